Context: an optimization exercise on an open-source flow, tuned for small area. The choices shown serve that exercise and are no tape-out recipe.
RTL that was checked went through simulation tests only; none was proved equivalent to the original.
Order is by start time. A run may have started before the one above it ended, and the first run may already hold edits.
Not every run is shown, and edits may drop behaviour that the tests do not exercise.
For runs 1 to 4, only the layout was checked, not whether the RTL still works.
Power and IR drop assume default switching activity.

==> flow/design.v <==
package moller_cfg_pkg;
    localparam int NUM_ADC_CH = 16;     
    localparam int SAMPLE_W   = 18;     
    localparam int TS_W       = 64;     
    localparam int WORD_W     = 64;     
    localparam int CH_SEL_W   = 4;      
    localparam int NSAMP_W    = 16;     
    localparam int RATE_DIV_W = 7;      
    localparam int RATE_W     = 8;      
endpackage
package moller_regs_pkg;
    localparam int APB_ADDR_W = 12;
    localparam int APB_DATA_W = 32;
    localparam logic [APB_DATA_W-1:0] MOLLER_REVISION = 32'h0002_0105;
    localparam logic [APB_ADDR_W-1:0] REG_REVISION    = 12'h000;
    localparam logic [APB_ADDR_W-1:0] REG_ADC_CTRL    = 12'h004;
    localparam logic [APB_ADDR_W-1:0] REG_STREAM_CTRL = 12'h008;
    localparam logic [APB_ADDR_W-1:0] REG_STATUS      = 12'h00C;
    localparam logic [APB_ADDR_W-1:0] REG_DROP_COUNT  = 12'h010;   
    localparam logic [APB_ADDR_W-1:0] REG_TS_LO       = 12'h014;   
    localparam logic [APB_ADDR_W-1:0] REG_TS_HI       = 12'h018;   
    localparam int ADC_TESTPAT_BIT = 0;
    localparam int ADC_PD_BIT      = 1;    
    localparam int ADC_RATE_LSB    = 8;
    localparam int ADC_RATE_MSB    = 15;
    localparam int STR_ENA_BIT   = 31;
    localparam int STR_RDIV_LSB  = 24;
    localparam int STR_RDIV_MSB  = 30;
    localparam int STR_CH1_LSB   = 20;
    localparam int STR_CH1_MSB   = 23;
    localparam int STR_CH0_LSB   = 16;
    localparam int STR_CH0_MSB   = 19;
    localparam int STR_NSAMP_LSB = 0;
    localparam int STR_NSAMP_MSB = 15;
    localparam int STAT_LOCK_BIT = 0;      
    localparam int STAT_HOLD_BIT = 1;      
endpackage
`timescale 1ns/1ps
module apb_regmap (
    input  logic clk,
    input  logic rst_n,
    input  logic [moller_regs_pkg::APB_ADDR_W-1:0] paddr,
    input  logic                                   psel,
    input  logic                                   penable,
    input  logic                                   pwrite,
    input  logic [moller_regs_pkg::APB_DATA_W-1:0] pwdata,
    output logic [moller_regs_pkg::APB_DATA_W-1:0] prdata,
    output logic                                   pready,
    output logic                                   pslverr,
    input  logic                                   lmk_lock_detect,
    input  logic                                   lmk_holdover,
    input  logic [moller_regs_pkg::APB_DATA_W-1:0] drop_count,
    input  logic [moller_cfg_pkg::TS_W-1:0]        ts_cnt,
    output logic                                   adc_testpat,
    output logic                                   adc_pd_n,
    output logic [moller_cfg_pkg::RATE_W-1:0]      sample_rate,
    output logic                                   stream_ena,
    output logic [moller_cfg_pkg::RATE_DIV_W-1:0]  rate_div,
    output logic [moller_cfg_pkg::CH_SEL_W-1:0]    ch0_sel,
    output logic [moller_cfg_pkg::CH_SEL_W-1:0]    ch1_sel,
    output logic [moller_cfg_pkg::NSAMP_W-1:0]     num_samples,
    output logic                                   drop_load,
    output logic                                   ts_load_lo,
    output logic                                   ts_load_hi
);
    logic [moller_regs_pkg::APB_DATA_W-1:0] adc_ctrl_q;
    logic [moller_regs_pkg::APB_DATA_W-1:0] stream_ctrl_q;
    logic [1:0] lock_sync;                  
    logic [1:0] hold_sync;
    logic       access;
    logic       wr_en;
    logic       addr_hit;
    assign pready = 1'b1;                   
    assign access = psel & penable;
    assign wr_en  = access & pwrite;
    always_ff @(posedge clk) begin
        if (!rst_n) begin
            adc_ctrl_q    <= '0;            
            stream_ctrl_q <= '0;
            lock_sync     <= '0;
            hold_sync     <= '0;
        end else begin
            lock_sync <= {lock_sync[0], lmk_lock_detect};
            hold_sync <= {hold_sync[0], lmk_holdover};
            if (wr_en && paddr == moller_regs_pkg::REG_ADC_CTRL)
                adc_ctrl_q <= pwdata;
            if (wr_en && paddr == moller_regs_pkg::REG_STREAM_CTRL)
                stream_ctrl_q <= pwdata;
        end
    end
    always_comb begin
        prdata   = '0;
        addr_hit = 1'b1;
        case (paddr)
            moller_regs_pkg::REG_REVISION:    prdata = moller_regs_pkg::MOLLER_REVISION;
            moller_regs_pkg::REG_ADC_CTRL:    prdata = adc_ctrl_q;
            moller_regs_pkg::REG_STREAM_CTRL: prdata = stream_ctrl_q;
            moller_regs_pkg::REG_STATUS: begin
                prdata[moller_regs_pkg::STAT_LOCK_BIT] = lock_sync[1];
                prdata[moller_regs_pkg::STAT_HOLD_BIT] = hold_sync[1];
            end
            moller_regs_pkg::REG_DROP_COUNT:  prdata = drop_count;
            moller_regs_pkg::REG_TS_LO:       prdata = ts_cnt[31:0];
            moller_regs_pkg::REG_TS_HI:       prdata = ts_cnt[63:32];
            default:                          addr_hit = 1'b0;    
        endcase
    end
    assign pslverr    = access & ~addr_hit;
    assign drop_load  = wr_en & (paddr == moller_regs_pkg::REG_DROP_COUNT);   
    assign ts_load_lo = wr_en & (paddr == moller_regs_pkg::REG_TS_LO);
    assign ts_load_hi = wr_en & (paddr == moller_regs_pkg::REG_TS_HI);
    assign adc_testpat = adc_ctrl_q[moller_regs_pkg::ADC_TESTPAT_BIT];
    assign adc_pd_n    = ~adc_ctrl_q[moller_regs_pkg::ADC_PD_BIT];
    assign sample_rate = adc_ctrl_q[moller_regs_pkg::ADC_RATE_MSB:moller_regs_pkg::ADC_RATE_LSB];
    assign stream_ena  = stream_ctrl_q[moller_regs_pkg::STR_ENA_BIT];
    assign rate_div    = stream_ctrl_q[moller_regs_pkg::STR_RDIV_MSB:moller_regs_pkg::STR_RDIV_LSB];
    assign ch1_sel     = stream_ctrl_q[moller_regs_pkg::STR_CH1_MSB:moller_regs_pkg::STR_CH1_LSB];
    assign ch0_sel     = stream_ctrl_q[moller_regs_pkg::STR_CH0_MSB:moller_regs_pkg::STR_CH0_LSB];
    assign num_samples =
        stream_ctrl_q[moller_regs_pkg::STR_NSAMP_MSB:moller_regs_pkg::STR_NSAMP_LSB];
endmodule
`timescale 1ns/1ps
module convert_timer (
    input  logic                              clk,
    input  logic                              rst_n,
    input  logic [moller_cfg_pkg::RATE_W-1:0] sample_rate,    
    input  logic                              ts_load_lo,     
    input  logic                              ts_load_hi,     
    input  logic [31:0]                       ts_wdata,
    output logic                              adc_convert,
    output logic [moller_cfg_pkg::TS_W-1:0]   convert_ts,
    output logic [moller_cfg_pkg::TS_W-1:0]   ts_cnt        
);
    logic [moller_cfg_pkg::RATE_W-1:0] period_cnt;  
    always_ff @(posedge clk) begin
        if (!rst_n)
            ts_cnt <= '0;                   
        else if (ts_load_lo)
            ts_cnt <= {ts_cnt[63:32], ts_wdata};    
        else if (ts_load_hi)
            ts_cnt <= {ts_wdata, ts_cnt[31:0]};
        else
            ts_cnt <= ts_cnt + 1'b1;
    end
    always_ff @(posedge clk) begin
        if (!rst_n) begin
            period_cnt  <= '0;
            adc_convert <= 1'b0;
        end else if (sample_rate == '0) begin
            period_cnt  <= '0;              
            adc_convert <= 1'b0;
        end else if (period_cnt == '0) begin
            period_cnt  <= sample_rate - 1'b1;
            adc_convert <= 1'b1;
        end else begin
            period_cnt  <= period_cnt - 1'b1;
            adc_convert <= 1'b0;
        end
    end
    always_ff @(posedge clk) begin
        if (adc_convert)
            convert_ts <= ts_cnt;
    end
endmodule
`timescale 1ns/1ps
module stream_decimator #(
    parameter int NUM_CH = 16
)(
    input  logic clk,
    input  logic rst_n,
    input  logic                                            adc_valid,
    input  logic [NUM_CH-1:0][moller_cfg_pkg::SAMPLE_W-1:0] adc_data,
    input  logic [moller_cfg_pkg::TS_W-1:0]                 convert_ts,
    input  logic                                  stream_ena,
    input  logic [moller_cfg_pkg::RATE_DIV_W-1:0] rate_div,
    input  logic [moller_cfg_pkg::CH_SEL_W-1:0]   ch0_sel,
    input  logic [moller_cfg_pkg::CH_SEL_W-1:0]   ch1_sel,
    input  logic [moller_cfg_pkg::NSAMP_W-1:0]    num_samples,
    output logic                                pick_valid,
    output logic                                pick_first,
    output logic                                pick_last,
    output logic [moller_cfg_pkg::SAMPLE_W-1:0] pick_ch0,
    output logic [moller_cfg_pkg::SAMPLE_W-1:0] pick_ch1,
    output logic [moller_cfg_pkg::TS_W-1:0]     pick_ts
);
    logic [moller_cfg_pkg::RATE_DIV_W-1:0] div_cnt;    
    logic [moller_cfg_pkg::NSAMP_W-1:0]    samp_cnt;   
    logic [moller_cfg_pkg::NSAMP_W-1:0]    last_idx;
    logic                                  take;
    logic                                  is_last;
    assign last_idx = (num_samples == '0) ? '0 : num_samples - 1'b1;
    assign is_last  = (samp_cnt == last_idx);
    assign take     = adc_valid & stream_ena & (div_cnt == '0);
    always_ff @(posedge clk) begin
        if (!rst_n || !stream_ena) begin
            div_cnt  <= '0;
            samp_cnt <= '0;
        end else if (adc_valid) begin
            div_cnt <= (div_cnt == '0) ? rate_div : div_cnt - 1'b1;
            if (take)
                samp_cnt <= is_last ? '0 : samp_cnt + 1'b1;
        end
    end
    always_ff @(posedge clk) begin
        if (!rst_n)
            pick_valid <= 1'b0;
        else
            pick_valid <= take;             
    end
    always_ff @(posedge clk) begin
        if (take) begin
            pick_first <= (samp_cnt == '0);
            pick_last  <= is_last;
            pick_ch0   <= adc_data[ch0_sel];
            pick_ch1   <= adc_data[ch1_sel];
            pick_ts    <= convert_ts;
        end
    end
endmodule
`timescale 1ns/1ps
module stream_packer #(
    parameter int FIFO_DEPTH = 8            
)(
    input  logic clk,
    input  logic rst_n,
    input  logic                                pick_valid,
    input  logic                                pick_first,
    input  logic                                pick_last,
    input  logic [moller_cfg_pkg::SAMPLE_W-1:0] pick_ch0,
    input  logic [moller_cfg_pkg::SAMPLE_W-1:0] pick_ch1,
    input  logic [moller_cfg_pkg::TS_W-1:0]     pick_ts,
    input  logic stream_ready,
    input  logic        drop_load,          
    input  logic [31:0] drop_wdata,
    output logic [moller_cfg_pkg::WORD_W-1:0] stream_data,
    output logic                              stream_last,
    output logic                              stream_valid,
    output logic [31:0]                       drop_count
);
    localparam int PTR_W  = $clog2(FIFO_DEPTH);
    localparam int HALF_W = moller_cfg_pkg::WORD_W / 2;
    localparam int EXT_W  = HALF_W - moller_cfg_pkg::SAMPLE_W;
    logic [moller_cfg_pkg::WORD_W:0] mem [FIFO_DEPTH];    
    logic [PTR_W:0]   wr_ptr;
    logic [PTR_W:0]   rd_ptr;
    logic [PTR_W:0]   count;
    logic [PTR_W-1:0] wr_idx;
    logic [PTR_W-1:0] wr_idx_nxt;
    logic [1:0]       need;
    logic             pend_hdr;             
    logic             hdr_needed;
    logic             space_ok;
    logic             drop;
    logic [moller_cfg_pkg::WORD_W-1:0] sample_word;
    assign sample_word = {{EXT_W{pick_ch1[moller_cfg_pkg::SAMPLE_W-1]}}, pick_ch1,
                          {EXT_W{pick_ch0[moller_cfg_pkg::SAMPLE_W-1]}}, pick_ch0};
    assign count      = wr_ptr - rd_ptr;
    assign wr_idx     = wr_ptr[PTR_W-1:0];
    assign wr_idx_nxt = wr_idx + 1'b1;
    assign hdr_needed = pick_first | pend_hdr;
    assign need       = hdr_needed ? 2'd2 : 2'd1;
    assign space_ok   = ({1'b0, count} + {{PTR_W{1'b0}}, need}) <= (PTR_W+2)'(FIFO_DEPTH);
    assign drop       = pick_valid & ~space_ok;
    always_ff @(posedge clk) begin
        if (pick_valid && space_ok) begin
            if (hdr_needed) begin
                mem[wr_idx]     <= {1'b0, pick_ts};
                mem[wr_idx_nxt] <= {pick_last, sample_word};
            end else begin
                mem[wr_idx]     <= {pick_last, sample_word};
            end
        end
    end
    always_ff @(posedge clk) begin
        if (!rst_n) begin
            wr_ptr     <= '0;
            rd_ptr     <= '0;
            pend_hdr   <= 1'b0;
            drop_count <= '0;
        end else begin
            if (pick_valid && space_ok)
                wr_ptr <= wr_ptr + {{(PTR_W-1){1'b0}}, need};
            if (stream_valid && stream_ready)
                rd_ptr <= rd_ptr + 1'b1;
            if (pick_valid)
                pend_hdr <= hdr_needed & ~space_ok;   
            if (drop_load)
                drop_count <= drop_wdata;
            else if (drop && !(&drop_count))
                drop_count <= drop_count + 1'b1;      
        end
    end
    assign stream_valid              = (count != '0);
    assign {stream_last, stream_data} = mem[rd_ptr[PTR_W-1:0]];
endmodule
`timescale 1ns/1ps
module moller_top #(
    parameter int NUM_CH     = moller_cfg_pkg::NUM_ADC_CH,
    parameter int FIFO_DEPTH = 8                           
)(
    input  logic clk,
    input  logic rst_n,
    input  logic [moller_regs_pkg::APB_ADDR_W-1:0] paddr,
    input  logic                                   psel,
    input  logic                                   penable,
    input  logic                                   pwrite,
    input  logic [moller_regs_pkg::APB_DATA_W-1:0] pwdata,
    output logic [moller_regs_pkg::APB_DATA_W-1:0] prdata,
    output logic                                   pready,
    output logic                                   pslverr,
    input  logic lmk_lock_detect,
    input  logic lmk_holdover,
    input  logic                                       adc_valid,
    input  logic [NUM_CH-1:0][moller_cfg_pkg::SAMPLE_W-1:0] adc_data,
    output logic                                       adc_convert,
    output logic                                       adc_testpat,
    output logic                                       adc_pd_n,
    output logic [moller_cfg_pkg::WORD_W-1:0] stream_data,
    output logic                              stream_last,
    output logic                              stream_valid,
    input  logic                              stream_ready
);
    logic [moller_cfg_pkg::RATE_W-1:0]     sample_rate;
    logic                                  stream_ena;
    logic [moller_cfg_pkg::RATE_DIV_W-1:0] rate_div;
    logic [moller_cfg_pkg::CH_SEL_W-1:0]   ch0_sel;
    logic [moller_cfg_pkg::CH_SEL_W-1:0]   ch1_sel;
    logic [moller_cfg_pkg::NSAMP_W-1:0]    num_samples;
    logic [31:0]                     drop_count;
    logic                            drop_load;
    logic                            ts_load_lo;
    logic                            ts_load_hi;
    logic [moller_cfg_pkg::TS_W-1:0] convert_ts;    
    logic [moller_cfg_pkg::TS_W-1:0] ts_cnt;        
    logic                                pick_valid;
    logic                                pick_first;
    logic                                pick_last;
    logic [moller_cfg_pkg::SAMPLE_W-1:0] pick_ch0;
    logic [moller_cfg_pkg::SAMPLE_W-1:0] pick_ch1;
    logic [moller_cfg_pkg::TS_W-1:0]     pick_ts;
    apb_regmap u_regmap (
        .clk(clk), .rst_n(rst_n),
        .paddr(paddr), .psel(psel), .penable(penable), .pwrite(pwrite),
        .pwdata(pwdata), .prdata(prdata), .pready(pready), .pslverr(pslverr),
        .lmk_lock_detect(lmk_lock_detect), .lmk_holdover(lmk_holdover),
        .drop_count(drop_count), .ts_cnt(ts_cnt),
        .adc_testpat(adc_testpat), .adc_pd_n(adc_pd_n), .sample_rate(sample_rate),
        .stream_ena(stream_ena), .rate_div(rate_div),
        .ch0_sel(ch0_sel), .ch1_sel(ch1_sel), .num_samples(num_samples),
        .drop_load(drop_load), .ts_load_lo(ts_load_lo), .ts_load_hi(ts_load_hi)
    );
    convert_timer u_timer (
        .clk(clk), .rst_n(rst_n),
        .sample_rate(sample_rate),
        .ts_load_lo(ts_load_lo), .ts_load_hi(ts_load_hi), .ts_wdata(pwdata),
        .adc_convert(adc_convert),
        .convert_ts(convert_ts), .ts_cnt(ts_cnt)
    );
    stream_decimator #(.NUM_CH(NUM_CH)) u_decim (
        .clk(clk), .rst_n(rst_n),
        .adc_valid(adc_valid), .adc_data(adc_data), .convert_ts(convert_ts),
        .stream_ena(stream_ena), .rate_div(rate_div),
        .ch0_sel(ch0_sel), .ch1_sel(ch1_sel), .num_samples(num_samples),
        .pick_valid(pick_valid), .pick_first(pick_first), .pick_last(pick_last),
        .pick_ch0(pick_ch0), .pick_ch1(pick_ch1), .pick_ts(pick_ts)
    );
    stream_packer #(.FIFO_DEPTH(FIFO_DEPTH)) u_packer (
        .clk(clk), .rst_n(rst_n),
        .pick_valid(pick_valid), .pick_first(pick_first), .pick_last(pick_last),
        .pick_ch0(pick_ch0), .pick_ch1(pick_ch1), .pick_ts(pick_ts),
        .stream_ready(stream_ready), .drop_load(drop_load), .drop_wdata(pwdata),
        .stream_data(stream_data), .stream_last(stream_last),
        .stream_valid(stream_valid), .drop_count(drop_count)
    );
endmodule
==> flow/run.sh <==
#!/bin/bash
# synth_recipe.tcl (not shown) runs the flow's synth.tcl, then flattens the netlist and writes it again
# the make line also repeats each setting of config.mk as NAME=value (left out here)
make -C /OpenROAD-flow-scripts/flow DESIGN_CONFIG=/design/flow/config.mk WORK_HOME=/design/flow/orfs CLKGATE_MAP_FILE= SYNTH_SCRIPT=/design/flow/synth_recipe.tcl finish
==> flow/config.mk <==
export PLATFORM = sky130hd
export DESIGN_NAME = moller_top
export DESIGN_NICKNAME = moller_top
export VERILOG_FILES = /design/flow/design.v
export SDC_FILE = /design/flow/constraint.sdc
export NUM_CORES = 4
export LEC_CHECK = 0
export CAP_MARGIN = 20
export CORE_MARGIN = 2
export CORE_UTILIZATION = 40
export SLEW_MARGIN = 20
==> flow/constraint.sdc <==
create_clock -name core_clock -period 8.0 [get_ports {clk}]
set_input_delay 1.6000 -clock core_clock [delete_from_list [all_inputs] [get_ports {clk}]]
set_output_delay 1.6000 -clock core_clock [all_outputs]
set_load 0.01 [all_outputs]
==> flow_metrics.tcl, run 1 <==
set metrics [dict create \
    worstRegToRegCells 13 \
    final_cell_count_no_fill 5310 \
    max_cap_viol_count 0 \
    overflow 0 \
    timing.hold.worst_path_depth 0 \
    global_route_wire_length_before_repair_um 226000 \
    cellPowerDensity_mw_per_mm2 197 \
    synth.top_cells.by_count "sky130_fd_sc_hd__edfxtp_1, sky130_fd_sc_hd__mux2_2, sky130_fd_sc_hd__mux4_2, sky130_fd_sc_hd__nand2_1, sky130_fd_sc_hd__dfxtp_1" \
    post_cts_resized 0 \
    worst_setup_path_start_kind "input port" \
    number_of_global_route_vias_before_repair 31457 \
    smallest_hold_slack_ns 0.418 \
    fin_skew_ns 0.0279 \
    placement.setup.worst_slack_ns 1.54 \
    routed-via-count 32525 \
    cts.root.buffer_cell "sky130_fd_sc_hd__clkbuf_16" \
    reg2reg_to "u_packer.mem[4][43]" \
    run_status "complete, no violations" \
    setup-tns-final_ns 0 \
    ys_types 72 \
    tritoncts "built" \
    final_hold_violating_endpoints 0 \
    die_width_um 347 \
    drt_first_pass_iters 9 \
    total_wirelength_of_the_detailed_routed_design_um 156000 \
    routedWlPerCell_um 29.4 \
    synthesis_to_layout_area_growth_pct 19.9 \
    die_height_um 347 \
    criticalPathCategory "input port to output port" \
    cts_inserted_buffers 94 \
    synth.yosys.warnings 4 \
    rsz0062_at_grt "no" \
    final_critical_path_setup_slack_ns 1.47 \
    number_of_flops_mapped_to_enable_cells_by_yosys 686 \
    drt_iter0_drc 4065 \
    clock_latency_ns 0.68 \
    post_synth_inst_count 3387 \
    post-synth-top-area-cell "sky130_fd_sc_hd__edfxtp_1" \
    number_of_buffers_inserted_by_hold_repair_at_cts 0 \
    max-clock-path-buffers 3 \
    slew_headroom 0.215 \
    synth.cell_area_sq_mm 0.0469 \
    grt_start_max_net_pins 121 \
    layout_worst_path_cycle_share 0.816 \
    drc 0 \
    worstHoldStart "u_timer.convert_ts[11]" \
    postSynthAreaPerCell_sq_um 13.9 \
    boundaryPins 444 \
    final_layout_size_suffix_gt1_frac 0.303 \
    buffer_ports.inserted 442 \
    groute.usage.overall 0.255 \
    coreArea_sq_mm 0.116 \
    yosysSeqAreaShare 0.528 \
    largest_driver_fanout_on_the_critical_path 22 \
    period_minus_slack_ns 6.53 \
    number_of_antenna_violations_at_the_first_check_in_global_routing 22 \
    place.detailed.instances 5125 \
    timing_worst_slew_pin_value_ns 1.18 \
    standard_cell_row_count 125 \
    timing_max_transition_violations_final 0 \
    worst_setup_hold_path_clk_slew_ns 0.06 \
    clock_sink_count 895 \
    worst_hold_endpoint "u_decim.pick_ts[11]" \
    power.static_leakage_nw 18.0 \
    hpwlAfterDp_um 101000 \
    final_antenna_net_count 0 \
    ys.flop_type "sky130_fd_sc_hd__edfxtp_1" \
    floorplan.initialDensity 0.403 \
    cts_setup_buffers 0 \
    synth_most_common_cell "sky130_fd_sc_hd__edfxtp_1" \
    synth_area_leaders "sky130_fd_sc_hd__edfxtp_1, sky130_fd_sc_hd__mux4_2, sky130_fd_sc_hd__mux2_2" \
    synth-seq-cells 895 \
    area_share_of_the_largest_cell_type_after_synthesis 0.439 \
    synth_nets 3748 \
    asyncSetResetFlopFracSynth 0 \
    reg2reg_slack_ns 2.64 \
    nNetsFinal 4059 \
    fillerInstances 10189 \
    via_per_inst 6.13 \
    worst-endpoint-required_ns 6.40 \
    final_core_utilization 0.484 \
    power.ir.vdd_worst_v 0.000168 \
    arrival_ns 4.93 \
    critPathCaptureType "output port" \
    regToRegStartpoint "u_packer.wr_ptr[0]" \
    cts.htree.levels 3 \
    die_area_sq_mm 0.120 \
    routabilityCongestion 0.973 \
    setup_viol 0 \
    min_path_type "flop to flop" \
    peak_freq_ghz 0.153 \
]
[per-layer routing]
layer	wire length, um	global-route usage	vias up
met3	13300	0.0509	334
met1	66400	0.361	16571
met5	148	0	-
met4	5220	0.0759	22
met2	71000	0.395	1532
li1	-	-	14066
[stage by stage]
step / area [sq um] / power [mW]
6_report: 56300 / 11.1
5_1_grt: 56300 / 11.4
4_1_cts: 56200 / 11.2
3_5_place_dp: 53000 / 6.59
3_3_place_gp: 53000 / 6.59
2_1_floorplan: 47000 / 5.92
[worst max path at each step]
stage | from | endpoint | slack [ns] | cells past startpoint
2_1_floorplan | u_packer.wr_ptr[0] | u_packer.mem[3][0] | 1.05 | 14
3_3_place_gp | paddr[11] | prdata[0] | 1.59 | 9
3_5_place_dp | paddr[11] | prdata[31] | 1.54 | 9
4_1_cts | paddr[11] | prdata[0] | 1.53 | 9
5_1_grt | paddr[11] | prdata[0] | 1.37 | 9
6_report | paddr[11] | prdata[3] | 1.47 | 9
[registers in the layout, indices dropped and copies added, names as in the netlist, 8 cells and up, named ones only]
name                    count
u_timer.ts_cnt             64
u_decim.pick_ch1           18
u_regmap.stream_ctrl_q     32
u_decim.pick_ts            64
u_timer.period_cnt          8
u_decim.samp_cnt           16
u_timer.convert_ts         64
u_packer.mem              520
u_packer.drop_count        32
u_regmap.adc_ctrl_q        32
u_decim.pick_ch0           18
[cell usage in the layout (no fill, tap or decap), drive strengths merged, types with 55 or more instances in the layout]
| cell type | instances |
|---|---|
| a21oi | 192 |
| nand3 | 58 |
| clkbuf | 113 |
| nand2 | 279 |
| mux4 | 310 |
| o21ai | 106 |
| dfxtp | 209 |
| nor2 | 119 |
| mux2 | 577 |
| edfxtp | 686 |
| buf | 55 |
| clkdlybuf4s50 | 442 |
[cell families after synthesis]
kind of cell	after synthesis	share of synthesized area
xor+xnor	64	0.0119
flops	895	0.528
compound gates	502	0.0668
buf+inv	316	0.0279
simple gates	698	0.0716
fa+ha+maj	20	0.00581
mux	891	0.288
other cells	1	0.0000799
[where the power goes]
part / internal [mW] / switching (mW)
registers: 4.95 / 0.0912
clock network: 2.71 / 1.93
logic: 0.782 / 0.646
[cell type report]
class,instances,area [sq um],area share
well taps,1524,1910,0.0339
diodes,10,25.0,0.000445
clock buffers,113,2560,0.0454
multi-input cells,2176,21100,0.375
flip-flops and latches,895,24800,0.441
inverters,34,135,0.00240
clock inverters,61,709,0.0126
repair buffers,497,5030,0.0894
[critical path, stage by stage]
cell,delay (ns)
sky130_fd_sc_hd__clkdlybuf4s50_1,0.39
sky130_fd_sc_hd__or4_1,0.57
sky130_fd_sc_hd__nor2b_1,0.18
sky130_fd_sc_hd__nand2_1,0.14
sky130_fd_sc_hd__nor2_2,0.91
sky130_fd_sc_hd__buf_4,0.34
sky130_fd_sc_hd__a22oi_1,0.10
sky130_fd_sc_hd__nand2_1,0.14
sky130_fd_sc_hd__clkdlybuf4s50_1,0.55
==> inputs of run 2 (changes only) <==
--- a/flow/design.v
+++ b/flow/design.v
@@ -172,3 +172,2 @@
     input  logic [NUM_CH-1:0][moller_cfg_pkg::SAMPLE_W-1:0] adc_data,
-    input  logic [moller_cfg_pkg::TS_W-1:0]                 convert_ts,
     input  logic                                  stream_ena,
@@ -178,8 +177,7 @@
     input  logic [moller_cfg_pkg::NSAMP_W-1:0]    num_samples,
-    output logic                                pick_valid,
-    output logic                                pick_first,
-    output logic                                pick_last,
-    output logic [moller_cfg_pkg::SAMPLE_W-1:0] pick_ch0,
-    output logic [moller_cfg_pkg::SAMPLE_W-1:0] pick_ch1,
-    output logic [moller_cfg_pkg::TS_W-1:0]     pick_ts
+    output logic                                take,
+    output logic                                take_first,
+    output logic                                take_last,
+    output logic [moller_cfg_pkg::SAMPLE_W-1:0] take_ch0,
+    output logic [moller_cfg_pkg::SAMPLE_W-1:0] take_ch1
 );
@@ -188,7 +186,6 @@
     logic [moller_cfg_pkg::NSAMP_W-1:0]    last_idx;
-    logic                                  take;
-    logic                                  is_last;
-    assign last_idx = (num_samples == '0) ? '0 : num_samples - 1'b1;
-    assign is_last  = (samp_cnt == last_idx);
-    assign take     = adc_valid & stream_ena & (div_cnt == '0);
+    assign last_idx   = (num_samples == '0) ? '0 : num_samples - 1'b1;
+    assign take_last  = (samp_cnt == last_idx);
+    assign take_first = (samp_cnt == '0);
+    assign take       = adc_valid & stream_ena & (div_cnt == '0);
     always_ff @(posedge clk) begin
@@ -200,18 +197,11 @@
             if (take)
-                samp_cnt <= is_last ? '0 : samp_cnt + 1'b1;
+                samp_cnt <= take_last ? '0 : samp_cnt + 1'b1;
         end
     end
-    always_ff @(posedge clk) begin
-        if (!rst_n)
-            pick_valid <= 1'b0;
-        else
-            pick_valid <= take;             
-    end
-    always_ff @(posedge clk) begin
-        if (take) begin
-            pick_first <= (samp_cnt == '0);
-            pick_last  <= is_last;
-            pick_ch0   <= adc_data[ch0_sel];
-            pick_ch1   <= adc_data[ch1_sel];
-            pick_ts    <= convert_ts;
+    always_comb begin
+        take_ch0 = '0;
+        take_ch1 = '0;
+        for (int c = 0; c < NUM_CH; c++) begin
+            take_ch0 = take_ch0 | ({moller_cfg_pkg::SAMPLE_W{ch0_sel == c}} & adc_data[c]);
+            take_ch1 = take_ch1 | ({moller_cfg_pkg::SAMPLE_W{ch1_sel == c}} & adc_data[c]);
         end
@@ -225,8 +215,8 @@
     input  logic rst_n,
-    input  logic                                pick_valid,
-    input  logic                                pick_first,
-    input  logic                                pick_last,
-    input  logic [moller_cfg_pkg::SAMPLE_W-1:0] pick_ch0,
-    input  logic [moller_cfg_pkg::SAMPLE_W-1:0] pick_ch1,
-    input  logic [moller_cfg_pkg::TS_W-1:0]     pick_ts,
+    input  logic                                take,
+    input  logic                                take_first,
+    input  logic                                take_last,
+    input  logic [moller_cfg_pkg::SAMPLE_W-1:0] take_ch0,
+    input  logic [moller_cfg_pkg::SAMPLE_W-1:0] take_ch1,
+    input  logic [moller_cfg_pkg::TS_W-1:0]     take_ts,
     input  logic stream_ready,
@@ -239,35 +229,59 @@
 );
-    localparam int PTR_W  = $clog2(FIFO_DEPTH);
-    localparam int HALF_W = moller_cfg_pkg::WORD_W / 2;
-    localparam int EXT_W  = HALF_W - moller_cfg_pkg::SAMPLE_W;
-    logic [moller_cfg_pkg::WORD_W:0] mem [FIFO_DEPTH];    
-    logic [PTR_W:0]   wr_ptr;
+    localparam int PTR_W = $clog2(FIFO_DEPTH);
+    localparam int SW    = moller_cfg_pkg::SAMPLE_W;
+    localparam int MW    = 2*SW + 1;                       
+    localparam int XW    = moller_cfg_pkg::TS_W - MW;      
+    localparam int HD    = FIFO_DEPTH / 2;                 
+    localparam int HP_W  = $clog2(HD);
+    logic [MW-1:0]    slot [FIFO_DEPTH];
+    logic [FIFO_DEPTH-1:0] is_hdr;
+    logic [XW-1:0]    hext [HD];
+    logic [PTR_W:0]   wr_ptr;               
     logic [PTR_W:0]   rd_ptr;
-    logic [PTR_W:0]   count;
-    logic [PTR_W-1:0] wr_idx;
-    logic [PTR_W-1:0] wr_idx_nxt;
-    logic [1:0]       need;
+    logic [HP_W-1:0]  hw_ptr;               
+    logic [HP_W-1:0]  hr_ptr;
+    logic             put_q;                
+    logic             put2_q;               
+    logic             drop_q;               
     logic             pend_hdr;             
+    logic [PTR_W:0]   wr_nxt;
+    logic [PTR_W:0]   rd_nxt;
+    logic [PTR_W:0]   cnt_nxt;
+    logic             rd_fire;
     logic             hdr_needed;
     logic             space_ok;
-    logic             drop;
-    logic [moller_cfg_pkg::WORD_W-1:0] sample_word;
-    assign sample_word = {{EXT_W{pick_ch1[moller_cfg_pkg::SAMPLE_W-1]}}, pick_ch1,
-                          {EXT_W{pick_ch0[moller_cfg_pkg::SAMPLE_W-1]}}, pick_ch0};
-    assign count      = wr_ptr - rd_ptr;
-    assign wr_idx     = wr_ptr[PTR_W-1:0];
-    assign wr_idx_nxt = wr_idx + 1'b1;
-    assign hdr_needed = pick_first | pend_hdr;
-    assign need       = hdr_needed ? 2'd2 : 2'd1;
-    assign space_ok   = ({1'b0, count} + {{PTR_W{1'b0}}, need}) <= (PTR_W+2)'(FIFO_DEPTH);
-    assign drop       = pick_valid & ~space_ok;
+    logic             put;
+    logic [PTR_W-1:0] h_idx;
+    logic [PTR_W-1:0] s_idx;
+    logic [MW-1:0]    s_word;
+    logic [MW-1:0]    h_word;
+    logic [XW-1:0]    x_word;
+    assign rd_fire    = stream_valid & stream_ready;
+    assign wr_nxt     = wr_ptr + (put_q ? (put2_q ? 2 : 1) : 0);
+    assign rd_nxt     = rd_ptr + rd_fire;
+    assign cnt_nxt    = wr_nxt - rd_nxt;
+    assign hdr_needed = take_first | pend_hdr;
+    assign space_ok   = hdr_needed ? (cnt_nxt <= (PTR_W+1)'(FIFO_DEPTH-2))
+                                   : (cnt_nxt <= (PTR_W+1)'(FIFO_DEPTH-1));
+    assign put        = take & space_ok;
+    assign h_idx  = wr_nxt[PTR_W-1:0];
+    assign s_idx  = hdr_needed ? h_idx + 1'b1 : h_idx;
+    assign s_word = {take_last, take_ch1, take_ch0};
+    assign h_word = {take_ts[SW], take_ts[32 +: SW], take_ts[0 +: SW]};
+    assign x_word = {take_ts[63:32+SW], take_ts[31:SW+1]};
+    logic [MW-1:0] bus_e, bus_o;
+    logic          hdr_e, hdr_o;
+    assign hdr_e = hdr_needed & ~h_idx[0];
+    assign hdr_o = hdr_needed &  h_idx[0];
+    assign bus_e = hdr_e ? h_word : s_word;
+    assign bus_o = hdr_o ? h_word : s_word;
     always_ff @(posedge clk) begin
-        if (pick_valid && space_ok) begin
-            if (hdr_needed) begin
-                mem[wr_idx]     <= {1'b0, pick_ts};
-                mem[wr_idx_nxt] <= {pick_last, sample_word};
-            end else begin
-                mem[wr_idx]     <= {pick_last, sample_word};
+        for (int i = 0; i < FIFO_DEPTH; i++) begin
+            if (put && ((hdr_needed && h_idx == i) || s_idx == i)) begin
+                slot[i]   <= (i % 2 == 0) ? bus_e : bus_o;
+                is_hdr[i] <= (i % 2 == 0) ? hdr_e : hdr_o;
             end
         end
+        if (put && hdr_needed)
+            hext[hw_ptr] <= x_word;
     end
@@ -277,2 +291,6 @@
             rd_ptr     <= '0;
+            hw_ptr     <= '0;
+            hr_ptr     <= '0;
+            put_q      <= 1'b0;
+            drop_q     <= 1'b0;
             pend_hdr   <= 1'b0;
@@ -280,7 +298,11 @@
         end else begin
-            if (pick_valid && space_ok)
-                wr_ptr <= wr_ptr + {{(PTR_W-1){1'b0}}, need};
-            if (stream_valid && stream_ready)
-                rd_ptr <= rd_ptr + 1'b1;
-            if (pick_valid)
+            wr_ptr <= wr_nxt;
+            rd_ptr <= rd_nxt;
+            put_q  <= put;
+            drop_q <= take & ~space_ok;
+            if (put && hdr_needed)
+                hw_ptr <= hw_ptr + 1'b1;
+            if (rd_fire && is_hdr[rd_ptr[PTR_W-1:0]])
+                hr_ptr <= hr_ptr + 1'b1;
+            if (take)
                 pend_hdr <= hdr_needed & ~space_ok;   
@@ -288,3 +310,3 @@
                 drop_count <= drop_wdata;
-            else if (drop && !(&drop_count))
+            else if (drop_q && !(&drop_count))
                 drop_count <= drop_count + 1'b1;      
@@ -292,4 +314,23 @@
     end
-    assign stream_valid              = (count != '0);
-    assign {stream_last, stream_data} = mem[rd_ptr[PTR_W-1:0]];
+    always_ff @(posedge clk)
+        put2_q <= hdr_needed;
+    logic [MW-1:0] head;
+    logic          head_hdr;
+    logic [XW-1:0] head_x;
+    always_comb begin
+        head     = '0;
+        head_hdr = 1'b0;
+        for (int i = 0; i < FIFO_DEPTH; i++) begin
+            head     = head     | ({MW{rd_ptr[PTR_W-1:0] == i}} & slot[i]);
+            head_hdr = head_hdr | ((rd_ptr[PTR_W-1:0] == i) & is_hdr[i]);
+        end
+    end
+    assign head_x   = hext[hr_ptr];
+    assign stream_valid = (wr_ptr != rd_ptr);
+    assign stream_last  = ~head_hdr & head[MW-1];
+    assign stream_data[SW-1:0]  = head[SW-1:0];
+    assign stream_data[SW]      = head_hdr ? head[MW-1] : head[SW-1];
+    assign stream_data[31:SW+1] = head_hdr ? head_x[31-SW-1:0] : {(31-SW){head[SW-1]}};
+    assign stream_data[32 +: SW] = head[2*SW-1:SW];
+    assign stream_data[63:32+SW] = head_hdr ? head_x[XW-1:31-SW] : {(32-SW){head[2*SW-1]}};
 endmodule
@@ -334,8 +375,7 @@
     logic [moller_cfg_pkg::TS_W-1:0] ts_cnt;        
-    logic                                pick_valid;
-    logic                                pick_first;
-    logic                                pick_last;
-    logic [moller_cfg_pkg::SAMPLE_W-1:0] pick_ch0;
-    logic [moller_cfg_pkg::SAMPLE_W-1:0] pick_ch1;
-    logic [moller_cfg_pkg::TS_W-1:0]     pick_ts;
+    logic                                take;
+    logic                                take_first;
+    logic                                take_last;
+    logic [moller_cfg_pkg::SAMPLE_W-1:0] take_ch0;
+    logic [moller_cfg_pkg::SAMPLE_W-1:0] take_ch1;
     apb_regmap u_regmap (
@@ -360,7 +400,7 @@
         .clk(clk), .rst_n(rst_n),
-        .adc_valid(adc_valid), .adc_data(adc_data), .convert_ts(convert_ts),
+        .adc_valid(adc_valid), .adc_data(adc_data),
         .stream_ena(stream_ena), .rate_div(rate_div),
         .ch0_sel(ch0_sel), .ch1_sel(ch1_sel), .num_samples(num_samples),
-        .pick_valid(pick_valid), .pick_first(pick_first), .pick_last(pick_last),
-        .pick_ch0(pick_ch0), .pick_ch1(pick_ch1), .pick_ts(pick_ts)
+        .take(take), .take_first(take_first), .take_last(take_last),
+        .take_ch0(take_ch0), .take_ch1(take_ch1)
     );
@@ -368,4 +408,4 @@
         .clk(clk), .rst_n(rst_n),
-        .pick_valid(pick_valid), .pick_first(pick_first), .pick_last(pick_last),
-        .pick_ch0(pick_ch0), .pick_ch1(pick_ch1), .pick_ts(pick_ts),
+        .take(take), .take_first(take_first), .take_last(take_last),
+        .take_ch0(take_ch0), .take_ch1(take_ch1), .take_ts(convert_ts),
         .stream_ready(stream_ready), .drop_load(drop_load), .drop_wdata(pwdata),
==> run 2 against run 1 <==
  * Count of clock-buffer cells in the layout decreased by 12
  * Worst hold slack better by 0.030 ns
  * Clock power is 24% lower
  * Critical path depth decreased by 2
  * Via count decreased by 8.9%
  * Largest power group unchanged
  * Highest routed layer unchanged
==> flow_metrics.tcl, run 2 <==
set metrics [dict create \
    criticalPathCategory "input port to output port" \
    max_cap_viol_count 0 \
    die_height_um 292 \
    buffer_ports.inserted 442 \
    min_path_type "flop to flop" \
    final_hold_violating_endpoints 0 \
    largest-register "u_packer.slot" \
    synth-seq-cells 690 \
    fillerInstances 7244 \
    most-common-layout-cells "sky130_fd_sc_hd__edfxtp_1, sky130_fd_sc_hd__clkdlybuf4s50_1, sky130_fd_sc_hd__a22oi_1, sky130_fd_sc_hd__nand2_1, sky130_fd_sc_hd__a21oi_1" \
    synth.yosys.warnings 5 \
    synth_nets 3433 \
    routed-via-count 29630 \
    layout.cells.most_common "sky130_fd_sc_hd__edfxtp_1" \
    top_regs "u_packer.slot (296), u_packer.hext (108)" \
    arrival_ns 4.82 \
    synth_most_common_cell "sky130_fd_sc_hd__edfxtp_1" \
    worst_setup_hold_path_clk_slew_ns 0.06 \
    power.ir.vdd_worst_v 0.000185 \
    hpwlAfterDp_um 102000 \
    cts.htree.levels 3 \
    postSynthAreaPerCell_sq_um 10.9 \
    grt_start_max_net_pins 79 \
    number_of_global_route_vias_before_repair 27754 \
    smallest_hold_slack_ns 0.448 \
    post-synth-top-area-cell "sky130_fd_sc_hd__edfxtp_1" \
    post_cts_resized 0 \
    period_minus_slack_ns 6.42 \
    regArea_sq_mm 0.0186 \
    synthesis_to_layout_area_growth_pct 24.9 \
    asyncSetResetFlopFracSynth 0 \
    drt_iter0_drc 4503 \
    groute.usage.overall 0.324 \
    setup_viol 0 \
    met3WireLength_um 15900 \
    setup-tns-final_ns 0 \
    cts_setup_buffers 0 \
    routabilityCongestion 1.01 \
    routedWlPerCell_um 31.1 \
    cts.root.buffer_cell "sky130_fd_sc_hd__clkbuf_16" \
    run_status "complete, no violations" \
    tritoncts "built" \
    timing_max_transition_violations_final 0 \
    synth.top_cells.by_count "sky130_fd_sc_hd__edfxtp_1, sky130_fd_sc_hd__a22oi_1, sky130_fd_sc_hd__nand2_1, sky130_fd_sc_hd__dfxtp_1, sky130_fd_sc_hd__a21oi_1" \
    global_route_wire_length_before_repair_um 202000 \
    number_of_flops_mapped_to_enable_cells_by_yosys 476 \
    cts_inserted_buffers 75 \
    drt_first_pass_iters 9 \
    die_width_um 292 \
    die_area_sq_mm 0.0855 \
    top_signal_layer_used "met5" \
    final_cell_area_sq_mm 0.0416 \
    overflow 0 \
    number_of_buffers_inserted_by_hold_repair_at_cts 0 \
    drc 0 \
    route.layer.met1.wl_um 59400 \
    clock_sink_count 690 \
    final_layout_size_suffix_gt1_frac 0.0822 \
    final_antenna_net_count 0 \
    slew_headroom 0.230 \
    critPathCaptureType "output port" \
    detailed_routed_wire_length_on_met2_um 62800 \
    synth.cell_area_sq_mm 0.0333 \
    coreArea_sq_mm 0.0822 \
    dpl-instance-area_sq_mm 0.0389 \
    clock_latency_ns 0.64 \
    number_of_antenna_violations_at_the_first_check_in_global_routing 30 \
    largest_driver_fanout_on_the_critical_path 27 \
    standard_cell_row_count 105 \
    timing_worst_slew_pin_value_ns 1.15 \
    max-clock-path-buffers 3 \
    rsz0062_at_grt "no" \
    ys.flop_type "sky130_fd_sc_hd__edfxtp_1" \
    nNetsFinal 3802 \
    fin_skew_ns 0.0427 \
    multi_input_area_sq_mm 0.0137 \
    via_per_inst 6.46 \
    post_synth_inst_count 3064 \
    yosysSeqAreaShare 0.558 \
    worst_setup_path_start_kind "input port" \
    synth_area_leaders "sky130_fd_sc_hd__edfxtp_1, sky130_fd_sc_hd__dfxtp_1, sky130_fd_sc_hd__a22oi_1" \
    boundaryPins 444 \
    power.static_leakage_nw 13.8 \
    floorplan.initialDensity 0.405 \
    cellPowerDensity_mw_per_mm2 184 \
    ys_types 82 \
    area_share_of_the_largest_cell_type_after_synthesis 0.430 \
    peak_freq_ghz 0.156 \
    worst-endpoint-required_ns 6.40 \
    largest_register_ffs 296 \
    total_wirelength_of_the_detailed_routed_design_um 143000 \
    layout_worst_path_cycle_share 0.803 \
]
## run 2: final timing paths
check	slack (ns)	end	start	cells past startpoint
setup / recovery	1.58	prdata[14]	paddr[7]	7
hold / removal	0.45	u_regmap.lock_sync[1]	u_regmap.lock_sync[0]	1
setup reg to reg	3.23	u_packer.slot[4][7]	u_packer.rd_ptr[0]	14
hold reg to reg	0.45	u_regmap.lock_sync[1]	u_regmap.lock_sync[0]	1
## run 2: final cells by class
type | instances | share of cell area
sequential | 690 | 0.447
multi-input combinational | 2057 | 0.329
timing repair buffer | 515 | 0.120
clock buffer | 101 | 0.0502
tap | 1070 | 0.0322
clock inverter | 34 | 0.0116
inverter | 94 | 0.00855
antenna | 25 | 0.00151
## run 2: logic make-up (layout without fill, tap and decap cells)
kind of cell,count (synthesis),count (layout),share of synthesized area
xor+xnor,77,77,0.0211
simple gates,883,883,0.132
other cells,1,26,0.000113
buf+inv,317,744,0.0374
compound gates,958,958,0.197
flops,690,690,0.558
mux,110,110,0.0433
fa+ha+maj,28,28,0.0110
## run 2: worst max-delay path, cell delays in order
cell,delay [ns]
sky130_fd_sc_hd__clkdlybuf4s50_1,0.40
sky130_fd_sc_hd__nor4_1,0.36
sky130_fd_sc_hd__and3_1,0.47
sky130_fd_sc_hd__and3_1,0.99
sky130_fd_sc_hd__a222oi_1,0.25
sky130_fd_sc_hd__nand2_1,0.18
sky130_fd_sc_hd__clkdlybuf4s50_1,0.56
## run 2: per-stage QoR
step / utilization / setup WS (ns) / instances / power [mW]
final: 0.505 / 1.58 / 4586 / 7.66
after global routing: 0.505 / 1.40 / 4584 / 7.87
after CTS: 0.504 / 1.69 / 4561 / 7.70
after detailed placement: 0.473 / 1.69 / 4426 / 4.19
after global placement: 0.473 / 1.66 / 4425 / 4.19
after floorplan: - / 1.33 / 3064 / 3.92
## run 2: layer usage
metal,vias to the layer above,track usage
met3,338,0.0757
met2,1969,0.485
met1,14655,0.462
met5,-,0
li1,12662,-
met4,6,0.108
## run 2: power breakdown
part / switching (mW) / total [mW] / internal, mW
registers: 0.00445 / 3.79 / 3.78
clock network: 1.45 / 3.53 / 2.08
logic: 0.174 / 0.344 / 0.170
total: 1.63 / 7.66 / 6.03
==> inputs of run 3 (changes only) <==
--- a/flow/config.mk
+++ b/flow/config.mk
@@ -9,3 +9,4 @@
 export CORE_MARGIN = 2
-export CORE_UTILIZATION = 40
+export CORE_UTILIZATION = 60
+export CTS_BUF_LIST = sky130_fd_sc_hd__clkbuf_4 sky130_fd_sc_hd__clkbuf_8
 export SLEW_MARGIN = 20
==> run 3 against run 2 <==
  * Largest power group unchanged
  * Design area fell by 2.2%
  * Total power is 7.3% lower
  * Sequential share of layout area grew 1.0 points
==> flow_metrics.tcl, run 3 <==
set metrics [dict create \
    slew_headroom 0.192 \
    final_core_utilization 0.739 \
    largest_driver_fanout_on_the_critical_path 38 \
    cts_setup_buffers 0 \
    routed-via-count 32138 \
    final_critical_path_setup_slack_ns 1.33 \
    drt_first_pass_iters 22 \
    nNetsFinal 3831 \
    synth.cell_area_sq_mm 0.0333 \
    fin_skew_ns 0.0590 \
    worst_setup_path_start_kind "flop" \
    worst-endpoint-required_ns 6.40 \
    ys.flop_type "sky130_fd_sc_hd__edfxtp_1" \
    setup_viol 0 \
    drt_iter0_drc 6510 \
    synth_area_leaders "sky130_fd_sc_hd__edfxtp_1, sky130_fd_sc_hd__dfxtp_1, sky130_fd_sc_hd__a22oi_1" \
    global_route_wire_length_before_repair_um 206000 \
    clock_latency_ns 0.74 \
    groute.usage.overall 0.495 \
    largest_register_ffs 296 \
    timing_worst_slew_pin_value_ns 1.21 \
    layout_worst_path_cycle_share 0.834 \
    number_of_antenna_violations_at_the_first_check_in_global_routing 21 \
    reg2reg_slack_ns 2.69 \
    die_area_sq_mm 0.0574 \
    tritoncts "built" \
    standard_cell_row_count 86 \
    asyncSetResetFlopFracSynth 0 \
    most-common-layout-cells "sky130_fd_sc_hd__edfxtp_1, sky130_fd_sc_hd__clkdlybuf4s50_1, sky130_fd_sc_hd__a22oi_1, sky130_fd_sc_hd__nand2_1, sky130_fd_sc_hd__a21oi_1" \
    max-clock-path-buffers 3 \
    routedWlPerCell_um 33.6 \
    number_of_flops_mapped_to_enable_cells_by_yosys 476 \
    worst_setup_hold_path_clk_slew_ns 0.06 \
    overflow 0 \
    yosysSeqAreaShare 0.558 \
    synth.yosys.warnings 5 \
    path_depth 8 \
    synth.top_cells.by_count "sky130_fd_sc_hd__edfxtp_1, sky130_fd_sc_hd__a22oi_1, sky130_fd_sc_hd__nand2_1, sky130_fd_sc_hd__dfxtp_1, sky130_fd_sc_hd__a21oi_1" \
    largest-register "u_packer.slot" \
    rsz0062_at_grt "no" \
    die_height_um 240 \
    die_width_um 240 \
    worstHoldStart "u_regmap.hold_sync[0]" \
    timing.hold.worst_path_depth 1 \
    critical_path.slowest_cell "sky130_fd_sc_hd__and3_1" \
    hpwlAfterDp_um 96500 \
    coreArea_sq_mm 0.0550 \
    cp_top_family "simple AND/OR/NAND/NOR gates" \
    worst_hold_endpoint "u_regmap.hold_sync[1]" \
    routabilityCongestion 1.05 \
    synth_most_common_cell "sky130_fd_sc_hd__edfxtp_1" \
    via_per_inst 7.46 \
    buffer_ports.inserted 442 \
    final_hold_violating_endpoints 0 \
    timing_max_transition_violations_final 0 \
    clock_sink_count 690 \
    number_of_buffers_inserted_by_hold_repair_at_cts 0 \
    area_share_of_the_largest_cell_type_after_synthesis 0.430 \
    power.ir.vdd_worst_v 0.000133 \
    post-synth-top-area-cell "sky130_fd_sc_hd__edfxtp_1" \
    cts.root.buffer_cell "sky130_fd_sc_hd__clkbuf_8" \
    number_of_global_route_vias_before_repair 30828 \
    reg2reg_to "u_packer.hext[2][17]" \
    run_status "complete, no violations" \
    synthesis_to_layout_area_growth_pct 22.1 \
    drc 0 \
    post_cts_resized 0 \
    synth-seq-cells 690 \
    period_minus_slack_ns 6.67 \
    worstRegToRegCells 14 \
    regToRegStartpoint "u_packer.rd_ptr[2]" \
    cts.htree.levels 3 \
    postSynthAreaPerCell_sq_um 10.9 \
    synth_nets 3433 \
    floorplan.initialDensity 0.605 \
    min_path_type "flop to flop" \
    setup-tns-final_ns 0 \
    placement.setup.worst_slack_ns 1.82 \
    grt_start_max_net_pins 108 \
    post_synth_inst_count 3064 \
    power.static_leakage_nw 13.7 \
    path_cells "and3b_1 -> buf_4 -> a22o_1 -> a221oi_1 -> and3_1 -> nand2_1 -> o21ai_0 -> clkdlybuf4s50_1" \
    cellPowerDensity_mw_per_mm2 175 \
    total_wirelength_of_the_detailed_routed_design_um 145000 \
    max_cap_viol_count 0 \
    cts_inserted_buffers 104 \
    cp.buffers_inverters 2 \
    cp_slowest_stage_delay_ns 0.97 \
    peak_freq_ghz 0.150 \
    ys_types 82 \
    final_layout_size_suffix_gt1_frac 0.0975 \
    top_regs "u_packer.slot (296), u_packer.hext (108)" \
    boundaryPins 444 \
    critPathCaptureType "output port" \
    layout.cells.most_common "sky130_fd_sc_hd__edfxtp_1" \
    arrival_ns 5.07 \
    criticalPathCategory "flop to output port" \
    final_antenna_net_count 0 \
]
==> run 3: cell count changes in the layout (fill, tap and decap cells not counted), moves of 4 or more <==
cell | before | now
sky130_fd_sc_hd__bufinv_16 | 7 | 1
sky130_fd_sc_hd__clkbuf_1 | 15 | 0
sky130_fd_sc_hd__clkbuf_16 | 75 | 0
sky130_fd_sc_hd__clkbuf_4 | 0 | 40
sky130_fd_sc_hd__clkbuf_8 | 11 | 117
sky130_fd_sc_hd__clkinv_16 | 4 | 0
==> run 3: metal layers <==
| metal | vias to the layer above | track usage | share of wire |
|---|---|---|---|
| met1 | 15021 | 0.641 | 0.34 |
| met3 | 841 | 0.183 | 0.17 |
| met4 | 6 | 0.273 | 0.067 |
| met2 | 3552 | 0.720 | 0.42 |
| met5 | - | 0 | 0.00028 |
| li1 | 12718 | - | - |
==> run 3: power breakdown <==
group	total (mW)	internal, mW	switching, mW
clock network	2.98	1.56	1.42
registers	3.79	3.78	0.00545
logic	0.337	0.171	0.166
total	7.10	5.51	1.59
==> run 3: kinds of logic after synthesis <==
| logic type | Yosys count | synth area share |
|---|---|---|
| AND/OR/NAND/NOR | 883 | 0.132 |
| multiplexers | 110 | 0.0433 |
| buffers and inverters | 317 | 0.0374 |
| adder cells (fa/ha/maj) | 28 | 0.0110 |
| other | 1 | 0.000113 |
| flip-flops | 690 | 0.558 |
| AO/OA/AOI/OAI | 958 | 0.197 |
| XOR/XNOR | 77 | 0.0211 |
==> run 3: worst max-delay path by stage <==
stage,start,endpoint,slack [ns]
floorplan,stream_ready,u_packer.is_hdr[7],1.33
global placement,paddr[7],prdata[21],1.69
finish,u_packer.rd_ptr[1],stream_data[53],1.33
global route,u_packer.rd_ptr[1],stream_data[56],1.22
detailed placement,paddr[7],prdata[21],1.82
CTS,u_packer.rd_ptr[1],stream_data[56],1.39
==> run 3: worst reg2reg max path: stages, from the launching register on <==
cell                      delay, ns
sky130_fd_sc_hd__dfxtp_1       0.65
sky130_fd_sc_hd__xnor2_1       0.21
sky130_fd_sc_hd__nand4_1       0.20
sky130_fd_sc_hd__and2_1        0.26
sky130_fd_sc_hd__ha_1          0.23
sky130_fd_sc_hd__xor2_1        0.29
sky130_fd_sc_hd__inv_1         0.11
sky130_fd_sc_hd__ha_1          0.32
sky130_fd_sc_hd__a21o_1        0.19
sky130_fd_sc_hd__a21oi_1       0.20
sky130_fd_sc_hd__xnor3_1       0.22
sky130_fd_sc_hd__o41ai_4       0.15
sky130_fd_sc_hd__nor3_1        0.84
sky130_fd_sc_hd__and2_1        0.72
sky130_fd_sc_hd__buf_4         0.39
==> run 3: final cells by class <==
class | count | area [sq um]
Sequential cell | 690 | 18600
Fill cell | 3403 | 14300
Multi-Input combinational cell | 2057 | 13600
Timing Repair Buffer | 515 | 4980
Clock buffer | 157 | 1910
Tap cell | 748 | 936
Inverter | 94 | 355
Clock inverter | 24 | 183
Antenna cell | 22 | 55.1
==> run 3: stage by stage <==
step,std cells,power [mW],area [sq um],hold slack (ns)
2_1_floorplan,3064,3.92,33300,0.406
3_3_place_gp,4104,4.18,38500,0.420
3_5_place_dp,4104,4.18,38500,0.421
4_1_cts,4285,7.06,40600,0.435
5_1_grt,4302,7.22,40600,0.449
6_report,4307,7.10,40600,0.434
==> inputs of run 4 (changes only) <==
--- a/flow/design.v
+++ b/flow/design.v
@@ -134,11 +134,17 @@
     logic [moller_cfg_pkg::RATE_W-1:0] period_cnt;  
+    logic [moller_cfg_pkg::TS_W-1:0] tgl;
+    always_comb begin
+        tgl[0] = 1'b1;
+        for (int i = 1; i < moller_cfg_pkg::TS_W; i++)
+            tgl[i] = tgl[i-1] & ts_cnt[i-1];
+    end
     always_ff @(posedge clk) begin
-        if (!rst_n)
-            ts_cnt <= '0;                   
-        else if (ts_load_lo)
-            ts_cnt <= {ts_cnt[63:32], ts_wdata};    
-        else if (ts_load_hi)
-            ts_cnt <= {ts_wdata, ts_cnt[31:0]};
-        else
-            ts_cnt <= ts_cnt + 1'b1;
+        for (int i = 0; i < moller_cfg_pkg::TS_W; i++) begin
+            if (!rst_n)
+                ts_cnt[i] <= 1'b0;          
+            else if (i < 32 ? ts_load_lo : ts_load_hi)
+                ts_cnt[i] <= ts_wdata[i % 32];
+            else if (!ts_load_lo && !ts_load_hi && tgl[i])
+                ts_cnt[i] <= ~ts_cnt[i];    
+        end
     end
@@ -185,5 +191,5 @@
     logic [moller_cfg_pkg::NSAMP_W-1:0]    samp_cnt;   
-    logic [moller_cfg_pkg::NSAMP_W-1:0]    last_idx;
-    assign last_idx   = (num_samples == '0) ? '0 : num_samples - 1'b1;
-    assign take_last  = (samp_cnt == last_idx);
+    logic [moller_cfg_pkg::NSAMP_W-1:0]    samp_inc;
+    assign samp_inc   = samp_cnt + 1'b1;
+    assign take_last  = (num_samples == '0) ? (samp_cnt == '0) : (samp_inc == num_samples);
     assign take_first = (samp_cnt == '0);
@@ -197,3 +203,3 @@
             if (take)
-                samp_cnt <= take_last ? '0 : samp_cnt + 1'b1;
+                samp_cnt <= take_last ? '0 : samp_inc;
         end
==> flow/flow/run.sh (new file) <==
#!/bin/bash
# Standard layout, but the port buffers use the smallest buffer cell.
cp standard.sh standard_sh_copy.log
export BUFFER_PORTS_ARGS="-buffer_cell sky130_fd_sc_hd__buf_1"
bash standard.sh > standard.log 2>&1
rc=$?
tail -20 standard.log
exit $rc
==> flow/standard.sh (new file) <==
#!/bin/bash
# synth_recipe.tcl (not shown) runs the flow's synth.tcl, then flattens the netlist and writes it again
# the make line also repeats each setting of config.mk as NAME=value (left out here)
make -C /OpenROAD-flow-scripts/flow DESIGN_CONFIG=/design/flow/config.mk WORK_HOME=/design/flow/orfs CLKGATE_MAP_FILE= SYNTH_SCRIPT=/design/flow/synth_recipe.tcl "${@:-finish}"
--- a/flow/config.mk
+++ b/flow/config.mk
@@ -9,4 +9,3 @@
 export CORE_MARGIN = 2
-export CORE_UTILIZATION = 60
-export CTS_BUF_LIST = sky130_fd_sc_hd__clkbuf_4 sky130_fd_sc_hd__clkbuf_8
+export CORE_UTILIZATION = 40
 export SLEW_MARGIN = 20
removed: flow/run.sh
==> run 4 against run 3 <==
  * Final cell count is 1.4% higher
  * Total power grew 4.0%
  * Die area rose by 46%
==> flow_metrics.tcl, run 4 <==
set metrics [dict create \
    clock_sink_count 690 \
    regToRegStartpoint "u_packer.rd_ptr[0]" \
    post_synth_inst_count 2856 \
    worstHoldStart "u_regmap.hold_sync[0]" \
    nNetsFinal 3604 \
    die_width_um 289 \
    number_of_flops_mapped_to_enable_cells_by_yosys 476 \
    worst-endpoint-required_ns 6.40 \
    max_cap_viol_count 0 \
    die_area_sq_mm 0.0836 \
    run_status "complete, no violations" \
    final_cell_area_sq_mm 0.0379 \
    regArea_sq_mm 0.0186 \
    routed-via-count 27766 \
    postSynthAreaPerCell_sq_um 11.4 \
    post_cts_resized 0 \
    critPathCaptureType "output port" \
    fin_skew_ns 0.0357 \
    arrival_ns 3.89 \
    yosysSeqAreaShare 0.571 \
    synthesis_to_layout_area_growth_pct 16.5 \
    synth.yosys.warnings 5 \
    number_of_antenna_violations_at_the_first_check_in_global_routing 11 \
    global_route_wire_length_before_repair_um 186000 \
    setup_viol 0 \
    final_cell_count_no_fill 4367 \
    fillerInstances 7505 \
    dpl-instance-area_sq_mm 0.0354 \
    routabilityCongestion 1.03 \
    standard_cell_row_count 104 \
    final_hold_violating_endpoints 0 \
    layout.cells.most_common "sky130_fd_sc_hd__edfxtp_1" \
    synth_most_common_cell "sky130_fd_sc_hd__edfxtp_1" \
    layout_worst_path_cycle_share 0.686 \
    drt_iter0_drc 4183 \
    worstRegToRegCells 14 \
    ys_types 71 \
    boundaryPins 444 \
    post-synth-top-area-cell "sky130_fd_sc_hd__edfxtp_1" \
    timing_worst_slew_pin_value_ns 1.11 \
    total_wirelength_of_the_detailed_routed_design_um 129000 \
    cts.root.buffer_cell "sky130_fd_sc_hd__clkbuf_16" \
    peak_freq_ghz 0.182 \
    synth_area_leaders "sky130_fd_sc_hd__edfxtp_1, sky130_fd_sc_hd__dfxtp_1, sky130_fd_sc_hd__a22oi_1" \
    worst_setup_path_start_kind "input port" \
    reg2reg_to "u_packer.slot[2][17]" \
    clock_latency_ns 0.64 \
    cts_setup_buffers 0 \
    largest_register_ffs 296 \
    largest_driver_fanout_on_the_critical_path 23 \
    die_height_um 289 \
    hpwlAfterDp_um 91500 \
    ys.flop_type "sky130_fd_sc_hd__edfxtp_1" \
    timing_max_transition_violations_final 0 \
    most-common-layout-cells "sky130_fd_sc_hd__edfxtp_1, sky130_fd_sc_hd__buf_1, sky130_fd_sc_hd__a22oi_1, sky130_fd_sc_hd__dfxtp_1, sky130_fd_sc_hd__nor2_1" \
    timing.hold.worst_path_depth 1 \
    final_layout_size_suffix_gt1_frac 0.0797 \
    synth-seq-cells 690 \
    floorplan.initialDensity 0.404 \
    timing.critical_path.from "paddr[9]" \
    via_per_inst 6.36 \
    synth.cell_area_sq_mm 0.0325 \
    groute.usage.overall 0.303 \
    final_antenna_net_count 0 \
    final_core_utilization 0.470 \
    area_share_of_the_largest_cell_type_after_synthesis 0.440 \
    max-clock-path-buffers 3 \
    criticalPathCategory "input port to output port" \
    number_of_buffers_inserted_by_hold_repair_at_cts 0 \
    setup-tns-final_ns 0 \
    min_path_type "flop to flop" \
    number_of_global_route_vias_before_repair 26187 \
    top_regs "u_packer.slot (296), u_packer.hext (108)" \
    overflow 0 \
    period_minus_slack_ns 5.49 \
    drc 0 \
    drt_first_pass_iters 8 \
    cellPowerDensity_mw_per_mm2 195 \
    buffer_ports.inserted 442 \
    synth.top_cells.by_count "sky130_fd_sc_hd__edfxtp_1, sky130_fd_sc_hd__a22oi_1, sky130_fd_sc_hd__dfxtp_1, sky130_fd_sc_hd__nor2_1, sky130_fd_sc_hd__clkbuf_1" \
    asyncSetResetFlopFracSynth 0 \
    multi_input_area_sq_mm 0.0130 \
    power.static_leakage_nw 12.2 \
    cts.htree.levels 3 \
    rsz0062_at_grt "no" \
    grt_start_max_net_pins 84 \
    power.ir.vdd_worst_v 0.000134 \
    slew_headroom 0.259 \
    synth_nets 3223 \
    worst_hold_endpoint "u_regmap.hold_sync[1]" \
    reg2reg_slack_ns 3.38 \
    worst_setup_hold_path_clk_slew_ns 0.06 \
    cts_inserted_buffers 74 \
    place.detailed.instances 4219 \
    coreArea_sq_mm 0.0805 \
    tritoncts "built" \
    routedWlPerCell_um 29.6 \
    design_power_mw 7.38 \
    largest-register "u_packer.slot" \
]
## run 4: cell count changes after synthesis, moves of 17 or more
cell,delta
sky130_fd_sc_hd__a211oi_1,+38
sky130_fd_sc_hd__clkbuf_1,-33
sky130_fd_sc_hd__a31oi_1,-17
sky130_fd_sc_hd__mux2i_1,+30
sky130_fd_sc_hd__a21oi_1,-111
sky130_fd_sc_hd__nand2_1,-103
sky130_fd_sc_hd__o21ai_0,-18
## run 4: worst max path at each step
| stage | end | slack, ns | depth (start not counted) |
|---|---|---|---|
| after floorplan | u_packer.is_hdr[7] | 1.26 | 12 |
| after global placement | u_packer.slot[7][1] | 2.46 | 14 |
| after detailed placement | u_packer.slot[7][1] | 2.37 | 14 |
| after CTS | stream_data[50] | 2.56 | 8 |
| after global routing | prdata[4] | 2.35 | 8 |
| final | prdata[17] | 2.51 | 8 |
## run 4: cells by family (layout without fill, tap and decap cells)
kind of cell               Yosys count  after routing  share of synthesized area
buffers and inverters              294            736                     0.0349
adders and majority gates           26             26                     0.0105
muxes                              140            140                     0.0535
AOI/OAI and AO/OA                  842            842                      0.185
DFF                                690            690                      0.571
other                                1             10                   0.000115
and+or+nand+nor                    778            778                      0.121
xor gates and xnor gates            85             85                     0.0233
## run 4: final cells by class
| type | count | share of cell area |
|---|---|---|
| clock buffers | 96 | 0.0519 |
| diodes | 9 | 0.000595 |
| repair buffers | 510 | 0.0580 |
| flip-flops and latches | 690 | 0.491 |
| clock inverters | 41 | 0.0114 |
| well taps | 1060 | 0.0350 |
| multi-input cells | 1872 | 0.344 |
| inverters | 89 | 0.00885 |
## run 4: routing by layer
metal	global-route usage	wire length (um)
met3	0.0790	14500
met1	0.437	54100
met5	0	46
met2	0.442	55400
met4	0.105	5160
## run 4: report_power, final
group          switching [mW]  internal [mW]
Clock                    1.47           1.90
Sequential            0.00342           3.78
Combinational           0.166         0.0608
Total                    1.64           5.74
## run 4: worst max-delay path: stages
cell and delay, ns:
sky130_fd_sc_hd__buf_1 0.08, sky130_fd_sc_hd__nor4_2 0.43, sky130_fd_sc_hd__nand3_1 0.20, sky130_fd_sc_hd__nor3b_2 0.70, sky130_fd_sc_hd__buf_4 0.43, sky130_fd_sc_hd__nand2_1 0.09
sky130_fd_sc_hd__nand4_1 0.16, sky130_fd_sc_hd__buf_1 0.19
## run 4: through the flow
stage | hold slack [ns] | worst slack, ns
after CTS | 0.444 | 2.56
after global routing | 0.470 | 2.35
after global placement | 0.428 | 2.46
after detailed placement | 0.429 | 2.37
after floorplan | 0.406 | 1.26
final | 0.444 | 2.51
==> inputs of run 5 (changes only) <==
--- a/flow/design.v
+++ b/flow/design.v
@@ -152,9 +152,9 @@
         if (!rst_n) begin
-            period_cnt  <= '0;
+            period_cnt  <= 8'd1;
             adc_convert <= 1'b0;
         end else if (sample_rate == '0) begin
-            period_cnt  <= '0;              
+            period_cnt  <= 8'd1;            
             adc_convert <= 1'b0;
-        end else if (period_cnt == '0) begin
-            period_cnt  <= sample_rate - 1'b1;
+        end else if (period_cnt == 8'd1) begin
+            period_cnt  <= sample_rate;
             adc_convert <= 1'b1;
==> flow/flow/run.sh (replaced) <==
#!/bin/bash
# Standard layout (standard.sh: the standard flow's synthesis and ORFS steps) with two changes:
#  - port buffers use the smallest buffer cell (buf_1) instead of the default pick;
#  - clock tree: clkbuf_8 buffers, clusters of at most 15 sinks within 50 um, no dummy loads.
# Each tool's output goes to standard.log in this folder.
cp standard.sh standard_sh_copy.log
export BUFFER_PORTS_ARGS="-buffer_cell sky130_fd_sc_hd__buf_1"
export CTS_ARGS="-sink_clustering_enable -repair_clock_nets -dont_use_dummy_load -buf_list sky130_fd_sc_hd__clkbuf_8 -sink_clustering_size 15 -sink_clustering_max_diameter 50"
bash standard.sh > standard.log 2>&1
rc=$?
tail -20 standard.log
exit $rc
--- a/flow/config.mk
+++ b/flow/config.mk
@@ -9,3 +9,3 @@
 export CORE_MARGIN = 2
-export CORE_UTILIZATION = 40
+export CORE_UTILIZATION = 60
 export SLEW_MARGIN = 20
==> run 5 against run 4 <==
  * Count of clock-buffer cells in the layout shrank 38
  * Via count increased by 2.2%
  * Critical endpoint is now prdata[9]
  * Synthesized cell count increased by 1.7%
  * Non-clock buffer count grew 9
  * Sequential share of layout area is 2.9 points higher
  * Routed wire length fell by 5.5%
  * Die area shrank 33%
  * Critical path depth grew 1
==> flow_metrics.tcl, run 5 <==
set metrics [dict create \
    max_cap_viol_count 0 \
    clock_sink_count 690 \
    synth.top_cells.by_count "sky130_fd_sc_hd__edfxtp_1, sky130_fd_sc_hd__a22oi_1, sky130_fd_sc_hd__nand2_1, sky130_fd_sc_hd__dfxtp_1, sky130_fd_sc_hd__clkbuf_1" \
    cts.htree.levels 2 \
    synthesis_to_layout_area_growth_pct 10.3 \
    timing.critical_path.to "prdata[9]" \
    die_height_um 237 \
    post-synth-top-area-cell "sky130_fd_sc_hd__edfxtp_1" \
    tritoncts "built" \
    largest_register_ffs 296 \
    rsz0062_at_grt "no" \
    routabilityCongestion 1.08 \
    standard_cell_row_count 85 \
    number_of_antenna_violations_at_the_first_check_in_global_routing 19 \
    synth_nets 3272 \
    global_route_wire_length_before_repair_um 177000 \
    most-common-layout-cells "sky130_fd_sc_hd__edfxtp_1, sky130_fd_sc_hd__buf_1, sky130_fd_sc_hd__a22oi_1, sky130_fd_sc_hd__nand2_1, sky130_fd_sc_hd__dfxtp_1" \
    p_int_mw 4.48 \
    power.sequential.fraction 0.661 \
    drt_first_pass_iters 9 \
    power_switching_share 0.216 \
    synthMuxAreaShare 0.0454 \
    place.detailed.instances 3917 \
    final_hold_violating_endpoints 0 \
    ys_types 68 \
    final_core_utilization 0.668 \
    postSynthAreaPerCell_sq_um 11.2 \
    clock_latency_ns 0.71 \
    period_minus_slack_ns 5.75 \
    peak_freq_ghz 0.174 \
    hpwlAfterDp_um 87300 \
    run_status "complete, no violations" \
    top_regs "u_packer.slot (296), u_packer.hext (108)" \
    total_wirelength_of_the_detailed_routed_design_um 122000 \
    criticalPathCategory "input port to output port" \
    asyncSetResetFlopFracSynth 0 \
    final_layout_size_suffix_gt1_frac 0.0659 \
    min_path_type "flop to flop" \
    area_share_of_the_largest_cell_type_after_synthesis 0.441 \
    cts_setup_buffers 0 \
    timing.critical_path.from "paddr[7]" \
    smallest_hold_slack_ns 0.441 \
    synth.yosys.warnings 5 \
    coreArea_sq_mm 0.0536 \
    ys.flop_type "sky130_fd_sc_hd__edfxtp_1" \
    power.ir.vdd_worst_v 0.000168 \
    largest-register "u_packer.slot" \
    synth_most_common_cell "sky130_fd_sc_hd__edfxtp_1" \
    worst_setup_path_start_kind "input port" \
    reg2reg_to "u_packer.slot[5][28]" \
    yosys.area_share.simple 0.120 \
    layout.cells.most_common "sky130_fd_sc_hd__edfxtp_1" \
    critPathCaptureType "output port" \
    timing_worst_slew_pin_value_ns 1.28 \
    timing_max_transition_violations_final 0 \
    final_cell_area_sq_mm 0.0358 \
    synth.cell_area_sq_mm 0.0324 \
    setup_viol 0 \
    synth_area_leaders "sky130_fd_sc_hd__edfxtp_1, sky130_fd_sc_hd__dfxtp_1, sky130_fd_sc_hd__a22oi_1" \
    dpl-instance-area_sq_mm 0.0349 \
    via_per_inst 7.10 \
    number_of_buffers_inserted_by_hold_repair_at_cts 0 \
    grt_start_max_net_pins 78 \
    nNetsFinal 3650 \
    post_synth_inst_count 2904 \
    drc 0 \
    yosysSeqAreaShare 0.573 \
    max-clock-path-buffers 3 \
    synth_comb_area_leader "compound AO/OA/AOI/OAI gates" \
    yosys.area_share.adder 0.0109 \
    netSwitchingPower_mw 1.24 \
    cts.root.buffer_cell "sky130_fd_sc_hd__clkbuf_8" \
    routedWlPerCell_um 30.6 \
    worstRegToRegCells 15 \
    cellPowerDensity_mw_per_mm2 160 \
    worst-endpoint-required_ns 6.40 \
    final_cell_count_no_fill 3996 \
    worst_setup_hold_path_clk_slew_ns 0.07 \
    power.static_leakage_nw 11.6 \
    die_area_sq_mm 0.0559 \
    floorplan.initialDensity 0.605 \
    final_critical_path_setup_slack_ns 2.25 \
    boundaryPins 444 \
    overflow 0 \
    post_cts_resized 0 \
    number_of_flops_mapped_to_enable_cells_by_yosys 476 \
    post_synth_xor_area_fraction 0.0319 \
    arrival_ns 4.15 \
    drt_iter0_drc 4931 \
    cts_inserted_buffers 58 \
    fin_skew_ns 0.110 \
    groute.usage.overall 0.427 \
    regToRegStartpoint "u_packer.rd_ptr[2]" \
    placement.setup.worst_slack_ns 1.98 \
    reg2reg_slack_ns 2.79 \
    comb_power_share 0.040 \
    slew_headroom 0.145 \
    design_power_mw 5.72 \
    die_width_um 237 \
    layout_worst_path_cycle_share 0.719 \
    clock_power_share 0.299 \
    synth-seq-cells 690 \
    largest_driver_fanout_on_the_critical_path 19 \
    number_of_global_route_vias_before_repair 27007 \
    setup-tns-final_ns 0 \
    routed-via-count 28384 \
    final_antenna_net_count 0 \
    synth_compound_gate_area_share 0.184 \
    buffer_ports.inserted 442 \
]
run 5: cell types whose count changed in the layout (fill, tap and decap cells not counted), sizes merged, moves of 28 or more:
cell / before / now
mux2i: 112 / 84
clkinv: 35 / 0
nor2: 172 / 140
a21oi: 102 / 164
nand2: 167 / 264
nor3: 76 / 41
clkbuf: 97 / 59
run 5: routing by layer:
metal  wire (um)  global-route usage
met5          31                   0
met4        6530               0.190
met3       17500               0.122
met2       52600               0.626
met1       45500               0.593
run 5: final cells by class:
cell class	instances	area, sq um
diodes	20	50.0
clock buffers	58	798
fillers	4039	17800
inverters	98	368
multi-input cells	1915	12900
flip-flops and latches	690	18600
well taps	696	871
repair buffers	519	2240
run 5: worst min-delay path by stage:
stage                           from                     to  cells past startpoint
4_1_cts        u_regmap.lock_sync[0]  u_regmap.lock_sync[1]                      1
5_1_grt        u_regmap.lock_sync[0]  u_regmap.lock_sync[1]                      1
2_1_floorplan  u_regmap.hold_sync[0]  u_regmap.hold_sync[1]                      1
3_3_place_gp   u_regmap.hold_sync[0]  u_regmap.hold_sync[1]                      1
3_5_place_dp   u_regmap.hold_sync[0]  u_regmap.hold_sync[1]                      1
6_report       u_regmap.lock_sync[0]  u_regmap.lock_sync[1]                      1
run 5: cell families (layout without fill, tap and decap cells):
logic type,Yosys count,after routing
compound gates,862,862
simple gates,794,794
flops,690,690
buf+inv,299,675
xor+xnor,118,118
mux,113,113
fa+ha+maj,27,27
other cells,1,21
run 5: critical path: stages:
cell	delay [ns]
sky130_fd_sc_hd__buf_1	0.07
sky130_fd_sc_hd__nor4_1	0.39
sky130_fd_sc_hd__nand3_1	0.24
sky130_fd_sc_hd__nor2_1	0.34
sky130_fd_sc_hd__and2_1	0.76
sky130_fd_sc_hd__buf_4	0.34
sky130_fd_sc_hd__a22oi_1	0.10
sky130_fd_sc_hd__nand2_1	0.12
sky130_fd_sc_hd__buf_1	0.17
run 5: power groups by stage:
| stage | clock (mW) | combinational, mW | sequential [mW] |
|---|---|---|---|
| floorplan | 0 | 0.0590 | 3.86 |
| CTS | 1.71 | 0.214 | 3.78 |
| detailed placement | 0 | 0.213 | 3.86 |
| global placement | 0 | 0.211 | 3.86 |
| finish | 1.71 | 0.229 | 3.78 |
| global route | 1.84 | 0.235 | 3.78 |
==> inputs of run 6 (changes only) <==
--- a/flow/design.v
+++ b/flow/design.v
@@ -302,3 +302,2 @@
             pend_hdr   <= 1'b0;
-            drop_count <= '0;
         end else begin
@@ -314,6 +313,2 @@
                 pend_hdr <= hdr_needed & ~space_ok;   
-            if (drop_load)
-                drop_count <= drop_wdata;
-            else if (drop_q && !(&drop_count))
-                drop_count <= drop_count + 1'b1;      
         end
@@ -322,2 +317,18 @@
         put2_q <= hdr_needed;
+    logic [32:0] dtgl;
+    always_comb begin
+        dtgl[0] = drop_q;
+        for (int i = 1; i <= 32; i++)
+            dtgl[i] = dtgl[i-1] & drop_count[i-1];
+    end
+    always_ff @(posedge clk) begin
+        for (int i = 0; i < 32; i++) begin
+            if (!rst_n)
+                drop_count[i] <= 1'b0;
+            else if (drop_load)
+                drop_count[i] <= drop_wdata[i];
+            else if (dtgl[i] && !dtgl[32])
+                drop_count[i] <= ~drop_count[i];
+        end
+    end
     logic [MW-1:0] head;
==> run 6 against run 5 <==
  * Sequential share of layout area hardly changed
  * Fmax grew 0.92%
  * Routed wire length is 0.60% higher
  * Core utilization about the same
  * Design area about the same
  * Worst hold slack worse by 0.0046 ns
  * Die area about the same
==> flow_metrics.tcl, run 6 <==
set metrics [dict create \
    layout_worst_path_cycle_share 0.712 \
    synth-seq-cells 690 \
    drt_iter0_drc 4723 \
    regArea_sq_mm 0.0186 \
    most-common-layout-cells "sky130_fd_sc_hd__edfxtp_1, sky130_fd_sc_hd__buf_1, sky130_fd_sc_hd__a22oi_1, sky130_fd_sc_hd__nand2_1, sky130_fd_sc_hd__dfxtp_1" \
    largest_register_ffs 296 \
    synth_most_common_cell "sky130_fd_sc_hd__edfxtp_1" \
    groute.usage.overall 0.428 \
    fillerInstances 4144 \
    power.sequential.fraction 0.657 \
    arrival_ns 4.10 \
    largest-register "u_packer.slot" \
    synth.top_cells.by_count "sky130_fd_sc_hd__edfxtp_1, sky130_fd_sc_hd__a22oi_1, sky130_fd_sc_hd__nand2_1, sky130_fd_sc_hd__dfxtp_1, sky130_fd_sc_hd__clkbuf_1" \
    number_of_flops_mapped_to_enable_cells_by_yosys 476 \
    number_of_global_route_vias_before_repair 26710 \
    nNetsFinal 3663 \
    netSwitchingPower_mw 1.24 \
    number_of_buffers_inserted_by_hold_repair_at_cts 0 \
    routedWlPerCell_um 30.7 \
    worst_setup_hold_path_clk_slew_ns 0.09 \
    setup_viol 0 \
    overflow 0 \
    run_status "complete, no violations" \
    max-clock-path-buffers 3 \
    coreArea_sq_mm 0.0536 \
    synthesis_to_layout_area_growth_pct 10.5 \
    synth_nets 3281 \
    cts_setup_buffers 0 \
    boundaryPins 444 \
    buffer_ports.inserted 442 \
    largest_driver_fanout_on_the_critical_path 38 \
    drt_first_pass_iters 15 \
    clock_latency_ns 0.75 \
    worst_setup_path_start_kind "flop" \
    rsz0062_at_grt "no" \
    layout.cells.most_common "sky130_fd_sc_hd__edfxtp_1" \
    area_share_of_the_largest_cell_type_after_synthesis 0.441 \
    criticalPathCategory "flop to output port" \
    clock_power_share 0.304 \
    total_wirelength_of_the_detailed_routed_design_um 123000 \
    final_hold_violating_endpoints 0 \
    tritoncts "built" \
    drc 0 \
    post_cts_resized 0 \
    comb_power_share 0.039 \
    critPathCaptureType "output port" \
    period_minus_slack_ns 5.70 \
    max_cap_viol_count 0 \
    p_int_mw 4.51 \
    synth.cell_area_sq_mm 0.0324 \
    floorplan.initialDensity 0.605 \
    number_of_antenna_violations_at_the_first_check_in_global_routing 31 \
    smallest_hold_slack_ns 0.437 \
    place.detailed.instances 3927 \
    hpwlAfterDp_um 87700 \
    cts_inserted_buffers 61 \
    top_regs "u_packer.slot (296), u_packer.hext (108)" \
    ys.flop_type "sky130_fd_sc_hd__edfxtp_1" \
    post_synth_inst_count 2914 \
    die_height_um 236 \
    worst-endpoint-required_ns 6.40 \
    synth_area_leaders "sky130_fd_sc_hd__edfxtp_1, sky130_fd_sc_hd__dfxtp_1, sky130_fd_sc_hd__a22oi_1" \
    cellPowerDensity_mw_per_mm2 161 \
    via_per_inst 7.06 \
    final_critical_path_setup_slack_ns 2.30 \
    setup-tns-final_ns 0 \
    postSynthAreaPerCell_sq_um 11.1 \
    clock_sink_count 690 \
    synth.yosys.warnings 5 \
    fin_skew_ns 0.170 \
    final_cell_area_sq_mm 0.0358 \
    die_area_sq_mm 0.0559 \
    design_power_mw 5.76 \
    min_path_type "flop to flop" \
    power_switching_share 0.216 \
    die_width_um 236 \
    cts.htree.levels 2 \
    final_core_utilization 0.668 \
    post-synth-top-area-cell "sky130_fd_sc_hd__edfxtp_1" \
    yosysSeqAreaShare 0.573 \
    grt_start_max_net_pins 100 \
    cts.root.buffer_cell "sky130_fd_sc_hd__clkbuf_8" \
    standard_cell_row_count 85 \
    timing_max_transition_violations_final 0 \
    global_route_wire_length_before_repair_um 176000 \
    routed-via-count 28307 \
    slew_headroom 0.228 \
    final_antenna_net_count 0 \
    peak_freq_ghz 0.176 \
    final_layout_size_suffix_gt1_frac 0.0686 \
    asyncSetResetFlopFracSynth 0 \
    final_cell_count_no_fill 4008 \
    power.ir.vdd_worst_v 0.000139 \
    multi_input_area_sq_mm 0.0128 \
    routabilityCongestion 1.06 \
    ys_types 72 \
    timing_worst_slew_pin_value_ns 1.15 \
    placement.setup.worst_slack_ns 2.10 \
    dpl-instance-area_sq_mm 0.0349 \
    power.static_leakage_nw 11.5 \
]
==> run 6: final timing paths <==
path / startpoint / endpoint / slack (ns) / cells after the start
setup reg to reg: u_packer.rd_ptr[2] / u_packer.slot[3][12] / 3.57 / 13
hold / removal: u_regmap.lock_sync[0] / u_regmap.lock_sync[1] / 0.44 / 1
setup / recovery: u_packer.rd_ptr[2] / stream_data[19] / 2.30 / 8
hold reg to reg: u_regmap.lock_sync[0] / u_regmap.lock_sync[1] / 0.44 / 1
==> run 6: cells by family after synthesis <==
family                     after synthesis  share of synthesized area
adders and majority gates               26                     0.0105
muxes                                  111                     0.0448
buffers and inverters                  294                     0.0353
xor gates and xnor gates               120                     0.0329
AOI/OAI and AO/OA                      817                      0.177
other                                    1                   0.000116
DFF                                    690                      0.573
and+or+nand+nor                        855                      0.127
==> run 6: layer usage <==
metal / share of wire / GRT usage
met1: 0.37 / 0.586
met3: 0.15 / 0.127
met4: 0.057 / 0.203
met2: 0.43 / 0.629
met5: 0.00065 / 0
==> run 6: cell type report <==
| type | instances | share of cell area |
|---|---|---|
| clock buffer | 61 | 0.0234 |
| inverter | 91 | 0.00958 |
| antenna | 18 | 0.00126 |
| multi-input combinational | 1930 | 0.359 |
| sequential | 690 | 0.519 |
| tap | 696 | 0.0243 |
| timing repair buffer | 522 | 0.0638 |
==> run 6: worst max-delay path: stages, from the launching register on <==
cell and delay (ns):
sky130_fd_sc_hd__dfxtp_1 0.45, sky130_fd_sc_hd__and3_1 0.25, sky130_fd_sc_hd__buf_4 0.29, sky130_fd_sc_hd__a22o_1 0.30, sky130_fd_sc_hd__a221oi_1 0.23, sky130_fd_sc_hd__and3_1 0.94
sky130_fd_sc_hd__nand2_1 0.55, sky130_fd_sc_hd__o21ai_0 0.24, sky130_fd_sc_hd__buf_1 0.18
==> run 6: power by group through the flow <==
stage                     clock [mW]  combinational (mW)  sequential [mW]
after floorplan                    0              0.0604             3.86
after global placement             0               0.207             3.86
after detailed placement           0               0.210             3.86
after CTS                       1.75               0.211             3.78
after global routing            1.88               0.233             3.78
final                           1.75               0.226             3.78

## re-timing with driven ports
No port has a modelled driver above. Below, the same layouts with a new extraction and two added sets of constraints. Step 1, drivers: a clkbuf_16 drives clk and a buf_2 each remaining input, both assumed. Step 2 moves the port delays by t, midway between the first and last clock arrival at a register: inputs arrive t later, outputs are due t later. That takes back most of the time a late clock gives input paths. Three values: ideal ports, drivers, drivers and shift; two values: the first two.
run | shift t [ns] | setup WS [ns] | worst hold slack (ns) | worst data-port slew with drivers (ns)
run 1 | 0.735 | 1.474 / 1.447 / 1.447 | 0.418 / 0.418 / 0.418 | 0.15
run 2 | 0.694 | 1.577 / 1.549 / 1.549 | 0.448 / 0.448 / 0.448 | 0.16
run 3 | 0.764 | 1.330 / 1.267 / 1.650 | 0.434 / 0.434 / 0.434 | 0.16
run 4 | 0.693 | 2.512 / 2.488 / 2.488 | 0.444 / 0.444 / 0.444 | 0.20
run 5 | 0.714 | 2.251 / 2.228 / 2.105 | 0.441 / 0.441 / 0.441 | 0.17
run 6 | 0.727 | 2.303 / 2.241 / 2.319 | 0.437 / 0.437 / 0.437 | 0.18
After both steps setup and hold are still met in every run listed. The setup slack of run 5, which loses most, moves by -0.023 ns with the drivers and by -0.146 ns with both steps.
